From an optimization exercise on the open Yosys and OpenROAD flow, aimed at small area; shortcuts taken in it are not production practice. At most, simulation tests tie the RTL to the original design; equivalence was not proved. Runs are listed by start time; runs that overlapped did not see each other's results, and the first one shown may already differ from the original design. Some runs may be left out. An edit can pass the tests and still lose a function that they never use. For run 1, only the layout was checked, not whether the RTL still works. Power figures rest on the tool's default switching activity, not on a simulated workload.

<file path="design/flow/config.mk">
export PLATFORM = sky130hd
export DESIGN_NAME = id_stage_top
export DESIGN_NICKNAME = id_stage_top
export VERILOG_FILES = /design/flow/design.v
export SDC_FILE = /design/flow/constraint.sdc
export NUM_CORES = 4
export LEC_CHECK = 0
export CAP_MARGIN = 20
export CORE_MARGIN = 2
export CORE_UTILIZATION = 45
export SLEW_MARGIN = 20
</file>
<file path="design/flow/constraint.sdc">
create_clock -name core_clock -period 4.0 [get_ports {clk}]
set_input_delay 0.8000 -clock core_clock [delete_from_list [all_inputs] [get_ports {clk}]]
set_output_delay 0.8000 -clock core_clock [all_outputs]
set_load 0.01 [all_outputs]
</file>
<file path="design/flow/design.v">
package id_pkg;
	typedef struct packed {
		logic [6:0] funct7;
		logic [5-1:0] rs2;
		logic [5-1:0] rs1;
		logic [2:0] funct3;
		logic [5-1:0] rd;
		logic [6:0] opcode;
	} instr_r_t;
	typedef struct packed {
		logic [11:0] imm12;
		logic [5-1:0] rs1;
		logic [2:0] funct3;
		logic [5-1:0] rd;
		logic [6:0] opcode;
	} instr_i_t;
	typedef union packed {
		instr_r_t r;  
		instr_i_t i;  
	} instr_t;
	typedef enum logic [2:0] {
		FMT_R, FMT_I, FMT_S, FMT_B, FMT_U, FMT_J
	} fmt_e;
	typedef enum logic [3:0] {
		ADD, SUB, SLL, SLT, SLTU, XOR, SRL, SRA, OR, AND, LUI, AUIPC
	} alu_op_e;
	typedef enum logic [2:0] {
		BEQ, BNE, BLT, BGE, BLTU, BGEU
	} br_type_e;
	typedef enum logic [1:0] {
		B, HW, W, DW
	} mem_unit_e;
	typedef enum logic [1:0] {
		NONE, RS1, RS1_RS2
	} chk_regs_e;
	typedef struct packed {
		logic en;
		logic [5-1:0] addr;
		logic [64-1:0] data;
	} wb_wr_t;
	typedef struct packed {
		logic [5-1:0] rs1;
		logic [5-1:0] rs2;
		chk_regs_e check;
	} hazard_t;
	typedef struct packed {
		logic valid;  
		fmt_e format;
		alu_op_e alu_op;
		logic alu_src;  
		logic is_branch;
		br_type_e br_type;
		logic mem_rd;
		logic mem_wr;
		logic mem_to_reg;
		mem_unit_e mem_unit;
		logic mem_signed;
		logic rf_wr;
		logic [5-1:0] rf_wr_addr;
		logic word_op;  
	} dec_ctrl_t;
	typedef struct packed {
		dec_ctrl_t ctrl;
		logic [64-1:0] pc;
		logic [64-1:0] rs1_data;
		logic [64-1:0] rs2_data;
		logic [64-1:0] imm;
	} id_out_t;
endpackage
module regfile_2r1w (
	input logic clk,
	input logic [5-1:0] i_raddr_a,
	input logic [5-1:0] i_raddr_b,
	input id_pkg::wb_wr_t i_wb,
	output logic [64-1:0] o_rdata_a,
	output logic [64-1:0] o_rdata_b
);
	logic [64-1:0] regs [1:32-1];  
	always_ff @(posedge clk) begin
		if (i_wb.en && (i_wb.addr != '0)) begin
			regs[i_wb.addr] <= i_wb.data;
		end
	end
	always_comb begin
		o_rdata_a = '0;
		o_rdata_b = '0;
		if (i_raddr_a != '0) begin
			o_rdata_a = regs[i_raddr_a];
		end
		if (i_raddr_b != '0) begin
			o_rdata_b = regs[i_raddr_b];
		end
	end
endmodule
module imm_gen (
	input id_pkg::instr_t i_instr,
	input id_pkg::fmt_e i_format,
	output logic [64-1:0] o_imm
);
	logic sign;  
	assign sign = i_instr.i.imm12[11];
	always_comb begin
		case (i_format)
			id_pkg::FMT_I: begin
				o_imm = {{(64-12){sign}}, i_instr.i.imm12};
			end
			id_pkg::FMT_S: begin
				o_imm = {{(64-12){sign}}, i_instr.i.imm12[11:5], i_instr.i.rd};
			end
			id_pkg::FMT_B: begin
				o_imm = {{(64-13){sign}}, sign,
					i_instr.i.rd[0],  
					i_instr.i.imm12[10:5],
					i_instr.i.rd[4:1],
					1'b0};
			end
			id_pkg::FMT_U: begin
				o_imm = {{(64-32){sign}}, i_instr.i.imm12, i_instr.i.rs1,
					i_instr.i.funct3, 12'b0};
			end
			id_pkg::FMT_J: begin
				o_imm = {{(64-21){sign}}, sign,
					i_instr.i.rs1, i_instr.i.funct3,  
					i_instr.i.imm12[0],  
					i_instr.i.imm12[10:1],
					1'b0};
			end
			default: begin
				o_imm = '0;  
			end
		endcase
	end
endmodule
module instr_decoder (
	input id_pkg::instr_t i_instr,
	output id_pkg::dec_ctrl_t o_ctrl,
	output id_pkg::chk_regs_e o_check
);
	logic [6:0] opcode;
	logic [2:0] funct3;
	logic [6:0] funct7;
	logic word_form;  
	logic shamt_hi_ok;  
	assign opcode = i_instr.r.opcode;
	assign funct3 = i_instr.r.funct3;
	assign funct7 = i_instr.r.funct7;
	assign word_form = (opcode == 7'b0111011) || (opcode == 7'b0011011);
	assign shamt_hi_ok = !(word_form && funct7[0]);
	always_comb begin
		o_ctrl = '0;  
		o_check = id_pkg::NONE;
		case (opcode)
			7'b0110111: begin
				o_ctrl.valid = 1'b1;
				o_ctrl.format = id_pkg::FMT_U;
				o_ctrl.alu_op = id_pkg::LUI;
				o_ctrl.alu_src = 1'b1;
				o_ctrl.rf_wr = 1'b1;
			end
			7'b0010111: begin
				o_ctrl.valid = 1'b1;
				o_ctrl.format = id_pkg::FMT_U;
				o_ctrl.alu_op = id_pkg::AUIPC;
				o_ctrl.alu_src = 1'b1;
				o_ctrl.rf_wr = 1'b1;
			end
			7'b1101111: begin
				o_ctrl.valid = 1'b1;
				o_ctrl.format = id_pkg::FMT_J;
				o_ctrl.alu_op = id_pkg::ADD;  
				o_ctrl.alu_src = 1'b1;
				o_ctrl.is_branch = 1'b1;
				o_ctrl.rf_wr = 1'b1;
			end
			7'b1100111: begin
				o_ctrl.valid = (funct3 == 3'b000);
				o_ctrl.format = id_pkg::FMT_I;
				o_ctrl.alu_op = id_pkg::ADD;
				o_ctrl.alu_src = 1'b1;
				o_ctrl.is_branch = 1'b1;
				o_ctrl.rf_wr = o_ctrl.valid;
				o_check = id_pkg::RS1;
			end
			7'b1100011: begin
				o_ctrl.valid = 1'b1;
				o_ctrl.format = id_pkg::FMT_B;
				o_ctrl.alu_op = id_pkg::SUB;  
				o_ctrl.is_branch = 1'b1;
				o_check = id_pkg::RS1_RS2;
				case (funct3)
					3'b000: o_ctrl.br_type = id_pkg::BEQ;
					3'b001: o_ctrl.br_type = id_pkg::BNE;
					3'b100: o_ctrl.br_type = id_pkg::BLT;
					3'b101: o_ctrl.br_type = id_pkg::BGE;
					3'b110: o_ctrl.br_type = id_pkg::BLTU;
					3'b111: o_ctrl.br_type = id_pkg::BGEU;
					default: o_ctrl.valid = 1'b0;  
				endcase
			end
			7'b0010011, 7'b0011011: begin
				o_ctrl.valid = 1'b1;
				o_ctrl.format = id_pkg::FMT_I;
				o_ctrl.alu_src = 1'b1;
				o_ctrl.word_op = word_form;
				o_check = id_pkg::RS1;
				case (funct3)
					3'b000: begin
						o_ctrl.alu_op = id_pkg::ADD;
					end
					3'b001: begin
						o_ctrl.alu_op = id_pkg::SLL;
						o_ctrl.valid = (funct7[6:1] == '0) && shamt_hi_ok;
					end
					3'b101: begin
						if (funct7[5]) begin
							o_ctrl.alu_op = id_pkg::SRA;
						end else begin
							o_ctrl.alu_op = id_pkg::SRL;
						end
						o_ctrl.valid = !funct7[6] && (funct7[4:1] == '0) && shamt_hi_ok;
					end
					3'b010: begin
						o_ctrl.alu_op = id_pkg::SLT;
						o_ctrl.valid = !word_form;
					end
					3'b011: begin
						o_ctrl.alu_op = id_pkg::SLTU;
						o_ctrl.valid = !word_form;
					end
					3'b100: begin
						o_ctrl.alu_op = id_pkg::XOR;
						o_ctrl.valid = !word_form;
					end
					3'b110: begin
						o_ctrl.alu_op = id_pkg::OR;
						o_ctrl.valid = !word_form;
					end
					default: begin
						o_ctrl.alu_op = id_pkg::AND;
						o_ctrl.valid = !word_form;
					end
				endcase
				o_ctrl.rf_wr = o_ctrl.valid;
			end
			7'b0110011, 7'b0111011: begin
				o_ctrl.valid = 1'b1;
				o_ctrl.format = id_pkg::FMT_R;
				o_ctrl.word_op = word_form;
				o_check = id_pkg::RS1_RS2;
				case (funct3)
					3'b000: begin
						if (funct7 == 7'b0100000) begin
							o_ctrl.alu_op = id_pkg::SUB;
						end else begin
							o_ctrl.alu_op = id_pkg::ADD;
							o_ctrl.valid = (funct7 == 7'b0000000);
						end
					end
					3'b101: begin
						if (funct7 == 7'b0100000) begin
							o_ctrl.alu_op = id_pkg::SRA;
						end else begin
							o_ctrl.alu_op = id_pkg::SRL;
							o_ctrl.valid = (funct7 == 7'b0000000);
						end
					end
					3'b001: begin
						o_ctrl.alu_op = id_pkg::SLL;
						o_ctrl.valid = (funct7 == 7'b0000000);
					end
					3'b010: o_ctrl.alu_op = id_pkg::SLT;
					3'b011: o_ctrl.alu_op = id_pkg::SLTU;
					3'b100: o_ctrl.alu_op = id_pkg::XOR;
					3'b110: o_ctrl.alu_op = id_pkg::OR;
					default: o_ctrl.alu_op = id_pkg::AND;
				endcase
				if (funct3 != 3'b000 && funct3 != 3'b101 && funct3 != 3'b001) begin
					o_ctrl.valid = (funct7 == 7'b0000000) && !word_form;
				end
				o_ctrl.rf_wr = o_ctrl.valid;
			end
			7'b0000011: begin
				o_ctrl.valid = 1'b1;
				o_ctrl.format = id_pkg::FMT_I;
				o_ctrl.alu_op = id_pkg::ADD;  
				o_ctrl.alu_src = 1'b1;
				o_ctrl.mem_signed = 1'b1;
				o_check = id_pkg::RS1;
				case (funct3)
					3'b000: o_ctrl.mem_unit = id_pkg::B;
					3'b001: o_ctrl.mem_unit = id_pkg::HW;
					3'b010: o_ctrl.mem_unit = id_pkg::W;
					3'b011: o_ctrl.mem_unit = id_pkg::DW;
					3'b100: begin
						o_ctrl.mem_unit = id_pkg::B;
						o_ctrl.mem_signed = 1'b0;
					end
					3'b101: begin
						o_ctrl.mem_unit = id_pkg::HW;
						o_ctrl.mem_signed = 1'b0;
					end
					3'b110: begin
						o_ctrl.mem_unit = id_pkg::W;
						o_ctrl.mem_signed = 1'b0;
					end
					default: o_ctrl.valid = 1'b0;  
				endcase
				o_ctrl.mem_rd = o_ctrl.valid;
				o_ctrl.mem_to_reg = o_ctrl.valid;
				o_ctrl.rf_wr = o_ctrl.valid;
			end
			7'b0100011: begin
				o_ctrl.valid = 1'b1;
				o_ctrl.format = id_pkg::FMT_S;
				o_ctrl.alu_op = id_pkg::ADD;
				o_ctrl.alu_src = 1'b1;
				o_check = id_pkg::RS1_RS2;  
				case (funct3)
					3'b000: o_ctrl.mem_unit = id_pkg::B;
					3'b001: o_ctrl.mem_unit = id_pkg::HW;
					3'b010: o_ctrl.mem_unit = id_pkg::W;
					3'b011: o_ctrl.mem_unit = id_pkg::DW;
					default: o_ctrl.valid = 1'b0;
				endcase
				o_ctrl.mem_wr = o_ctrl.valid;
			end
			default: begin
				o_ctrl.valid = 1'b0;
			end
		endcase
		if (o_ctrl.rf_wr) begin
			o_ctrl.rf_wr_addr = i_instr.r.rd;
		end
	end
endmodule
module id_stage (
	input logic clk,
	input logic rst_n,
	input id_pkg::instr_t i_if_instr,
	input logic i_if_valid,
	input logic [64-1:0] i_if_pc,
	input logic i_ex_ready,
	input logic i_ex_branch_taken,
	input logic i_ex_jump_taken,
	input id_pkg::wb_wr_t i_wb,
	output logic o_id_ready,
	output id_pkg::hazard_t o_hazard,
	output id_pkg::id_out_t o_id2ex
);
	logic [64-1:0] rs1_data;
	logic [64-1:0] rs2_data;
	logic [64-1:0] imm;
	id_pkg::dec_ctrl_t ctrl;
	id_pkg::chk_regs_e check;
	id_pkg::id_out_t id2ex_d;
	logic accept;  
	regfile_2r1w u_regfile (
		.clk(clk),
		.i_raddr_a(i_if_instr.i.rs1),
		.i_raddr_b(i_if_instr.r.rs2),
		.i_wb(i_wb),
		.o_rdata_a(rs1_data),
		.o_rdata_b(rs2_data)
	);
	instr_decoder u_decoder (
		.i_instr(i_if_instr),
		.o_ctrl(ctrl),
		.o_check(check)
	);
	imm_gen u_imm_gen (
		.i_instr(i_if_instr),
		.i_format(ctrl.format),
		.o_imm(imm)
	);
	assign accept = i_if_valid && i_ex_ready && !i_ex_branch_taken && !i_ex_jump_taken;
	assign id2ex_d.ctrl = ctrl;
	assign id2ex_d.pc = i_if_pc;
	assign id2ex_d.rs1_data = rs1_data;
	assign id2ex_d.rs2_data = rs2_data;
	assign id2ex_d.imm = imm;
	always_ff @(posedge clk or negedge rst_n) begin
		if (!rst_n) begin
			o_id2ex <= '0;
		end else if (accept) begin
			o_id2ex <= id2ex_d;
		end else begin
			o_id2ex <= '0;
		end
	end
	assign o_id_ready = i_ex_ready;  
	assign o_hazard.rs1 = i_if_instr.i.rs1;
	assign o_hazard.rs2 = i_if_instr.r.rs2;
	assign o_hazard.check = check;
endmodule
module id_stage_top (
	input logic clk,
	input logic rst_n,
	input logic [32-1:0] i_if_instr,
	input logic i_if_valid,
	input logic [64-1:0] i_if_pc,
	input logic i_ex_ready,
	input logic i_ex_branch_taken,
	input logic i_ex_jump_taken,
	input logic i_wb_en,
	input logic [5-1:0] i_wb_addr,
	input logic [64-1:0] i_wb_data,
	output logic o_id_ready,
	output logic [11:0] o_hazard,
	output logic [281:0] o_id2ex
);
	id_pkg::wb_wr_t wb;
	id_pkg::hazard_t hazard;
	id_pkg::id_out_t id2ex;
	assign wb.en = i_wb_en;
	assign wb.addr = i_wb_addr;
	assign wb.data = i_wb_data;
	id_stage u_id_stage (
		.clk(clk),
		.rst_n(rst_n),
		.i_if_instr(i_if_instr),
		.i_if_valid(i_if_valid),
		.i_if_pc(i_if_pc),
		.i_ex_ready(i_ex_ready),
		.i_ex_branch_taken(i_ex_branch_taken),
		.i_ex_jump_taken(i_ex_jump_taken),
		.i_wb(wb),
		.o_id_ready(o_id_ready),
		.o_hazard(hazard),
		.o_id2ex(id2ex)
	);
	assign o_hazard = hazard;
	assign o_id2ex = id2ex;
endmodule
</file>
<file path="design/flow/run.sh">
#!/bin/bash
# synth_recipe.tcl (not shown) runs the flow's synth.tcl, then flattens the netlist and writes it again
# the make line also repeats each setting of config.mk as NAME=value (left out here)
make -C /OpenROAD-flow-scripts/flow DESIGN_CONFIG=/design/flow/config.mk WORK_HOME=/design/flow/orfs CLKGATE_MAP_FILE= SYNTH_SCRIPT=/design/flow/synth_recipe.tcl finish
</file>
==> results of run 1 <==
-- timing repair --
item	4_1_cts	5_1_grt
hold buffers	1	0
hold endpoints to repair	75	0
setup endpoints to repair	0	0
-- worst max path at each step --
stage	from	end	slack (ns)	depth (start not counted)
6_report	i_if_instr[2]	o_hazard[0]	0.25	4
3_5_place_dp	i_if_instr[2]	o_hazard[0]	0.28	4
5_1_grt	i_if_instr[2]	o_hazard[0]	0.21	4
3_3_place_gp	i_if_instr[2]	o_hazard[0]	0.33	4
4_1_cts	i_if_instr[2]	o_hazard[0]	0.27	4
2_1_floorplan	i_wb_addr[1]	u_id_stage.u_regfile.regs[28][0]$_DFFE_PP_	-0.43	3
-- cells in the final DEF, fill, tap and decap left out, types with 139 or more instances in the layout --
cell and n:
edfxtp_1 1984, mux4_2 853, clkdlybuf4s50_1 446, mux2i_1 324
dfrtp_1 249, nor2_1 237, clkbuf_16 234, a211oi_1 218
nand2_1 211, a21oi_1 186, buf_4 180, buf_12 139
-- worst max-delay path, stage by stage --
cell and delay [ns]:
clkdlybuf4s50_1 0.52, or4b_2 0.78, a21oi_1 0.25, clkdlybuf4s50_1 0.58
-- per-layer routing --
metal / track usage [%] / wire, um / vias up
met1: 38.07 / 124400 / 32060
met2: 45.20 / 153400 / 3121
met5: 0 / 167 / -
met3: 5.212 / 28830 / 580
li1: - / - / 23870
met4: 9.562 / 10870 / 24
-- flip-flops by register name (all words and copies together) (netlist names) --
register                   flops
u_id_stage.o_id2ex           249
u_id_stage.u_regfile.regs   1984
-- power by group through the flow --
stage          sequential, W  combinational [W]  clock, W
2_1_floorplan         0.0263            0.00232         0
3_3_place_gp          0.0263            0.00398         0
3_5_place_dp          0.0263            0.00401         0
4_1_cts               0.0259            0.00402    0.0218
5_1_grt               0.0259            0.00424    0.0227
6_report              0.0258            0.00400    0.0215
-- layout make-up --
class | count | area share (%)
well taps | 2975 | 3.147
diodes | 9 | 0.01904
clock buffers | 336 | 5.585
multi-input cells | 2729 | 27.29
flip-flops and latches | 2233 | 55.63
repair buffers | 788 | 7.462
inverters | 9 | 0.03491
clock inverters | 101 | 0.8250
-- per-stage QoR --
stage / setup WS (ns) / TNS, ns / cells
2_1_floorplan: -0.4292 / -364.87 / 5446
3_3_place_gp: 0.3316 / 0 / 8730
3_5_place_dp: 0.2766 / 0 / 8730
4_1_cts: 0.2709 / 0 / 9168
5_1_grt: 0.2092 / 0 / 9178
6_report: 0.2548 / 0 / 9180
-- kinds of logic (layout without fill, tap and decap cells) --
group           count (synthesis)  count (layout)  share of synthesized area (%)
compound gates                739             739                          5.059
other cells                     0               9                              0
buf+inv                       484            1234                          2.504
simple gates                  727             727                          3.337
fa+ha+maj                       5               5                        0.06238
mux                          1258            1258                          23.42
flops                        2233            2233                          65.62
==> summary.txt, run 1 <==
* Primary FF master, synth: edfxtp_1
* Vias in the first global route at slightly above 60,000
* Nets@finish at roughly 6,200
* Initial antenna violation count at 32
* Sequential cell area at roughly 0.066 mm^2
* Worst-path maximum fanout at 5
* Clock buffer depth at 3
* LEAKAGE at 39.49 nW
* Combinational Power Share at roughly 8%
* Flop-to-flop setup slack at approximately 1.9 ns
* Placed inst area at roughly 0.11 mm^2
* RePlAce Congestion at roughly 0.82
* Startpoint Class: input pin
* Critical path class: input pin to primary output
* Commonest cells in the netlist: edfxtp_1 (1,984), mux4_2 (853), mux2i_1 (324)
* Max-slew headroom at a little over a fifth
* Worst r2r src: u_id_stage.u_regfile.regs[14][61]$_DFFE_PP_
* Fin. Hold Viols at 0
* Clock latency on the worst-skew pair at 0.89 ns
* Max-slew violation count at 0
* Sw power at 0.01170 W
* Netlist cell types at between 60 and 70
* Mapped Nets at 5,623
* Min-delay worst type: input pin to register
* Clock share of power at 41.8%
* Ranking of synthesized cells by area: edfxtp_1 (59%), mux4_2 (19%), dfrtp_1 (6.2%)
* First-pass GRT wire length at about 450,000 um
* # rows at 173
* Core Util, Final at 53.32%
* Yosys reg bits at around 2,200
* Core Area at ~0.22 mm^2
* Largest net degree at the start of global routing at 81
* Status: timing/DRC/antenna clean
* Die X at 476.1 um
* Vias at about 60,000
* Post-route clock period utilization at a little over nine tenths
* Seq pwr share at about half
* Hold Path Origin: i_wb_data[18]
* Worst EP arrival at around 3.0 ns
* Hold Path Sink: u_id_stage.u_regfile.regs[3][18]$_DFFE_PP_
* Area share of the largest cell type after synthesis at 59.41%
* Root Driver: clkbuf_16
* Cell depth of the worst hold path at 1
* Routed WL at between 300,000 and 400,000 um
* Post-route ant nets at 0
* Pint at ~0.040 W
* Area leader, netlist: edfxtp_1
* Post-CTS Setup Repair Bufs at 0
* I/O Pins at around 470
* Max Cap Viol at 0
* Final hold slack at slightly above 0.4 ns
* Max VDD drop at roughly 420 uV
* Unrepaired setup endpoints after global routing: false
* Post-synthesis async set-or-reset flop share at 11.15%
* CTS resizes at 0
* Initial Util at between 40% and 50%
* DRT Pass-1 Iters at 6
* GRT Total Usage at approximately 28%
* Max H-tree Level at 4
* RR Endpoint: u_id_stage.o_id2ex[125]$_DFF_PN0_
* Vias per cell at around 6.5
* FF-to-FF path depth at 4
* Remaining global-route overflow at 0
* Syn Area/Cell at ~18 um^2
* Cells after Synth at between 5,000 and 6,000
* Finished Cell Area at about 0.12 mm^2
* I/O Buffers at about 470
* Synth warn at 4
* Final setup fails at 0
* DPL Wire Length at about 190,000 um
* Worst Tran Pin Value at around 1.2 ns
* Multi-input logic area at ~0.032 mm^2
* Worst Path Required at about 3.2 ns
* Max Clk Rate at 267.0 MHz
* Post-synth EDFFs at 1,984
* Switch share at about 23%
* Clk slew on worst S/H paths at ~0.060 ns
* Area growth, synth to finish at 17.95%
* Pwr per Cell Area at about 430 mW/mm^2
* DIE AREA at between 0.2 and 0.25 mm^2
* Filler cell count at approximately 17,000
* Initial DRC count at 7,429
* Min cycle time layout at about 3.7 ns
* Clock Sinks at approximately 2,200
* Routed WL per cell at ~35 um
* CTS Buf Count at ~230
* Top-count cell post-synth: edfxtp_1
* Drc violations at 0
* Post-Syn Area at ~0.10 mm^2
* CTS tree: built
* Total power at a little over 0.05 W
* Register area share after synthesis at 65.62%
* Die Ht at ~480 um
* Share of cells above drive strength 1 at a little over a quarter
* CP Capture Type: primary output
* Clock Skew at 0.05075 ns
==> inputs of run 2 (changes only) <==
--- a/design/flow/design.v
+++ b/design/flow/design.v
@@ -69,26 +69,50 @@
 endpackage
 module regfile_2r1w (
 	input logic clk,
-	input logic [5-1:0] i_raddr_a,
+	input logic rst_n,
+	input logic i_rd_en,  
+	input logic [5-1:0] i_raddr_a,  
 	input logic [5-1:0] i_raddr_b,
 	input id_pkg::wb_wr_t i_wb,
 	output logic [64-1:0] o_rdata_a,
 	output logic [64-1:0] o_rdata_b
 );
-	logic [64-1:0] regs [1:32-1];  
+	logic wq_en;
+	logic [5-1:0] wq_addr;
+	logic [64-1:0] wq_data;
 	always_ff @(posedge clk) begin
-		if (i_wb.en && (i_wb.addr != '0)) begin
-			regs[i_wb.addr] <= i_wb.data;
-		end
+		wq_en <= i_wb.en && (i_wb.addr != '0);
+		wq_addr <= i_wb.addr;
+		wq_data <= i_wb.data;
 	end
+	logic [64-1:0] regs [1:32-1];  
+	logic [32-1:1] sel_a;
+	logic [32-1:1] sel_b;
+	genvar k;
+	generate
+		for (k = 1; k < 32; k = k + 1) begin : g_row
+			always_ff @(posedge clk) begin
+				if (wq_en && (wq_addr == k)) begin
+					regs[k] <= wq_data;
+				end
+			end
+			always_ff @(posedge clk or negedge rst_n) begin
+				if (!rst_n) begin
+					sel_a[k] <= 1'b0;
+					sel_b[k] <= 1'b0;
+				end else begin
+					sel_a[k] <= i_rd_en && (i_raddr_a == k);
+					sel_b[k] <= i_rd_en && (i_raddr_b == k);
+				end
+			end
+		end
+	endgenerate
 	always_comb begin
 		o_rdata_a = '0;
 		o_rdata_b = '0;
-		if (i_raddr_a != '0) begin
-			o_rdata_a = regs[i_raddr_a];
-		end
-		if (i_raddr_b != '0) begin
-			o_rdata_b = regs[i_raddr_b];
+		for (int r = 1; r < 32; r = r + 1) begin
+			o_rdata_a = o_rdata_a | ({64{sel_a[r]}} & regs[r]);
+			o_rdata_b = o_rdata_b | ({64{sel_b[r]}} & regs[r]);
 		end
 	end
 endmodule
@@ -347,15 +371,37 @@
 	output id_pkg::hazard_t o_hazard,
 	output id_pkg::id_out_t o_id2ex
 );
+	logic accept;  
+	logic slot_q;  
+	logic opc_lo_q;  
+	logic [31:2] instr_q;
+	logic [64-1:0] pc_q;
+	id_pkg::instr_t instr_d;
 	logic [64-1:0] rs1_data;
 	logic [64-1:0] rs2_data;
 	logic [64-1:0] imm;
 	id_pkg::dec_ctrl_t ctrl;
+	id_pkg::dec_ctrl_t ctrl_in;
 	id_pkg::chk_regs_e check;
-	id_pkg::id_out_t id2ex_d;
-	logic accept;  
+	id_pkg::chk_regs_e check_q;
+	assign accept = i_if_valid && i_ex_ready && !i_ex_branch_taken && !i_ex_jump_taken;
+	always_ff @(posedge clk or negedge rst_n) begin
+		if (!rst_n) begin
+			slot_q <= 1'b0;
+		end else begin
+			slot_q <= accept;
+		end
+	end
+	always_ff @(posedge clk) begin
+		instr_q <= i_if_instr[31:2];
+		opc_lo_q <= (i_if_instr[1:0] == 2'b11);
+		pc_q <= i_if_pc;
+	end
+	assign instr_d = {instr_q, opc_lo_q && slot_q, opc_lo_q && slot_q};
 	regfile_2r1w u_regfile (
 		.clk(clk),
+		.rst_n(rst_n),
+		.i_rd_en(accept),
 		.i_raddr_a(i_if_instr.i.rs1),
 		.i_raddr_b(i_if_instr.r.rs2),
 		.i_wb(i_wb),
@@ -363,30 +409,25 @@
 		.o_rdata_b(rs2_data)
 	);
 	instr_decoder u_decoder (
-		.i_instr(i_if_instr),
+		.i_instr(instr_d),
 		.o_ctrl(ctrl),
-		.o_check(check)
+		.o_check(check_q)
 	);
 	imm_gen u_imm_gen (
-		.i_instr(i_if_instr),
+		.i_instr(instr_d),
 		.i_format(ctrl.format),
 		.o_imm(imm)
 	);
-	assign accept = i_if_valid && i_ex_ready && !i_ex_branch_taken && !i_ex_jump_taken;
-	assign id2ex_d.ctrl = ctrl;
-	assign id2ex_d.pc = i_if_pc;
-	assign id2ex_d.rs1_data = rs1_data;
-	assign id2ex_d.rs2_data = rs2_data;
-	assign id2ex_d.imm = imm;
-	always_ff @(posedge clk or negedge rst_n) begin
-		if (!rst_n) begin
-			o_id2ex <= '0;
-		end else if (accept) begin
-			o_id2ex <= id2ex_d;
-		end else begin
-			o_id2ex <= '0;
-		end
-	end
+	instr_decoder u_hazard_decoder (
+		.i_instr(i_if_instr),
+		.o_ctrl(ctrl_in),
+		.o_check(check)
+	);
+	assign o_id2ex.ctrl = ctrl;
+	assign o_id2ex.pc = slot_q ? pc_q : '0;
+	assign o_id2ex.rs1_data = rs1_data;
+	assign o_id2ex.rs2_data = rs2_data;
+	assign o_id2ex.imm = imm;
 	assign o_id_ready = i_ex_ready;  
 	assign o_hazard.rs1 = i_if_instr.i.rs1;
 	assign o_hazard.rs2 = i_if_instr.r.rs2;
==> design/flow/flow/run.sh (new file) <==
#!/bin/bash
# Standard ORFS layout, with plain buffers (instead of the delay cell buffer_ports picks by
# default) on the input and output ports.
set -euo pipefail
export BUFFER_PORTS_ARGS="-buffer_cell sky130_fd_sc_hd__buf_2"
bash standard.sh finish > standard_flow.log 2>&1
==> design/flow/standard.sh (new file) <==
#!/bin/bash
# synth_recipe.tcl (not shown) runs the flow's synth.tcl, then flattens the netlist and writes it again
# the make line also repeats each setting of config.mk as NAME=value (left out here)
make -C /OpenROAD-flow-scripts/flow DESIGN_CONFIG=/design/flow/config.mk WORK_HOME=/design/flow/orfs CLKGATE_MAP_FILE= SYNTH_SCRIPT=/design/flow/synth_recipe.tcl "${@:-finish}"
--- a/design/flow/config.mk
+++ b/design/flow/config.mk
@@ -6,6 +6,9 @@
 export NUM_CORES = 4
 export LEC_CHECK = 0
 export CAP_MARGIN = 20
+export CELL_PAD_IN_SITES_DETAIL_PLACEMENT = 1
+export CELL_PAD_IN_SITES_GLOBAL_PLACEMENT = 2
 export CORE_MARGIN = 2
-export CORE_UTILIZATION = 45
+export CORE_UTILIZATION = 30
+export PLACE_DENSITY = 0.35
 export SLEW_MARGIN = 20
removed: design/flow/run.sh
==> run 2 against run 1 <==
Against the previous run: the layout now fails its checks (setup timing); area after synthesis fell by 12%; sequential cell count fell by 21; clock skew decreased by 0.0041 ns; count of clock-buffer cells in the layout rose by 29; routed wire length is 81% higher; register-to-register slack got worse by 0.58 ns; sequential power is essentially flat; final cell count is 18% higher; global-route usage increased by 9.6 points; core utilization is 15 points lower; highest routed layer unchanged.
==> summary.txt, run 2 <==
* Status: finished with violations
* Layout Check Fails: setup timing
* Final setup margin at -0.06584 ns
* CTS Buf Count at ~270
* Vias at about 73,000
* Multi-input logic area at between 0.02 and 0.025 mm^2
* Nets@finish at slightly below 7,000
* Area growth, synth to finish at 28.22%
* Startpoint Class: register
* Max Clk Rate at between 200 and 250 MHz
* Critical path class: register to primary output
* Top reg by flops: u_id_stage.u_regfile.regs
* Final setup fails at 15
* RePlAce Congestion at 0.8315
* Max-slew violation count at 0
* Critical Path Start: u_id_stage.u_regfile.sel_a[16]$_DFF_PN0_
* Remaining global-route overflow at 0
* Area share of the largest cell type after synthesis at about 68%
* Worst-path maximum fanout at 12
* Max FFs per register at ~2,000
* Min cycle time layout at between 4 and 5 ns
* Root Driver: clkbuf_16
* DIE AREA at approximately 0.30 mm^2
* Routed WL per cell at roughly 53 um
* Post-route clock period utilization at 101.6%
* Max stage delay cell, worst path: or4_4
* I/O Pins at approximately 470
* Register area share after synthesis at about three quarters
* Slowest stage delay, CP at roughly 0.67 ns
* Primary FF master, synth: edfxtp_1
* Vias in the first global route at ~70,000
* CTS tree: built
* DPL Wire Length at 311,500 um
* Buf+Inv Stages, Crit Path at 3
* Finished Cell Area at approximately 0.11 mm^2
* CP Capture Type: primary output
* Min-delay worst type: input pin to asynchronous set/reset pin
* Drc violations at 0
* Top flop regs: u_id_stage.u_regfile.regs (1984), u_id_stage.pc_q (64), u_id_stage.u_regfile.wq_data (64)
* Unrepaired setup endpoints after global routing: true
* Area leader, netlist: edfxtp_1
* Fin. Hold Viols at 0
* Share of cells above drive strength 1 at between 20% and 30%
* Syn Area/Cell at between 15 and 20 um^2
* Most common cell after layout, fill and taps aside: edfxtp_1
* Sequential cell area at between 0.06 and 0.07 mm^2
* Crit path cell chain: buf_12 > buf_4 > a22oi_1 > nand3_1 > or4_4 > buf_2
* Routed WL at roughly 570,000 um
* Post-route ant nets at 0
* Post-synth EDFFs at 1,984
* Max VDD drop at between 300 and 400 uV
* Worst r2r src: u_id_stage.u_regfile.wq_en$_DFF_P_
* Placed inst area at about 0.1 mm^2
* LEAKAGE at about 38 nW
* Vias per cell at ~6.7
* Most frequent cells in the layout: edfxtp_1 (1,984), a22oi_1 (1,519), buf_2 (461), buf_4 (371), clkbuf_16 (290)
* Clock Skew at between 0.04 and 0.05 ns
* Max Cap Viol at 0
* GRT Total Usage at between 30% and 40%
* Yosys reg bits at 2,212
* Clock latency on the worst-skew pair at 0.92 ns
* Commonest cells in the netlist: edfxtp_1 (1,984), a22oi_1 (1,532), nand3_1 (273)
* Post-Syn Area at 0.08777 mm^2
* Die X at ~540 um
* Pwr per Cell Area at 459.8 mW/mm^2
* Clk slew on worst S/H paths at ~0.06 ns
* First-pass GRT wire length at approximately 730,000 um
* Die Ht at approximately 540 um
* Largest net degree at the start of global routing at 65
* Clock Sinks at between 2,000 and 2,500
* # rows at about 200
* Clock buffer depth at 4
* Cells after Synth at 5,636
* Post-synthesis async set-or-reset flop share at between 2 and 3%
* Worst Path Required at around 3.2 ns
* Initial DRC count at approximately 13,000
* Mapped Nets at 5,808
* Netlist cell types at 53
* Worst EP arrival at about 3.3 ns
* Top-count cell post-synth: edfxtp_1
* Synth warn at 5
* Top delay family on crit path: simple AND/OR/NAND/NOR gates
* Max H-tree Level at 5
* Final hold slack at about 0.038 ns
* Initial Util at between 30 and 40%
* Filler cell count at just under 30,000
* Max-slew headroom at 22.62%
* Ranking of synthesized cells by area: edfxtp_1 (68%), a22oi_1 (13%), dfxtp_1 (3.8%)
* Initial antenna violation count at 34
* I/O Buffers at roughly 470
* DRT Pass-1 Iters at 8
* Worst Tran Pin Value at between 1 and 1.5 ns
* Core Area at around 0.29 mm^2
run 2: changes by cell type in the layout (fill, tap and decap cells not counted), moves of 245 or more:
cell	delta
clkdlybuf4s50_1	-446
mux4_2	-853
nand4_1	+245
dfrtp_1	-249
mux2i_1	-324
buf_2	+450
a22oi_1	+1515
nand3_1	+248
run 2: worst register-to-register path: cells and delay by family (launching register included):
family,cells,cell delay (ns)
buffers and inverters,1,0.40
DFF,1,0.39
and+or+nand+nor,3,1.51
run 2: report_power, final:
part           internal, W  switching [W]
clock               0.0143         0.0105
combinational     0.000347       0.000593
sequential          0.0255       0.000504
total               0.0402         0.0116
run 2: worst paths after layout:
check,end,slack [ns],cells past startpoint
worst min register to register,u_id_stage.u_regfile.regs[3][33]$_DFFE_PP_,0.74,0
min in group core_clock,u_id_stage.u_regfile.wq_addr[4]$_DFF_P_,0.05,1
worst min-delay path,u_id_stage.u_regfile.sel_b[17]$_DFF_PN0_,0.04,1
worst max-delay path,o_id2ex[132],-0.07,6
max in group asynchronous,u_id_stage.u_regfile.sel_b[6]$_DFF_PN0_,3.16,2
worst max register to register,u_id_stage.u_regfile.regs[12][7]$_DFFE_PP_,1.31,4
run 2: stage by stage:
stage               worst slack, ns  utilization (%)  TNS (ns)  cells  total power, W
finish                     -0.06584            38.66   -0.2670  10810         0.05174
global route               -0.01006            38.65  -0.03449  10800         0.05286
CTS                        -0.06800            38.33   -0.2496  10740         0.05196
detailed placement           0.5179            33.48         0   9861         0.02726
global placement             0.4838            33.47         0   9859         0.02726
floorplan                   0.06047                -         0   5636         0.02651
run 2: timing repair:
action	in CTS	in global routing
hold buffers	142	0
cloned	9	6
pin swaps	30	34
setup endpoints to repair	161	53
resized for setup	220	59
setup buffers	251	38
endpoints found under the hold margin	142	0
run 2: final cells by class:
cell class | count | area share [%]
antenna | 22 | 0.04892
clock buffer | 365 | 6.754
clock inverter | 121 | 0.8972
inverter | 7 | 0.02335
multi-input combinational | 2909 | 19.54
sequential | 2212 | 57.51
tap | 3900 | 4.336
timing repair buffer | 1273 | 10.89
run 2: cell families after synthesis:
kind of cell | Yosys count | synth area share [%]
DFF | 2212 | 73.44
buffers and inverters | 515 | 2.619
xor gates and xnor gates | 1 | 0.009981
and+or+nand+nor | 930 | 6.044
AOI/OAI and AO/OA | 1978 | 17.89
run 2: layer usage:
metal | track usage, % | vias up | share of wire [%]
met4 | 18.06 | 12 | 5.5
met1 | 50.06 | 39200 | 40
met5 | 0 | - | 0.014
met3 | 6.061 | 1286 | 9.0
li1 | - | 26260 | -
met2 | 59.22 | 5874 | 45
==> inputs of run 3 (changes only) <==
==> design/flow/flow/run.sh (replaced) <==
#!/bin/bash
# Standard ORFS layout with these changes:
# - plain buffers (instead of the delay cell buffer_ports picks by default) on the ports;
# - the slow OR3/OR4 cells (stacked PMOS) are not used, on top of the platform's don't-use list,
#   so the register file's read trees are built from NAND/NOR/AOI cells.
# - clock tree: clkbuf_16 buffers, clusters of up to 16 sinks within 80 um, no dummy loads.
set -euo pipefail
export BUFFER_PORTS_ARGS="-buffer_cell sky130_fd_sc_hd__buf_2"
platform_dont_use="sky130_fd_sc_hd__probe_p_8 sky130_fd_sc_hd__probec_p_8 sky130_fd_sc_hd__lpflow_bleeder_1 sky130_fd_sc_hd__lpflow_clkbufkapwr_1 sky130_fd_sc_hd__lpflow_clkbufkapwr_16 sky130_fd_sc_hd__lpflow_clkbufkapwr_2 sky130_fd_sc_hd__lpflow_clkbufkapwr_4 sky130_fd_sc_hd__lpflow_clkbufkapwr_8 sky130_fd_sc_hd__lpflow_clkinvkapwr_1 sky130_fd_sc_hd__lpflow_clkinvkapwr_16 sky130_fd_sc_hd__lpflow_clkinvkapwr_2 sky130_fd_sc_hd__lpflow_clkinvkapwr_4 sky130_fd_sc_hd__lpflow_clkinvkapwr_8 sky130_fd_sc_hd__lpflow_decapkapwr_12 sky130_fd_sc_hd__lpflow_decapkapwr_3 sky130_fd_sc_hd__lpflow_decapkapwr_4 sky130_fd_sc_hd__lpflow_decapkapwr_6 sky130_fd_sc_hd__lpflow_decapkapwr_8 sky130_fd_sc_hd__lpflow_inputiso0n_1 sky130_fd_sc_hd__lpflow_inputiso0p_1 sky130_fd_sc_hd__lpflow_inputiso1n_1 sky130_fd_sc_hd__lpflow_inputiso1p_1 sky130_fd_sc_hd__lpflow_inputisolatch_1 sky130_fd_sc_hd__lpflow_isobufsrc_1 sky130_fd_sc_hd__lpflow_isobufsrc_16 sky130_fd_sc_hd__lpflow_isobufsrc_2 sky130_fd_sc_hd__lpflow_isobufsrc_4 sky130_fd_sc_hd__lpflow_isobufsrc_8 sky130_fd_sc_hd__lpflow_isobufsrckapwr_16 sky130_fd_sc_hd__lpflow_lsbuf_lh_hl_isowell_tap_1 sky130_fd_sc_hd__lpflow_lsbuf_lh_hl_isowell_tap_2 sky130_fd_sc_hd__lpflow_lsbuf_lh_hl_isowell_tap_4 sky130_fd_sc_hd__lpflow_lsbuf_lh_isowell_4 sky130_fd_sc_hd__lpflow_lsbuf_lh_isowell_tap_1 sky130_fd_sc_hd__lpflow_lsbuf_lh_isowell_tap_2 sky130_fd_sc_hd__lpflow_lsbuf_lh_isowell_tap_4 "
slow_or=" sky130_fd_sc_hd__or4_1 sky130_fd_sc_hd__or4_2 sky130_fd_sc_hd__or4_4 sky130_fd_sc_hd__or4b_1 sky130_fd_sc_hd__or4b_2 sky130_fd_sc_hd__or4b_4 sky130_fd_sc_hd__or4bb_1 sky130_fd_sc_hd__or4bb_2 sky130_fd_sc_hd__or4bb_4 sky130_fd_sc_hd__or3_1 sky130_fd_sc_hd__or3_2 sky130_fd_sc_hd__or3_4 sky130_fd_sc_hd__or3b_1 sky130_fd_sc_hd__or3b_2 sky130_fd_sc_hd__or3b_4"
export CTS_ARGS="-sink_clustering_enable -repair_clock_nets -dont_use_dummy_load -sink_clustering_size 16 -sink_clustering_max_diameter 80 -buf_list sky130_fd_sc_hd__clkbuf_16"
bash standard.sh DONT_USE_CELLS="$platform_dont_use $slow_or" finish > standard_flow.log 2>&1
--- a/design/flow/config.mk
+++ b/design/flow/config.mk
@@ -11,4 +11,5 @@
 export CORE_MARGIN = 2
 export CORE_UTILIZATION = 30
 export PLACE_DENSITY = 0.35
+export SETUP_SLACK_MARGIN = 0.1
 export SLEW_MARGIN = 20
==> run 3 against run 2 <==
Against the previous run: the run now finishes clean; total power down 16%; global-route usage down 0.70 points; final cell count down 3.2%; combinational power down 3.6%; sequential share of layout area up 3.0 points; die area down 0.25%; setup slack better by 0.10 ns; critical path depth unchanged; non-clock buffer count down 36; clock power down 33%; first-iteration DRC count up 3.1%; worst hold slack better by 0.0093 ns; critical endpoint is now o_id2ex[185].
==> summary.txt, run 3 <==
* Status: timing/DRC/antenna clean
* Initial Util at a little under a third
* Sw power at 0.009715 W
* Top reg by flops: u_id_stage.u_regfile.regs
* Cells after Synth at between 5,000 and 6,000
* Synth warn at 5
* Netlist cell types at between 50 and 60
* Area leader, netlist: edfxtp_1
* Top flop regs: u_id_stage.u_regfile.regs (1984), u_id_stage.pc_q (64), u_id_stage.u_regfile.wq_data (64)
* Post-route clock period utilization at 99.13%
* Setup TNS at 0 ns
* Vias in the first global route at about 69,000
* Post-synth EDFFs at 1,984
* Worst Tran Pin Value at 1.154 ns
* Met1 usage at approximately 50%
* Root Driver: clkbuf_16
* Mapped Nets at ~5,800
* Vias at slightly above 70,000
* CTS Buf Count at 179
* Register area share after synthesis at ~74%
* Vias per cell at 6.773
* Cell depth of the worst hold path at 1
* Clock buffer depth at 4
* Hold Path Sink: u_id_stage.u_regfile.wq_data[46]$_DFF_P_
* Critical path class: register to primary output
* DRT Pass-1 Iters at 9
* Ranking of synthesized cells by area: edfxtp_1 (68%), a22oi_1 (13%), dfxtp_1 (3.8%)
* Finished Cell Area at approximately 0.11 mm^2
* Worst Path Required at 3.20 ns
* Seq pwr share at between 50% and 60%
* GRT Total Usage at 36.76%
* Busiest grt layer: met2
* Area growth, synth to finish at 22.16%
* Max H-tree Level at 4
* GR met2 Demand/Resource at between 50% and 60%
* Clock Skew at about 0.066 ns
* GR Util met3 at 6.639%
* Pint at between 0.03 and 0.04 W
* Switch share at 22.38%
* Yosys reg bits at approximately 2,200
* Core Util, Final at between 30% and 40%
* Most common cell after layout, fill and taps aside: edfxtp_1
* I/O Buffers at 466
* Largest net degree at the start of global routing at between 60 and 70
* Flop-to-flop setup slack at 1.27 ns
* Remaining global-route overflow at 0
* Nets@finish at slightly below 7,000
* Max stage delay cell, worst path: dfrtp_4
* Clk slew on worst S/H paths at around 0.08 ns
* Core Area at roughly 0.29 mm^2
* Most used cell, CP: nand4_1
* Max FFs per register at 1,984
* First-pass GRT wire length at 716,300 um
* Worst-path maximum fanout at 12
* Worst EP arrival at approximately 3.2 ns
* Area share of the largest cell type after synthesis at between 60% and 70%
* Min-delay worst type: input pin to register
* Post-route ant nets at 0
* Max-slew headroom at a little under a quarter
* # rows at around 200
* Worst r2r src: u_id_stage.u_regfile.wq_en$_DFF_P_
* Post-Syn Area at 0.08755 mm^2
* DIE AREA at between 0.2 and 0.3 mm^2
* Post-synthesis async set-or-reset flop share at under 10%
* Crit path cell chain: buf_12 > a22oi_1 > nand4_1 > nor2_1 > nand4_1 > buf_2
* Routed WL per cell at 53.60 um
* Syn Area/Cell at between 15 and 20 um^2
* Clock share of power at a little under two fifths
* DPL Wire Length at just over 300,000 um
* LEAKAGE at between 30 and 40 nW
* Max VDD drop at 314.3 uV
* Initial antenna violation count at ~40
* Clock latency on the worst-skew pair at a little over 0.9 ns
* FF-to-FF path depth at 4
* Die X at ~540 um
* I/O Pins at between 400 and 500
* Clock Sinks at approximately 2,200
* Combinational Power Share at between 2 and 2.5%
* Slowest stage delay, CP at just over 0.7 ns
* Die Ht at roughly 540 um
* Max-slew violation count at 0
* Initial DRC count at 13,460
* Critical Path Start: u_id_stage.u_regfile.sel_a[24]$_DFF_PN0_
* Most frequent cells in the layout: edfxtp_1 (1,984), a22oi_1 (1,521), buf_2 (466), buf_4 (396), nand4_1 (384)
* CP Capture Type: primary output
* Drc violations at 0
* Min cycle time layout at 3.965 ns
* Unrepaired setup endpoints after global routing: false
* RR Endpoint: u_id_stage.u_regfile.regs[15][19]$_DFFE_PP_
* CTS tree: built
* Primary FF master, synth: edfxtp_1
* Top-count cell post-synth: edfxtp_1
* Commonest cells in the netlist: edfxtp_1 (1,984), a22oi_1 (1,529), nand4_1 (384)
* Routed WL at approximately 560,000 um
* Share of cells above drive strength 1 at 21.72%
* Fin. Hold Viols at 0
* Placed inst area at slightly below 0.1 mm^2
* Pwr per Cell Area at between 400 and 500 mW/mm^2
* Hold Path Origin: i_wb_data[46]
* Startpoint Class: register
* Final setup fails at 0
* RePlAce Congestion at about 0.84
* Max Clk Rate at 252.2 MHz
* Max Cap Viol at 0
-- run 3: cell count changes after synthesis, sizes merged, moves of 31 or more --
| cell | previous run | this run |
|---|---|---|
| nand3 | 273 | 14 |
| nor2 | 113 | 246 |
| clkbuf | 270 | 301 |
| and4 | 0 | 126 |
| or4 | 129 | 0 |
| nand4 | 256 | 384 |
| buf | 238 | 206 |
-- run 3: how the worst max path moves through the flow --
| stage | endpoint | slack (ns) | cells past startpoint |
|---|---|---|---|
| final | o_id2ex[185] | 0.03 | 6 |
| after global routing | o_id2ex[69] | 0.1 | 7 |
| after CTS | o_id2ex[99] | 0.06 | 4 |
| after detailed placement | o_id2ex[111] | 0.72 | 5 |
| after global placement | o_id2ex[191] | 0.67 | 6 |
| after floorplan | u_id_stage.u_regfile.regs[28][0]$_DFFE_PP_ | 0.06 | 3 |
-- run 3: final cells by class --
type	instances	area, um^2
clock buffer	179	4479
timing repair buffer	1237	11550
antenna	10	25.02
fill	29330	183600
multi-input combinational	2910	21270
inverter	10	37.54
tap	3900	4880
sequential	2212	64710
-- run 3: routing by layer --
metal | part of all wire, % | up-vias | routed length [um]
met2 | 44 | 5504 | 246500
li1 | - | 25770 | -
met4 | 5.0 | 18 | 27840
met3 | 9.4 | 1129 | 52780
met5 | 0.023 | - | 129
met1 | 42 | 38410 | 233400
-- run 3: power by group through the flow --
| stage | Clock (W) | Combinational, W | Sequential, W |
|---|---|---|---|
| 6_report | 0.0165 | 0.000906 | 0.0260 |
| 3_3_place_gp | 0 | 0.000752 | 0.0265 |
| 5_1_grt | 0.0174 | 0.000935 | 0.0260 |
| 3_5_place_dp | 0 | 0.000754 | 0.0265 |
| 2_1_floorplan | 0 | 0.000256 | 0.0263 |
| 4_1_cts | 0.0167 | 0.000890 | 0.0260 |
-- run 3: cells by family (layout without fill, tap and decap cells) --
family | after synthesis | after routing | synth area share [%]
flops | 2212 | 2212 | 73.62
xor+xnor | 2 | 2 | 0.02001
buf+inv | 517 | 1426 | 2.425
other cells | 0 | 10 | 0
compound gates | 1973 | 1973 | 17.69
simple gates | 935 | 935 | 6.242
-- run 3: through the flow --
step | setup slack [ns] | std cells | total power (W) | hold WS (ns)
2_1_floorplan | 0.06047 | 5639 | 0.02651 | 0.5044
3_3_place_gp | 0.6687 | 9876 | 0.02724 | 0.7557
3_5_place_dp | 0.7246 | 9881 | 0.02724 | 0.7569
4_1_cts | 0.06152 | 10430 | 0.04359 | 0.0006012
5_1_grt | 0.09897 | 10450 | 0.04431 | 0.04060
6_report | 0.03496 | 10460 | 0.04341 | 0.04772
-- run 3: what timing repair did --
action                                  4_1_cts  5_1_grt
gates resized for setup                      17        7
setup buffers                               238       22
endpoints found under the hold margin       127        0
hold buffers                                127        0
pin swaps                                    14        5
endpoints found under the setup margin      169       43
-- run 3: critical path: cells and delay by family, from the launching register on --
family,cells,cell delay (ns)
flops,1,0.72
compound gates,1,0.19
buf+inv,2,0.58
simple gates,3,0.70
==> inputs of run 4 (changes only) <==
--- a/design/flow/flow/run.sh
+++ b/design/flow/flow/run.sh
@@ -5,7 +5,7 @@
 #   so the register file's read trees are built from NAND/NOR/AOI cells.
 # - clock tree: clkbuf_16 buffers, clusters of up to 16 sinks within 80 um, no dummy loads.
 set -euo pipefail
-export BUFFER_PORTS_ARGS="-buffer_cell sky130_fd_sc_hd__buf_2"
+export BUFFER_PORTS_ARGS="-buffer_cell sky130_fd_sc_hd__buf_1"
 platform_dont_use="sky130_fd_sc_hd__probe_p_8 sky130_fd_sc_hd__probec_p_8 sky130_fd_sc_hd__lpflow_bleeder_1 sky130_fd_sc_hd__lpflow_clkbufkapwr_1 sky130_fd_sc_hd__lpflow_clkbufkapwr_16 sky130_fd_sc_hd__lpflow_clkbufkapwr_2 sky130_fd_sc_hd__lpflow_clkbufkapwr_4 sky130_fd_sc_hd__lpflow_clkbufkapwr_8 sky130_fd_sc_hd__lpflow_clkinvkapwr_1 sky130_fd_sc_hd__lpflow_clkinvkapwr_16 sky130_fd_sc_hd__lpflow_clkinvkapwr_2 sky130_fd_sc_hd__lpflow_clkinvkapwr_4 sky130_fd_sc_hd__lpflow_clkinvkapwr_8 sky130_fd_sc_hd__lpflow_decapkapwr_12 sky130_fd_sc_hd__lpflow_decapkapwr_3 sky130_fd_sc_hd__lpflow_decapkapwr_4 sky130_fd_sc_hd__lpflow_decapkapwr_6 sky130_fd_sc_hd__lpflow_decapkapwr_8 sky130_fd_sc_hd__lpflow_inputiso0n_1 sky130_fd_sc_hd__lpflow_inputiso0p_1 sky130_fd_sc_hd__lpflow_inputiso1n_1 sky130_fd_sc_hd__lpflow_inputiso1p_1 sky130_fd_sc_hd__lpflow_inputisolatch_1 sky130_fd_sc_hd__lpflow_isobufsrc_1 sky130_fd_sc_hd__lpflow_isobufsrc_16 sky130_fd_sc_hd__lpflow_isobufsrc_2 sky130_fd_sc_hd__lpflow_isobufsrc_4 sky130_fd_sc_hd__lpflow_isobufsrc_8 sky130_fd_sc_hd__lpflow_isobufsrckapwr_16 sky130_fd_sc_hd__lpflow_lsbuf_lh_hl_isowell_tap_1 sky130_fd_sc_hd__lpflow_lsbuf_lh_hl_isowell_tap_2 sky130_fd_sc_hd__lpflow_lsbuf_lh_hl_isowell_tap_4 sky130_fd_sc_hd__lpflow_lsbuf_lh_isowell_4 sky130_fd_sc_hd__lpflow_lsbuf_lh_isowell_tap_1 sky130_fd_sc_hd__lpflow_lsbuf_lh_isowell_tap_2 sky130_fd_sc_hd__lpflow_lsbuf_lh_isowell_tap_4 "
 slow_or=" sky130_fd_sc_hd__or4_1 sky130_fd_sc_hd__or4_2 sky130_fd_sc_hd__or4_4 sky130_fd_sc_hd__or4b_1 sky130_fd_sc_hd__or4b_2 sky130_fd_sc_hd__or4b_4 sky130_fd_sc_hd__or4bb_1 sky130_fd_sc_hd__or4bb_2 sky130_fd_sc_hd__or4bb_4 sky130_fd_sc_hd__or3_1 sky130_fd_sc_hd__or3_2 sky130_fd_sc_hd__or3_4 sky130_fd_sc_hd__or3b_1 sky130_fd_sc_hd__or3b_2 sky130_fd_sc_hd__or3b_4"
 export CTS_ARGS="-sink_clustering_enable -repair_clock_nets -dont_use_dummy_load -sink_clustering_size 16 -sink_clustering_max_diameter 80 -buf_list sky130_fd_sc_hd__clkbuf_16"
==> design/flow/config.mk (replaced) <==
export PLATFORM = sky130hd
export DESIGN_NAME = id_stage_top
export DESIGN_NICKNAME = id_stage_top
export VERILOG_FILES = /design/flow/design.v
export SDC_FILE = /design/flow/constraint.sdc
export NUM_CORES = 4
export LEC_CHECK = 0
export CAP_MARGIN = 20
export CELL_PAD_IN_SITES_GLOBAL_PLACEMENT = 1
export CORE_MARGIN = 2
export CORE_UTILIZATION = 35
export PLACE_DENSITY = 0.5
export SETUP_SLACK_MARGIN = 0.1
export SLEW_MARGIN = 20
==> run 4 against run 3 <==
Against the previous run: core utilization grew 4.5 points; non-clock buffer count shrank 247; sequential cell count is the same; worst hold slack lost 0.0014 ns; largest cell class unchanged.
==> summary.txt, run 4 <==
* Fin. Hold Viols at 0
* Most frequent cells in the layout: edfxtp_1 (1,984), a22oi_1 (1,528), buf_1 (464), nand4_1 (384), buf_4 (279)
* Clock Sinks at 2,212
* DPL Wire Length at 265,100 um
* Nets@finish at 6,460
* Hold Path Origin: i_wb_data[32]
* Max VDD drop at roughly 460 uV
* Max FFs per register at 1,984
* Flop-to-flop setup slack at 1.32 ns
* Area growth, synth to finish at 17.30%
* Max Clk Rate at about 250 MHz
* Cells after Synth at around 5,600
* Post-Syn Area at 0.08755 mm^2
* CTS Buf Count at between 150 and 200
* Vias at 71,240
* Top-count cell post-synth: edfxtp_1
* Most common cell after layout, fill and taps aside: edfxtp_1
* Unrepaired setup endpoints after global routing: true
* Area leader, netlist: edfxtp_1
* Slowest stage delay, CP at 0.78 ns
* Initial antenna violation count at 35
* Primary FF master, synth: edfxtp_1
* Final setup fails at 0
* First-pass GRT wire length at roughly 640,000 um
* I/O Pins at 467
* CTS tree: built
* Placed inst area at 0.09590 mm^2
* Filler cell count at about 23,000
* GRT Total Usage at 37.30%
* RePlAce Congestion at about 0.90
* Post-route ant nets at 0
* Clock Skew at 0.1002 ns
* Worst Path Required at 3.20 ns
* Initial Util at 35.21%
* Post-synth EDFFs at roughly 2,000
* Max stage delay cell, worst path: dfrtp_4
* LEAKAGE at around 31 nW
* CP Capture Type: primary output
* Worst Tran Pin Value at ~1.2 ns
* Hold Path Sink: u_id_stage.u_regfile.wq_data[32]$_DFF_P_
* Synth warn at 5
* Setup TNS at 0 ns
* Max Cap Viol at 0
* Min-delay worst type: input pin to register
* FF-to-FF path depth at 3
* Worst r2r src: u_id_stage.u_regfile.wq_addr[0]$_DFF_P_
* Max-slew headroom at between 20% and 30%
* Area share of the largest cell type after synthesis at 68.05%
* Worst EP arrival at about 3.2 ns
* Largest net degree at the start of global routing at 65
* Clock latency on the worst-skew pair at just under 0.9 ns
* # rows at about 180
* Post-route clock period utilization at 99.39%
* Remaining global-route overflow at 0
* Mapped Nets at a little under 6,000
* Root Driver: clkbuf_16
* Commonest cells in the netlist: edfxtp_1 (1,984), a22oi_1 (1,529), nand4_1 (384)
* Register area share after synthesis at ~74%
* Min cycle time layout at just under 4 ns
* Top reg by flops: u_id_stage.u_regfile.regs
* Startpoint Class: register
* Drc violations at 0
* DIE AREA at about 0.25 mm^2
* Yosys reg bits at ~2,200
* Max-slew violation count at 0
* Worst-path maximum fanout at 19
* Max H-tree Level at 4
* Vias in the first global route at between 60,000 and 70,000
* Die Ht at 504.1 um
* Top flop regs: u_id_stage.u_regfile.regs (1984), u_id_stage.pc_q (64), u_id_stage.u_regfile.wq_data (64)
* Finished Cell Area at roughly 0.1 mm^2
* Crit path cell chain: buf_16 > a221oi_1 > nand4_1 > buf_1
* Ranking of synthesized cells by area: edfxtp_1 (68%), a22oi_1 (13%), dfxtp_1 (3.8%)
* Die X at around 500 um
* I/O Buffers at 466
* Syn Area/Cell at around 16 um^2
* Netlist cell types at 52
* Core Area at approximately 0.25 mm^2
* Cell depth of the worst hold path at 1
* DRT Pass-1 Iters at 13
* Critical path class: register to primary output
* Clk slew on worst S/H paths at around 0.080 ns
* RR Endpoint: u_id_stage.u_regfile.regs[2][46]$_DFFE_PP_
* Status: timing/DRC/antenna clean
* Routed WL per cell at 51.51 um
* Routed WL at just under 500,000 um
* Share of cells above drive strength 1 at roughly 12%
* Post-synthesis async set-or-reset flop share at under 10%
* Pwr per Cell Area at between 400 and 500 mW/mm^2
* Initial DRC count at ~17,000
* Vias per cell at between 7 and 8
* Clock buffer depth at 3
run 4: cell types whose count changed in the layout (fill, tap and decap cells not counted), sizes merged:
| cell | previous run | this run |
|---|---|---|
| dlygate4sd3 | 127 | 46 |
| clkbuf | 179 | 165 |
| buf | 1110 | 943 |
| diode | 10 | 36 |
run 4: what timing repair did:
action / 4_1_cts / 5_1_grt
setup endpoints to repair: 138 / 28
hold buffers: 46 / 0
setup buffers: 52 / 92
gates cloned: 0 / 0
endpoints found under the hold margin: 46 / 0
resized for setup: 2 / 5
pin swaps: 0 / 7
run 4: power by group:
group,internal [W],switching (W),total [W]
Combinational,0.000209,0.000526,0.000736
Sequential,0.0255,0.000492,0.0260
Clock,0.00722,0.00811,0.0153
run 4: metal layers:
metal | track usage [%] | wire (um) | vias up
li1 | - | - | 25260
met1 | 50.15 | 185500 | 36470
met2 | 53.37 | 208100 | 7789
met3 | 12.23 | 71820 | 1692
met4 | 19.74 | 31530 | 19
met5 | 0 | 200 | -
run 4: logic make-up after synthesis:
logic type | count (synthesis) | share of synthesized area, %
buf+inv | 517 | 2.425
flops | 2212 | 73.62
simple gates | 935 | 6.242
compound gates | 1973 | 17.69
xor+xnor | 2 | 0.02001
run 4: per-stage QoR:
step	power (W)	instances	worst slack (ns)	utilization, %	hold slack (ns)
2_1_floorplan	0.02651	5639	0.06047	-	0.5044
3_5_place_dp	0.02714	9262	0.7644	38.56	0.7547
3_3_place_gp	0.02714	9261	0.7960	38.56	0.7521
6_report	0.04205	9652	0.02427	41.30	0.04628
5_1_grt	0.04290	9622	0.06995	41.27	0.02041
4_1_cts	0.04207	9524	0.04077	40.80	0.0005808
run 4: area by class of cell:
cell class | instances | area (um^2) | area share, %
antenna | 36 | 90.09 | 0.08772
inverter | 10 | 37.54 | 0.03655
sequential | 2212 | 64710 | 63.01
multi-input combinational | 2910 | 21220 | 20.66
tap | 3330 | 4167 | 4.057
clock buffer | 164 | 4104 | 3.996
timing repair buffer | 990 | 8372 | 8.152
run 4: worst max-delay path by stage:
stage	start	to	slack, ns	cells after the start
detailed placement	u_id_stage.u_regfile.sel_b[15]$_DFF_PN0_	o_id2ex[122]	0.76	6
global route	u_id_stage.instr_q[3]$_DFF_P_	o_id2ex[281]	0.07	7
floorplan	u_id_stage.u_regfile.wq_addr[1]$_DFF_P_	u_id_stage.u_regfile.regs[28][0]$_DFFE_PP_	0.06	3
global placement	u_id_stage.u_regfile.sel_b[15]$_DFF_PN0_	o_id2ex[67]	0.80	5
finish	u_id_stage.u_regfile.sel_b[23]$_DFF_PN0_	o_id2ex[119]	0.02	4
CTS	u_id_stage.u_regfile.sel_b[15]$_DFF_PN0_	o_id2ex[122]	0.04	6
run 4: critical path, delay by kind of cell, from the launching register on:
| family | cells | cell delay (ns) |
|---|---|---|
| compound gates | 1 | 0.45 |
| flops | 1 | 0.78 |
| simple gates | 1 | 0.40 |
| buf+inv | 2 | 0.55 |
==> inputs of run 5 (changes only) <==
==> design/flow/flow/run.sh (replaced) <==
#!/bin/bash
# Standard ORFS layout with these changes:
# - plain buffers (buf_1, instead of the delay cell buffer_ports picks by default) on the ports;
# - the slow OR3/OR4 cells (stacked PMOS) are not used, on top of the platform's don't-use list,
#   so the register file's read trees are built from NAND/NOR/AOI cells.
# - clock tree: clkbuf_16 buffers, clusters of up to 20 sinks within 80 um, no dummy loads.
set -euo pipefail
export BUFFER_PORTS_ARGS="-buffer_cell sky130_fd_sc_hd__buf_1"
platform_dont_use="sky130_fd_sc_hd__probe_p_8 sky130_fd_sc_hd__probec_p_8 sky130_fd_sc_hd__lpflow_bleeder_1 sky130_fd_sc_hd__lpflow_clkbufkapwr_1 sky130_fd_sc_hd__lpflow_clkbufkapwr_16 sky130_fd_sc_hd__lpflow_clkbufkapwr_2 sky130_fd_sc_hd__lpflow_clkbufkapwr_4 sky130_fd_sc_hd__lpflow_clkbufkapwr_8 sky130_fd_sc_hd__lpflow_clkinvkapwr_1 sky130_fd_sc_hd__lpflow_clkinvkapwr_16 sky130_fd_sc_hd__lpflow_clkinvkapwr_2 sky130_fd_sc_hd__lpflow_clkinvkapwr_4 sky130_fd_sc_hd__lpflow_clkinvkapwr_8 sky130_fd_sc_hd__lpflow_decapkapwr_12 sky130_fd_sc_hd__lpflow_decapkapwr_3 sky130_fd_sc_hd__lpflow_decapkapwr_4 sky130_fd_sc_hd__lpflow_decapkapwr_6 sky130_fd_sc_hd__lpflow_decapkapwr_8 sky130_fd_sc_hd__lpflow_inputiso0n_1 sky130_fd_sc_hd__lpflow_inputiso0p_1 sky130_fd_sc_hd__lpflow_inputiso1n_1 sky130_fd_sc_hd__lpflow_inputiso1p_1 sky130_fd_sc_hd__lpflow_inputisolatch_1 sky130_fd_sc_hd__lpflow_isobufsrc_1 sky130_fd_sc_hd__lpflow_isobufsrc_16 sky130_fd_sc_hd__lpflow_isobufsrc_2 sky130_fd_sc_hd__lpflow_isobufsrc_4 sky130_fd_sc_hd__lpflow_isobufsrc_8 sky130_fd_sc_hd__lpflow_isobufsrckapwr_16 sky130_fd_sc_hd__lpflow_lsbuf_lh_hl_isowell_tap_1 sky130_fd_sc_hd__lpflow_lsbuf_lh_hl_isowell_tap_2 sky130_fd_sc_hd__lpflow_lsbuf_lh_hl_isowell_tap_4 sky130_fd_sc_hd__lpflow_lsbuf_lh_isowell_4 sky130_fd_sc_hd__lpflow_lsbuf_lh_isowell_tap_1 sky130_fd_sc_hd__lpflow_lsbuf_lh_isowell_tap_2 sky130_fd_sc_hd__lpflow_lsbuf_lh_isowell_tap_4 "
slow_or=" sky130_fd_sc_hd__or4_1 sky130_fd_sc_hd__or4_2 sky130_fd_sc_hd__or4_4 sky130_fd_sc_hd__or4b_1 sky130_fd_sc_hd__or4b_2 sky130_fd_sc_hd__or4b_4 sky130_fd_sc_hd__or4bb_1 sky130_fd_sc_hd__or4bb_2 sky130_fd_sc_hd__or4bb_4 sky130_fd_sc_hd__or3_1 sky130_fd_sc_hd__or3_2 sky130_fd_sc_hd__or3_4 sky130_fd_sc_hd__or3b_1 sky130_fd_sc_hd__or3b_2 sky130_fd_sc_hd__or3b_4"
export CTS_ARGS="-sink_clustering_enable -repair_clock_nets -dont_use_dummy_load -sink_clustering_size 20 -sink_clustering_max_diameter 80 -buf_list sky130_fd_sc_hd__clkbuf_16"
bash standard.sh DONT_USE_CELLS="$platform_dont_use $slow_or" finish > standard_flow.log 2>&1
--- a/design/flow/config.mk
+++ b/design/flow/config.mk
@@ -9,6 +9,6 @@
 export CELL_PAD_IN_SITES_GLOBAL_PLACEMENT = 1
 export CORE_MARGIN = 2
 export CORE_UTILIZATION = 35
-export PLACE_DENSITY = 0.5
+export PLACE_DENSITY = 0.55
 export SETUP_SLACK_MARGIN = 0.1
 export SLEW_MARGIN = 20
==> run 5 against run 4 <==
Against the previous run: final cell count shrank 0.23%; sequential share of layout area up 0.28 points; total power fell by 2.7%; sequential cell count did not move; clock power decreased by 7%; area after synthesis unchanged; combinational power grew 2%; routed wire length down 0.24%; highest routed layer unchanged; count of clock-buffer cells in the layout fell by 21; critical path type unchanged; global-route usage rose by 0.23 points; still clean; largest cell class unchanged; core utilization shrank 0.19 points; synthesized cell count unchanged.
==> summary.txt, run 5 <==
* Status: timing/DRC/antenna clean
* Initial Util at between 30% and 40%
* Nets@finish at 6,449
* Ranking of synthesized cells by area: edfxtp_1 (68%), a22oi_1 (13%), dfxtp_1 (3.8%)
* Max-slew violation count at 0
* Area share of the largest cell type after synthesis at 68.05%
* LEAKAGE at a little over 30 nW
* Cell depth of the worst hold path at 1
* Clk slew on worst S/H paths at about 0.080 ns
* Most common cell after layout, fill and taps aside: edfxtp_1
* Area growth, synth to finish at 16.77%
* Unrepaired setup endpoints after global routing: true
* FF-to-FF path depth at 4
* Max Clk Rate at ~250 MHz
* CP Capture Type: primary output
* Post-route clock period utilization at 99.41%
* Worst EP arrival at roughly 3.2 ns
* Vias in the first global route at approximately 67,000
* GR Util met3 at 12.72%
* Switch share at a little over a fifth
* Max FFs per register at just under 2,000
* Met1 usage at roughly 49%
* Buf+Inv Stages, Crit Path at 2
* Core Util, Final at between 40 and 50%
* Cells after Synth at approximately 5,600
* Worst-path maximum fanout at 17
* Simple-gate area share of the yosys netlist at under 10%
* GRT Total Usage at 37.53%
* RePlAce Congestion at slightly above 0.9
* Vias at 72,160
* Final setup margin at ~0.024 ns
* Clock Sinks at approximately 2,200
* Sequential cell area at about 0.065 mm^2
* Multi-input logic area at roughly 0.021 mm^2
* Post-synth EDFFs at 1,984
* Clock buffer depth at 3
* Worst Path Required at 3.20 ns
* Root Driver: clkbuf_16
* Core Area at 0.2487 mm^2
* Largest family of logic cells by synthesized area: compound AO/OA/AOI/OAI gates
* Worst r2r src: u_id_stage.u_regfile.wq_en$_DFF_P_
* Startpoint Class: register
* Share of cells above drive strength 1 at between 10% and 20%
* Layout Cells excl Fill at 9,630
* Clock Skew at between 0.1 and 0.15 ns
* Worst Tran Pin Value at about 1.2 ns
* Commonest cells in the netlist: edfxtp_1 (1,984), a22oi_1 (1,529), nand4_1 (384)
* Syn Area/Cell at around 16 um^2
* Die Ht at between 500 and 600 um
* Most frequent cells in the layout: edfxtp_1 (1,984), a22oi_1 (1,528), buf_1 (463), nand4_1 (384), buf_4 (306)
* Setup TNS at 0 ns
* Routed WL at just under 500,000 um
* I/O Pins at around 470
* Most used cell, CP: nand4_1
* CTS Buf Count at roughly 140
* Fin. Hold Viols at 0
* Flop-to-flop setup slack at 1.20 ns
* RR Endpoint: u_id_stage.u_regfile.regs[11][46]$_DFFE_PP_
* Vias per cell at ~7.5
* Netlist cell types at 52
* Combinational Power Share at under 10%
* Remaining global-route overflow at 0
* Max-slew headroom at 18.37%
* DPL Wire Length at between 200,000 and 300,000 um
* Clock latency on the worst-skew pair at between 0.8 and 0.9 ns
* Max VDD drop at 501.5 uV
* Largest net degree at the start of global routing at between 60 and 70
* Register area share after synthesis at 73.62%
* Drc violations at 0
* Synth warn at 5
* # rows at 183
* Slowest stage delay, CP at a little under 0.8 ns
* Complex-gate fraction of the synthesized area at 17.69%
* Top-count cell post-synth: edfxtp_1
* Clock share of power at between 30% and 40%
* Initial DRC count at 18,690
* Max Cap Viol at 0
* Top reg by flops: u_id_stage.u_regfile.regs
* DIE AREA at roughly 0.25 mm^2
* GR met2 Demand/Resource at around 54%
* Min cycle time layout at around 4.0 ns
* Sw power at just under 0.009 W
* Top flop regs: u_id_stage.u_regfile.regs (1984), u_id_stage.pc_q (64), u_id_stage.u_regfile.wq_data (64)
* Max H-tree Level at 4
* Post-synthesis async set-or-reset flop share at under 10%
* Mapped Nets at 5,811
* Total power at 0.04090 W
* Area leader, netlist: edfxtp_1
* Inst Count DP at ~9,200
* Filler cell count at around 23,000
* Hold Path Sink: u_id_stage.u_regfile.wq_data[56]$_DFF_P_
* Pwr per Cell Area at roughly 400 mW/mm^2
* Max stage delay cell, worst path: dfrtp_4
* Initial antenna violation count at 40
* DRT Pass-1 Iters at 10
* Post-Syn Area at around 0.09 mm^2
* Min-delay worst type: input pin to register
* Primary FF master, synth: edfxtp_1
* Pint at approximately 0.032 W
* Adder-Cell Fraction of Synth Area at 0%
* Final setup fails at 0
* Seq pwr share at 63.5%
* I/O Buffers at 466
* Place WS at 0.7743 ns
* First-pass GRT wire length at ~640,000 um
* Yosys reg bits at 2,212
* Routed WL per cell at around 51 um
* Crit path cell chain: buf_4 > a22oi_1 > nand4_1 > nor2_1 > nand4_1 > buf_1
* Post-route ant nets at 0
* XOR/XNOR Fraction of Synth Area at less than 1%
* Mux cell area share after synthesis at 0%
* Hold Path Origin: i_wb_data[56]
* Busiest grt layer: met2
* CTS tree: built
* Critical path class: register to primary output
* Top delay family on crit path: flip-flops
* Die X at just over 500 um
## run 5: cell count changes in the layout (fill, tap and decap cells not counted), sizes merged
cell,delta
buf,+32
clkbuf,-20
diode,-11
dlygate4sd3,-23
## run 5: power groups by stage
| stage | clock network, W | registers, W | logic (W) |
|---|---|---|---|
| final | 0.0142 | 0.0260 | 0.000752 |
| after detailed placement | 0 | 0.0265 | 0.000673 |
| after global routing | 0.0149 | 0.0260 | 0.000763 |
| after floorplan | 0 | 0.0263 | 0.000256 |
| after global placement | 0 | 0.0265 | 0.000675 |
| after CTS | 0.0142 | 0.0259 | 0.000719 |
## run 5: metrics by stage
stage,instance area (um^2),hold WS [ns]
4_1_cts,101200,0.001769
5_1_grt,102200,0.03169
6_report,102200,0.03709
2_1_floorplan,87550,0.5044
3_5_place_dp,95520,0.8026
3_3_place_gp,95520,0.8851
## run 5: layout make-up
cell class                 count  share of cell area, %
multi-input combinational   2910                  20.76
timing repair buffer        1000                  8.274
sequential                  2212                  63.29
inverter                      10                0.03672
antenna                       25                0.06119
clock buffer                 143                  3.500
tap                         3330                  4.075
## run 5: cells by family after synthesis
| group | count (synthesis) |
|---|---|
| and+or+nand+nor | 935 |
| AOI/OAI and AO/OA | 1973 |
| DFF | 2212 |
| xor gates and xnor gates | 2 |
| buffers and inverters | 517 |
## run 5: worst max path at each step
stage          slack, ns  cells after the start                                         end                                      from
6_report            0.02                      6                                o_id2ex[106]  u_id_stage.u_regfile.sel_b[27]$_DFF_PN0_
5_1_grt             0.05                      6                                o_id2ex[281]            u_id_stage.instr_q[13]$_DFF_P_
4_1_cts             0.10                      5                                o_id2ex[154]  u_id_stage.u_regfile.sel_a[30]$_DFF_PN0_
3_5_place_dp        0.77                      5                                o_id2ex[138]  u_id_stage.u_regfile.sel_a[16]$_DFF_PN0_
3_3_place_gp        0.73                      5                                o_id2ex[154]   u_id_stage.u_regfile.sel_a[3]$_DFF_PN0_
2_1_floorplan       0.06                      3  u_id_stage.u_regfile.regs[28][0]$_DFFE_PP_   u_id_stage.u_regfile.wq_addr[1]$_DFF_P_
## run 5: layer usage
layer  vias up  part of all wire (%)
met3      2004                    16
met2      8556                    42
met5         -                 0.067
met4        30                   7.6
met1     36340                    35
li1      25230                     -
## run 5: what timing repair did
item	4_1_cts	5_1_grt
setup buffers	118	73
hold endpoints to repair	24	0
pin swaps	8	6
hold buffers	23	0
setup endpoints to repair	129	26
resized for setup	3	10
==> inputs of run 6 (changes only) <==
==> design/flow/flow/run.sh (replaced) <==
#!/bin/bash
# Standard ORFS layout with these changes:
# - plain buffers (buf_1, instead of the delay cell buffer_ports picks by default) on the ports;
# - the slow OR3/OR4 cells (stacked PMOS) are not used, on top of the platform's don't-use list,
#   so the register file's read trees are built from NAND/NOR/AOI cells.
# - clock tree: clkbuf_16 buffers, clusters of up to 24 sinks within 80 um, no dummy loads.
set -euo pipefail
export BUFFER_PORTS_ARGS="-buffer_cell sky130_fd_sc_hd__buf_1"
platform_dont_use="sky130_fd_sc_hd__probe_p_8 sky130_fd_sc_hd__probec_p_8 sky130_fd_sc_hd__lpflow_bleeder_1 sky130_fd_sc_hd__lpflow_clkbufkapwr_1 sky130_fd_sc_hd__lpflow_clkbufkapwr_16 sky130_fd_sc_hd__lpflow_clkbufkapwr_2 sky130_fd_sc_hd__lpflow_clkbufkapwr_4 sky130_fd_sc_hd__lpflow_clkbufkapwr_8 sky130_fd_sc_hd__lpflow_clkinvkapwr_1 sky130_fd_sc_hd__lpflow_clkinvkapwr_16 sky130_fd_sc_hd__lpflow_clkinvkapwr_2 sky130_fd_sc_hd__lpflow_clkinvkapwr_4 sky130_fd_sc_hd__lpflow_clkinvkapwr_8 sky130_fd_sc_hd__lpflow_decapkapwr_12 sky130_fd_sc_hd__lpflow_decapkapwr_3 sky130_fd_sc_hd__lpflow_decapkapwr_4 sky130_fd_sc_hd__lpflow_decapkapwr_6 sky130_fd_sc_hd__lpflow_decapkapwr_8 sky130_fd_sc_hd__lpflow_inputiso0n_1 sky130_fd_sc_hd__lpflow_inputiso0p_1 sky130_fd_sc_hd__lpflow_inputiso1n_1 sky130_fd_sc_hd__lpflow_inputiso1p_1 sky130_fd_sc_hd__lpflow_inputisolatch_1 sky130_fd_sc_hd__lpflow_isobufsrc_1 sky130_fd_sc_hd__lpflow_isobufsrc_16 sky130_fd_sc_hd__lpflow_isobufsrc_2 sky130_fd_sc_hd__lpflow_isobufsrc_4 sky130_fd_sc_hd__lpflow_isobufsrc_8 sky130_fd_sc_hd__lpflow_isobufsrckapwr_16 sky130_fd_sc_hd__lpflow_lsbuf_lh_hl_isowell_tap_1 sky130_fd_sc_hd__lpflow_lsbuf_lh_hl_isowell_tap_2 sky130_fd_sc_hd__lpflow_lsbuf_lh_hl_isowell_tap_4 sky130_fd_sc_hd__lpflow_lsbuf_lh_isowell_4 sky130_fd_sc_hd__lpflow_lsbuf_lh_isowell_tap_1 sky130_fd_sc_hd__lpflow_lsbuf_lh_isowell_tap_2 sky130_fd_sc_hd__lpflow_lsbuf_lh_isowell_tap_4 "
slow_or=" sky130_fd_sc_hd__or4_1 sky130_fd_sc_hd__or4_2 sky130_fd_sc_hd__or4_4 sky130_fd_sc_hd__or4b_1 sky130_fd_sc_hd__or4b_2 sky130_fd_sc_hd__or4b_4 sky130_fd_sc_hd__or4bb_1 sky130_fd_sc_hd__or4bb_2 sky130_fd_sc_hd__or4bb_4 sky130_fd_sc_hd__or3_1 sky130_fd_sc_hd__or3_2 sky130_fd_sc_hd__or3_4 sky130_fd_sc_hd__or3b_1 sky130_fd_sc_hd__or3b_2 sky130_fd_sc_hd__or3b_4"
export CTS_ARGS="-sink_clustering_enable -repair_clock_nets -dont_use_dummy_load -sink_clustering_size 24 -sink_clustering_max_diameter 80 -buf_list sky130_fd_sc_hd__clkbuf_16"
bash standard.sh DONT_USE_CELLS="$platform_dont_use $slow_or" finish > standard_flow.log 2>&1
--- a/design/flow/config.mk
+++ b/design/flow/config.mk
@@ -9,6 +9,6 @@
 export CELL_PAD_IN_SITES_GLOBAL_PLACEMENT = 1
 export CORE_MARGIN = 2
 export CORE_UTILIZATION = 35
-export PLACE_DENSITY = 0.55
+export PLACE_DENSITY = 0.6
 export SETUP_SLACK_MARGIN = 0.1
 export SLEW_MARGIN = 20
==> run 6 against run 5 <==
Against the previous run: now fails the layout checks on setup timing; register-to-register slack improved by 0.15 ns; clock skew fell by 0.029 ns; total power shrank 3.1%; critical path type unchanged; largest cell class unchanged.
==> summary.txt, run 6 <==
* Ranking of synthesized cells by area: edfxtp_1 (68%), a22oi_1 (13%), dfxtp_1 (3.8%)
* Nets@finish at 6,450
* Worst Tran Pin Value at between 1 and 1.5 ns
* DRT Pass-1 Iters at 20
* Commonest cells in the netlist: edfxtp_1 (1,984), a22oi_1 (1,529), nand4_1 (384)
* Max-slew violation count at 0
* Max FFs per register at 1,984
* Netlist cell types at between 50 and 60
* Initial antenna violation count at 41
* CP Capture Type: primary output
* Worst EP arrival at about 3.2 ns
* Worst-path maximum fanout at 16
* First-pass GRT wire length at 619,800 um
* Primary FF master, synth: edfxtp_1
* Fin. Hold Viols at 0
* Layout Check Fails: setup timing
* Finished Cell Area at about 0.1 mm^2
* Placed inst area at between 0.09 and 0.1 mm^2
* Clock latency on the worst-skew pair at about 0.86 ns
* Post-synthesis async set-or-reset flop share at between 2 and 3%
* I/O Pins at approximately 470
* Vias in the first global route at 66,700
* Slowest stage delay, CP at approximately 0.77 ns
* Status: finished with violations
* LEAKAGE at just over 30 nW
* Post-synth EDFFs at 1,984
* Filler cell count at approximately 23,000
* Pwr per Cell Area at roughly 390 mW/mm^2
* Unrepaired setup endpoints after global routing: true
* Most frequent cells in the layout: edfxtp_1 (1,984), a22oi_1 (1,528), buf_1 (462), nand4_1 (384), buf_4 (327)
* Routed WL at around 480,000 um
* Critical path class: register to primary output
* Clk slew on worst S/H paths at about 0.090 ns
* Clock Sinks at roughly 2,200
* CTS tree: built
* CTS Buf Count at around 120
* Mapped Nets at between 5,000 and 6,000
* Share of cells above drive strength 1 at around an eighth
* Cells after Synth at 5,639
* Final setup margin at -0.004855 ns
* Syn Area/Cell at approximately 16 um^2
* Post-Syn Area at 0.08755 mm^2
* Most common cell after layout, fill and taps aside: edfxtp_1
* Top-count cell post-synth: edfxtp_1
* Area growth, synth to finish at 16.42%
* Largest net degree at the start of global routing at 65
* Min cycle time layout at about 4.0 ns
* Max Clk Rate at between 200 and 250 MHz
* Top reg by flops: u_id_stage.u_regfile.regs
* Crit path cell chain: buf_4 > a22o_1 > a221oi_1 > nand4_1 > buf_1
* Drc violations at 0
* Clock Skew at 0.09479 ns
* RePlAce Congestion at around 0.94
* Post-route clock period utilization at 100.1%
* Startpoint Class: register
* Remaining global-route overflow at 0
* Routed WL per cell at ~50 um
* DPL Wire Length at between 200,000 and 250,000 um
* Worst Path Required at between 3 and 4 ns
* Initial Util at approximately a third
* Core Area at approximately 0.25 mm^2
* Area leader, netlist: edfxtp_1
* GRT Total Usage at 35.86%
* Initial DRC count at ~20,000
* Root Driver: clkbuf_16
* DIE AREA at 0.2542 mm^2
* # rows at ~180
* Area share of the largest cell type after synthesis at between 60% and 70%
* Post-route ant nets at 0
* Max VDD drop at 424.3 uV
* Synth warn at 5
* Die Ht at about 500 um
* Final hold slack at approximately 0.034 ns
* Vias at approximately 73,000
* Clock buffer depth at 3
* Max Cap Viol at 0
* Yosys reg bits at between 2,000 and 2,500
* Vias per cell at 7.534
* I/O Buffers at 466
* Max-slew headroom at roughly 22%
* Top flop regs: u_id_stage.u_regfile.regs (1984), u_id_stage.pc_q (64), u_id_stage.u_regfile.wq_data (64)
* Min-delay worst type: input pin to register
* Final setup fails at 1
* Register area share after synthesis at between 70% and 80%
* Max stage delay cell, worst path: dfrtp_4
* Max H-tree Level at 3
* Die X at a little over 500 um
run 6: cell counts after synthesis:
No cell type changed its count.
run 6: critical path: cells and delay by family, from the launching register on:
family / cells / cell delay (ns)
simple gates: 1 / 0.41
compound gates: 2 / 0.54
flops: 1 / 0.77
buf+inv: 2 / 0.61
run 6: where the power goes:
group / total [W] / internal [W] / switching (W)
sequential: 0.0260 / 0.0255 / 0.000492
clock: 0.0129 / 0.00533 / 0.00758
combinational: 0.000736 / 0.000195 / 0.000541
run 6: what timing repair did:
action	CTS	global route
pin swaps	5	7
endpoints found under the setup margin	154	26
hold endpoints to repair	18	0
hold buffers	18	0
gates resized for setup	1	12
setup buffers	91	144
run 6: final cells by class:
type                       instances  area, um^2  share of cell area (%)
antenna                           34       85.08                 0.08347
clock buffer                     121        3028                   2.971
inverter                          10       37.54                 0.03683
multi-input combinational       2910       21220                   20.82
sequential                      2212       64700                   63.48
tap                             3330        4167                   4.088
timing repair buffer            1023        8688                   8.524
run 6: worst paths after layout:
kind                                                                    end  cells past startpoint                                startpoint  slack (ns)
worst max-delay path                                            o_id2ex[83]                      5   u_id_stage.u_regfile.sel_b[4]$_DFF_PN0_      -0.005
worst min-delay path               u_id_stage.u_regfile.wq_data[22]$_DFF_P_                      1                             i_wb_data[22]        0.03
worst max register to register  u_id_stage.u_regfile.regs[14][24]$_DFFE_PP_                      4        u_id_stage.u_regfile.wq_en$_DFF_P_        1.35
worst min register to register  u_id_stage.u_regfile.regs[23][63]$_DFFE_PP_                      0  u_id_stage.u_regfile.wq_data[63]$_DFF_P_        0.67
max in group asynchronous          u_id_stage.u_regfile.sel_a[23]$_DFF_PN0_                      2                                     rst_n        2.92
min in group asynchronous                       u_id_stage.slot_q$_DFF_PN0_                      1                                     rst_n        0.08
run 6: cell families (layout without fill, tap and decap cells):
group / Yosys count / after routing / synth area share [%]
compound gates: 1973 / 1973 / 17.69
xor+xnor: 2 / 2 / 0.02001
buf+inv: 517 / 1154 / 2.425
flops: 2212 / 2212 / 73.62
other cells: 0 / 34 / 0
simple gates: 935 / 935 / 6.242
run 6: metrics by stage:
step	utilization, %	setup slack, ns	TNS, ns	total power, W	std cells
CTS	40.28	0.09230	0	0.03950	9461
global route	40.96	0.05482	0	0.04034	9612
floorplan	-	0.06047	0	0.02651	5639
global placement	38.38	0.7898	0	0.02714	9230
finish	40.99	-0.004855	-0.004855	0.03963	9640
detailed placement	38.39	0.8095	0	0.02715	9231
run 6: layer usage:
layer	vias up	routed length (um)	GRT usage, %
met1	36110	161700	45.36
met5	-	520	1.014
li1	25230	-	-
met2	9013	197500	51.03
met3	2259	81080	13.67
met4	24	40030	23.37
==> inputs of run 7 (changes only) <==
==> design/flow/flow/run.sh: back to that of run 5 <==
--- a/design/flow/config.mk
+++ b/design/flow/config.mk
@@ -9,6 +9,6 @@
 export CELL_PAD_IN_SITES_GLOBAL_PLACEMENT = 1
 export CORE_MARGIN = 2
 export CORE_UTILIZATION = 35
-export PLACE_DENSITY = 0.6
-export SETUP_SLACK_MARGIN = 0.1
+export PLACE_DENSITY = 0.55
+export SETUP_SLACK_MARGIN = 0.06
 export SLEW_MARGIN = 20
==> run 7 against run 6 <==
Against the previous run: the layout still fails its checks (setup timing); sequential share of layout area grew 0.49 points; clock power increased by about 10%; register-to-register slack lost 0.15 ns; core utilization fell by 0.31 points; setup slack got worse by 0.038 ns; fmax is 0.95% lower; combinational power hardly changed; die area unchanged; final area is 0.75% lower; first-iteration DRC count fell by 6.5%; routed wire length up 2.1%; total power grew 3.1%; critical path type unchanged; critical endpoint is now o_id2ex[89]; largest cell class unchanged; largest power group unchanged.
==> summary.txt, run 7 <==
* Status: finished with violations
* Layout Check Fails: setup timing
* Commonest cells in the netlist: edfxtp_1 (1,984), a22oi_1 (1,529), nand4_1 (384)
* Startpoint Class: register
* CTS tree: built
* Clock buffer depth at 3
* Mux cell area share after synthesis at 0%
* First-pass GRT wire length at around 640,000 um
* XOR/XNOR Fraction of Synth Area at 0.02001%
* Cells after Synth at roughly 5,600
* GRT Total Usage at a little under two fifths
* Post-synthesis async set-or-reset flop share at 2.848%
* Inst Count DP at between 9,000 and 10,000
* Worst Tran Pin Value at roughly 1.2 ns
* Simple-gate area share of the yosys netlist at between 6 and 7%
* Post-route clock period utilization at 101.1%
* Worst Path Required at between 3 and 4 ns
* Unrepaired setup endpoints after global routing: false
* Post-synth EDFFs at approximately 2,000
* Initial Util at about a third
* Routed WL per cell at roughly 51 um
* Most frequent cells in the layout: edfxtp_1 (1,984), a22oi_1 (1,529), buf_1 (464), nand4_1 (384), buf_4 (264)
* DRT Pass-1 Iters at 10
* I/O Buffers at 466
* Area share of the largest cell type after synthesis at a little under 70%
* Max-slew headroom at 18.50%
* # rows at between 150 and 200
* Netlist cell types at 52
* Clock Sinks at around 2,200
* Primary FF master, synth: edfxtp_1
* Post-Syn Area at approximately 0.088 mm^2
* Top reg by flops: u_id_stage.u_regfile.regs
* Final setup margin at -0.04309 ns
* Top flop regs: u_id_stage.u_regfile.regs (1984), u_id_stage.pc_q (64), u_id_stage.u_regfile.wq_data (64)
* RePlAce Congestion at approximately 0.9
* Worst EP arrival at between 3 and 4 ns
* Worst-path maximum fanout at 18
* Vias at 71,890
* Max Cap Viol at 0
* Max VDD drop at 502.1 uV
* Setup TNS at -0.09624 ns
* Initial DRC count at approximately 19,000
* Clock latency on the worst-skew pair at 0.88 ns
* Clk slew on worst S/H paths at 0.08 ns
* Min cycle time layout at 4.043 ns
* Max FFs per register at between 1,500 and 2,000
* Initial antenna violation count at between 40 and 50
* Die Ht at between 500 and 600 um
* Vias in the first global route at approximately 66,000
* Remaining global-route overflow at 0
* Clock Skew at around 0.13 ns
* Layout Cells excl Fill at roughly 9,600
* Register area share after synthesis at about three quarters
* Drc violations at 0
* Vias per cell at roughly 7.5
* I/O Pins at about 470
* Mapped Nets at 5,811
* Pwr per Cell Area at between 400 and 500 mW/mm^2
* Max-slew violation count at 0
* CP Capture Type: primary output
* Complex-gate fraction of the synthesized area at about 18%
* DPL Wire Length at ~260,000 um
* Area leader, netlist: edfxtp_1
* Die X at just over 500 um
* Critical path class: register to primary output
* Top-count cell post-synth: edfxtp_1
* Ranking of synthesized cells by area: edfxtp_1 (68%), a22oi_1 (13%), dfxtp_1 (3.8%)
* Core Util, Final at between 40% and 50%
* Share of cells above drive strength 1 at 11.21%
* Core Area at 0.2487 mm^2
* Nets@finish at between 6,000 and 7,000
* Max Clk Rate at about 250 MHz
* Syn Area/Cell at 15.53 um^2
* Most common cell after layout, fill and taps aside: edfxtp_1
* DIE AREA at roughly 0.25 mm^2
* Routed WL at a little under 500,000 um
* CTS Buf Count at around 140
* LEAKAGE at 30.16 nW
* Fin. Hold Viols at 0
* Place WS at about 0.77 ns
* Final setup fails at 3
* Max H-tree Level at 4
* Synth warn at 5
* Min-delay worst type: input pin to register
* Root Driver: clkbuf_16
* Adder-Cell Fraction of Synth Area at 0%
* Largest family of logic cells by synthesized area: compound AO/OA/AOI/OAI gates
* Yosys reg bits at around 2,200
* Area growth, synth to finish at 15.55%
* Largest net degree at the start of global routing at between 60 and 70
* Post-route ant nets at 0
==> run 7: routing by layer <==
layer | wire, um | vias up | track usage, %
li1 | - | 25090 | -
met5 | 133 | - | 0
met1 | 175100 | 36270 | 48.53
met4 | 36710 | 22 | 23.27
met2 | 204300 | 8531 | 53.60
met3 | 74590 | 1976 | 11.43
==> run 7: cells by family after synthesis <==
logic type                after synthesis
buffers and inverters                 517
and+or+nand+nor                       935
DFF                                  2212
AOI/OAI and AO/OA                    1973
xor gates and xnor gates                2
==> run 7: stage by stage <==
| stage | hold WS, ns | cell area [um^2] | power (W) |
|---|---|---|---|
| 3_3_place_gp | 0.8851 | 95520 | 0.02716 |
| 2_1_floorplan | 0.5044 | 87550 | 0.02651 |
| 4_1_cts | 0.001769 | 100700 | 0.04082 |
| 6_report | 0.04209 | 101200 | 0.04088 |
| 3_5_place_dp | 0.8026 | 95520 | 0.02716 |
| 5_1_grt | 0.03558 | 101100 | 0.04167 |
==> run 7: layout make-up <==
cell class	instances	area, um^2
Antenna cell	35	87.58
Clock buffer	143	3578
Fill cell	22690	147500
Inverter	10	37.54
Multi-Input combinational cell	2910	21210
Sequential cell	2212	64710
Tap cell	3330	4167
Timing Repair Buffer	918	7377
==> run 7: critical path: stages, from the launching register on <==
cell	delay [ns]
dfrtp_4	0.92
buf_4	0.50
a22oi_1	0.15
and4_1	0.23
nand4_1	0.37
buf_1	0.21
==> run 7: what timing repair did <==
action | in CTS | in global routing
endpoints found under the setup margin | 84 | 47
setup buffers | 80 | 29
pin swaps | 4 | 4
gates cloned | 0 | 0
hold endpoints to repair | 24 | 0
gates resized for setup | 0 | 5
hold buffers | 23 | 0
==> run 7: report_power, final <==
group | switching [W] | leakage, nW | internal, W
Sequential | 0.000497 | 20.0 | 0.0255
Clock | 0.00782 | 1.76 | 0.00634
Combinational | 0.000544 | 8.38 | 0.000193
==> run 7: path summary, 6_finish.rpt <==
kind / slack, ns / end / cells after the start / startpoint
worst max-delay path: -0.04 / o_id2ex[89] / 5 / u_id_stage.u_regfile.sel_b[7]$_DFF_PN0_
worst min-delay path: 0.04 / u_id_stage.u_regfile.wq_data[56]$_DFF_P_ / 1 / i_wb_data[56]
worst max register to register: 1.20 / u_id_stage.u_regfile.regs[11][46]$_DFFE_PP_ / 4 / u_id_stage.u_regfile.wq_en$_DFF_P_
worst min register to register: 0.56 / u_id_stage.u_regfile.regs[18][43]$_DFFE_PP_ / 0 / u_id_stage.u_regfile.wq_data[43]$_DFF_P_
max in group asynchronous: 2.71 / u_id_stage.u_regfile.sel_a[5]$_DFF_PN0_ / 3 / rst_n
min in group asynchronous: 0.57 / u_id_stage.u_regfile.sel_a[12]$_DFF_PN0_ / 2 / rst_n

-- re-timing with driven ports --
Ports are ideal in the flow. The routed layouts listed here were re-timed in OpenROAD.
Step 1 sets driving cells, clkbuf_16 on the clock port and buf_2 on the other inputs (assumed; they add their load-dependent delay and slew).
Step 2, shift: input delay + t, output delay - t, t = (earliest + latest rising clock arrival at the registers) / 2. This alone moves slack from input paths to output paths.
Three values: ideal, step 1, step 2; two values: the first two.
run | shift t [ns] | setup slack, ns | worst hold slack (ns) | clock arrival spread, ns
run 1 | 0.962 | 0.255 / 0.230 / 0.230 | 0.410 / 0.341 / 0.766 | 0.075 / 0.075
run 2 | 0.993 | -0.066 / -0.167 / 0.827 | 0.038 / -0.027 / 0.739 | 0.047 / 0.047
run 3 | 0.988 | 0.035 / -0.062 / 0.926 | 0.048 / -0.024 / 0.644 | 0.080 / 0.081
run 4 | 0.940 | 0.024 / -0.087 / 0.854 | 0.046 / -0.043 / 0.727 | 0.121 / 0.121
run 5 | 0.922 | 0.024 / -0.079 / 0.843 | 0.037 / -0.044 / 0.562 | 0.128 / 0.128
run 6 | 0.930 | -0.005 / -0.108 / 0.822 | 0.034 / -0.047 / 0.673 | 0.128 / 0.127
run 7 | 0.917 | -0.043 / -0.145 / 0.773 | 0.042 / -0.038 / 0.560 | 0.131 / 0.131
For run 1, which loses most, drivers alone change the setup slack by -0.025 ns; drivers and shift together by -0.025 ns.
